Source: an optimization exercise on an open RTL-to-GDS flow (aim: small area). Production flows keep margins and buffers that such runs may drop.
Only simulation tests tie the RTL to the original design; equivalence was not proved.
Runs are listed by start time; runs that overlapped did not see each other's results, and the first one shown may already differ from the original design.
Some runs may be left out. An edit can pass the tests and still lose a function that they never use.
Power is estimated from default activity; no workload was simulated. The flow treats the clock pin as an ideal source, which a real chip does not have.

### flow/run.sh
#!/bin/bash
# synth_recipe.tcl (not shown) runs the flow's synth.tcl, then flattens the netlist and writes it again
# the make line also repeats each setting of config.mk as NAME=value (left out here)
make -C /OpenROAD-flow-scripts/flow DESIGN_CONFIG=/design/flow/config.mk WORK_HOME=/design/flow/orfs CLKGATE_MAP_FILE= SYNTH_SCRIPT=/design/flow/synth_recipe.tcl finish
### flow/config.mk
export PLATFORM = sky130hd
export DESIGN_NAME = tlc_driver_top
export DESIGN_NICKNAME = tlc_driver_top
export VERILOG_FILES = /design/flow/design.v
export SDC_FILE = /design/flow/constraint.sdc
export NUM_CORES = 4
export LEC_CHECK = 0
export CAP_MARGIN = 20
export CORE_MARGIN = 2
export CORE_UTILIZATION = 40
export SLEW_MARGIN = 20
### flow/constraint.sdc
create_clock -name core_clock -period 8.0 [get_ports {clk}]
set_input_delay 1.6000 -clock core_clock [delete_from_list [all_inputs] [get_ports {clk}]]
set_output_delay 1.6000 -clock core_clock [all_outputs]
set_load 0.01 [all_outputs]
### flow/design.v
`timescale 1ns/1ps
`default_nettype none
module tlc_driver_top (
	input  wire          clk,
	input  wire          rst_n,
	input  wire [719:0]  frame_in,
	input  wire          frame_req,
	output logic         frame_ack,
	output logic [3:0]   sin,
	output logic         sclk,
	output logic         xlat,
	output logic         blank,
	output logic         gsclk
);
	logic         store, hold;
	logic         valid;           
	logic [719:0] frame;           
	assign store = frame_req & ~frame_ack;
	assign hold  = ~frame_req | frame_ack;
	always_ff @(posedge clk or negedge rst_n) begin
		if (!rst_n) begin
			frame_ack <= 1'b0;
			valid     <= 1'b0;
		end else begin
			frame_ack <= frame_req;
			valid     <= valid | store;
		end
	end
	always_ff @(posedge clk)
		frame <= (frame_in & {720{store}}) | (frame & {720{hold}});
	logic [2:0] r;        
	logic [2:0] s;        
	logic [5:0] k;        
	logic       tail;     
	logic       first;    
	logic [2:0] cup;
	logic       ld;       
	assign ld = tail & (r == 3'd6);
	always_ff @(posedge clk or negedge rst_n) begin
		if (!rst_n) begin
			r     <= 3'd6;
			s     <= 3'd6;
			k     <= 6'd0;
			tail  <= 1'b1;
			first <= 1'b1;
			cup   <= 3'd0;
		end else begin
			r <= r + 3'd1;
			if (r == 3'd7)
				tail <= (s == 3'd6);
			if (r == 3'd6) begin
				if (s == 3'd6) begin
					s <= 3'd5;
					k <= 6'd11;
				end else if (k == 6'd0) begin
					s <= (s == 3'd0) ? 3'd6 : s - 3'd1;
					k <= 6'd35;
				end else begin
					k <= k - 6'd1;
				end
			end
			if (tail && r == 3'd5) begin
				first <= 1'b0;
				cup   <= (cup == 3'd4) ? 3'd0 : cup + 3'd1;
			end
		end
	end
	logic [35:0] shadow [4];
	logic [4:0]  sel;
	logic        keep;
	always_comb
		for (int c = 0; c < 5; c++)
			sel[c] = ld & valid & (cup == 3'(c));
	assign keep = ~ld;
	always_ff @(posedge clk)
		for (int l = 0; l < 4; l++) begin
			logic [35:0] nxt;
			nxt = shadow[l] & {36{keep}};
			for (int c = 0; c < 5; c++)
				nxt = nxt | (frame[(3-l)*180 + c*36 +: 36] & {36{sel[c]}});
			shadow[l] <= nxt;
		end
	logic win;
	assign win = (s == cup);
	always_ff @(posedge clk or negedge rst_n) begin
		if (!rst_n)
			sin <= 4'd0;
		else if (r == 3'd7 && s != 3'd6)
			for (int l = 0; l < 4; l++)
				sin[l] <= win & shadow[l][k];
	end
	assign sclk  = r[2] & ~tail;
	assign blank = first | (tail & (r != 3'd0) & (r <= 3'd5));
	assign xlat  = tail & (r >= 3'd2) & (r <= 3'd4);
	assign gsclk = ~first & ~r[1] & (~tail | (r == 3'd0));
endmodule
`default_nettype wire
==> results of run 1 <==
## cells in the mapped netlist (5+ instances only)
library cell  instances
dfstp_2               6
inv_1                13
buf_2                38
mux2i_1               9
clkbuf_1             60
mux4_2               25
mux4_1                5
mux2_1               13
dfxtp_1             144
nor3b_1               6
a222oi_1            292
o21ai_0               5
nand2_1             150
nor2_1                7
dfrtp_1              17
edfxtp_1            720
a21oi_1               5
mux2_2                7
ha_1                 15
## layout by cell type (no fill, tap or decap), drive strengths merged, types with 3 or more instances in the layout
cell type        n
clkdlybuf4s50  731
edfxtp         720
a222oi         292
nand2          151
dfxtp          144
clkbuf         124
diode           40
clkinv          39
mux4            30
buf             24
mux2            20
dfrtp           17
inv             17
ha              15
mux2i            9
nor2             9
bufinv           6
dfstp            6
nor3b            6
o21ai            5
a21oi            5
and2             4
xnor2            4
a32oi            4
nand2b           3
a211oi           3
o31ai            3
a31oi            3
clkinvlp         3
## cells by family (layout without fill, tap and decap cells)
group | after synthesis | in the layout | share of synthesized area [%]
muxes | 59 | 59 | 3.27
xor gates and xnor gates | 5 | 5 | 0.142
AOI/OAI and AO/OA | 330 | 330 | 10.4
DFF | 887 | 887 | 81.1
and+or+nand+nor | 190 | 190 | 2.65
adders and majority gates | 15 | 15 | 0.607
other | 0 | 40 | 0
buffers and inverters | 126 | 944 | 1.83
## stage by stage
step                      setup WS [ps]  area [um^2]  std cells
final                              3970        42400       3500
after CTS                          3910        42300       3459
after floorplan                   -4960        30900       1612
after detailed placement           3670        39300       3286
after global routing               3860        42400       3495
after global placement             3740        39300       3286
## how the worst min path moves through the flow
stage	end	depth (start not counted)	start	slack [ps]
after floorplan	shadow[2][10]	2	flip-flop	430
after global placement	shadow[3][19]	2	flip-flop	440
after detailed placement	shadow[3][6]	2	flip-flop	440
after CTS	shadow[1][13]	2	flip-flop	450
after global routing	shadow[2][26]	2	flip-flop	470
final	shadow[1][13]	2	flip-flop	440
## per-layer routing
metal	routed length, um	global-route usage (%)
met5	172	0
met4	2810	10.7
met3	7780	5.52
met2	49100	39.3
met1	34200	27.4
## worst max-delay path, cell delays in order, from the launching register on
cell and delay (ps):
dfstp_2 580, inv_1 80, ha_1 190, inv_1 50, o211ai_1 80, a31o_2 270, clkdlybuf4s50_1 550
## cell type report
| type | count | area [um^2] |
|---|---|---|
| sequential | 887 | 25100 |
| fill | 5910 | 33800 |
| inverter | 16 | 60.1 |
| clock inverter | 49 | 429 |
| timing repair buffer | 755 | 7590 |
| antenna | 40 | 100 |
| clock buffer | 124 | 2540 |
| multi-input combinational | 599 | 5310 |
| tap | 1030 | 1290 |
## power breakdown
group          leakage [nW]  internal, mW  switching (mW)
Clock                  1.47          2.43            1.76
Combinational          4.89         0.357           0.169
Sequential             8.23          5.21          0.0652
Total                  14.6          8.00            2.00
==> results.json, run 1 <==
{
  "whs_ps": 444,
  "postCtsHoldBufs": 0,
  "status": "complete, no violations",
  "fmax_ghz": 0.248,
  "total_power_mw": 10.0,
  "ir_drop_uv": 184,
  "syn_inst": 1612,
  "drive_above_1_share_pct": 8.85,
  "r2r-start": "r[1]",
  "r2r_end": "shadow[2][35]",
  "setup_violations": 0,
  "tns_ps": 0,
  "insertion_delay_ps": 640,
  "worst_ep_required_time_ps": 6400,
  "endpoint_kind": "output pin",
  "period_needed_ps": 4030,
  "p_per_area_mw_per_mm2": 236,
  "dieHeight_um": 282,
  "yosys.area.top_type_share_pct": 69.9,
  "synth-main-ff-cell": "edfxtp_1",
  "final_max_slew_viol_count": 0,
  "post-cts-setup-buffers": 0,
  "die_x_um": 282,
  "rsz0062_at_grt": "no",
  "drv_cap": 0,
  "cts.repair.resized": 0,
  "leakage_nw": 14.6,
  "grt_max_degree": 200,
  "io_pins": 732,
  "finalHoldViolations": 0,
  "reg2reg_depth": 7,
  "cts_sinks": 887,
  "grt_pass1_vias": 19900,
  "grt_usage_pct": 23.0,
  "ys_ff_latch": 887,
  "numCtsBuffers": 92,
  "synth_area_mm2": 0.0309,
  "synth_cell_types": 59,
  "synth_area_leaders": "edfxtp_1 (70%), a222oi_1 (9.5%), dfxtp_1 (9.3%), mux4_2 (1.8%), nand2_1 (1.8%)",
  "avgSynthCellArea_um2": 19.2,
  "io_buffers": 731,
  "cts_buffer_depth": 3,
  "grt_antenna_before_repair": 53,
  "fin_nets": 3089,
  "antenna_left": 0,
  "worstSetupStartpoint": "r[1]",
  "crit_type": "reg -> out",
  "ys_warn_count": 2,
  "wl_um": 94100,
  "fin_util_pct": 55.7,
  "root_buffer": "clkbuf_16",
  "synth.largest_area_cell": "edfxtp_1",
  "crit_end": "blank",
  "grt_pass1_wl_um": 132000,
  "timing.slew.headroom_pct": 24.5,
  "hp-class": "reg -> reg",
  "postSynthNetCount": 2350,
  "fin_crit_sh_pct": 50.4,
  "die_area_mm2": 0.0796,
  "placementRows": 101,
  "cts_tree": "done",
  "skew_ps": 27.6,
  "via_count": 19200,
  "ys_seq_area_share_pct": 81.1,
  "drc": 0,
  "wl_per_cell_um": 26.9,
  "async_reset_ff_share_pct": 2.59,
  "initial_core_util_pct": 40.6,
  "via_per_inst": 5.48,
  "cp_max_fo": 7,
  "ff2ff_setup_slack_ps": 4420,
  "critPathLaunchType": "flip-flop",
  "finalWeightedCongestion": 0.830,
  "overflow": 0,
  "worst_pin_slew_ps": 1130,
  "core_area_mm2": 0.0762,
  "synth_edf_count": 720,
  "dpl.hpwl_um": 64700,
  "syn_to_final_growth_pct": 37.2,
  "first_pass_iters": 14,
  "worstPathArrival_ps": 2430,
  "clk_pin_slew_ps": 60,
  "detail_route.iter0.violations": 2598,
  "cts_max_level": 3
}
==> run 2, diff against run 1 <==
--- a/flow/design.v
+++ b/flow/design.v
@@ -14,14 +14,17 @@
 );
 	logic         store, hold;
+	logic         ack_n;           
 	logic         valid;           
 	logic [719:0] frame;           
 	assign store = frame_req & ~frame_ack;
-	assign hold  = ~frame_req | frame_ack;
+	assign hold  = ~frame_req | ~ack_n;
 	always_ff @(posedge clk or negedge rst_n) begin
 		if (!rst_n) begin
 			frame_ack <= 1'b0;
+			ack_n     <= 1'b1;
 			valid     <= 1'b0;
 		end else begin
 			frame_ack <= frame_req;
+			ack_n     <= ~frame_req;
 			valid     <= valid | store;
 		end
==> flow/flow/run.sh (new file) <==
#!/bin/bash
# Standard ORFS layout with two changes:
#  - port buffers use buf_1 instead of the default clkdlybuf4s50_1
#  - CTS uses clkbuf_8 with no dummy loads
set -euo pipefail
export BUFFER_PORTS_ARGS="-buffer_cell sky130_fd_sc_hd__buf_1"
export CTS_ARGS="-sink_clustering_enable -repair_clock_nets -buf_list sky130_fd_sc_hd__clkbuf_8 -dont_use_dummy_load"
bash standard.sh > standard.log 2>&1
==> flow/standard.sh (new file) <==
#!/bin/bash
# synth_recipe.tcl (not shown) runs the flow's synth.tcl, then flattens the netlist and writes it again
# the make line also repeats each setting of config.mk as NAME=value (left out here)
make -C /OpenROAD-flow-scripts/flow DESIGN_CONFIG=/design/flow/config.mk WORK_HOME=/design/flow/orfs CLKGATE_MAP_FILE= SYNTH_SCRIPT=/design/flow/synth_recipe.tcl "${@:-finish}"
removed: flow/run.sh
==> run 2 against run 1 <==
Net effect: critical path type is now reg -> reg; critical path depth rose by 1; worst hold slack got worse by 12 ps; count of clock-buffer cells in the layout rose by 25; final cell count rose by 19%; global-route usage rose by 3.3 points; cell area fell by 15%.
==> results.json, run 2 <==
{
  "status": "complete, no violations",
  "final_cell_mix": "dfxtp_1 (864), buf_1 (730), a22o_1 (721)",
  "grt_pass1_vias": 25700,
  "dpl.hpwl_um": 73600,
  "p_sw_mw": 2.33,
  "insertion_delay_ps": 780,
  "power.share.clock_pct": 34.1,
  "synth-main-ff-cell": "dfxtp_1",
  "drv_cap": 0,
  "synth.largest_area_cell": "dfxtp_1",
  "grt_max_degree": 246,
  "placedCellCount": 3974,
  "multiInputGateArea_mm2": 0.0116,
  "avgSynthCellArea_um2": 12.2,
  "synthTopCellsByCount": "dfxtp_1 (864), a22o_1 (721), a222oi_1 (288)",
  "rsz0062_at_grt": "no",
  "grt-busiest-layer": "met2",
  "syn_inst": 2510,
  "synth_cell_types": 46,
  "hp-class": "reg -> reg",
  "largest-register": "frame",
  "seq_area_mm2": 0.0179,
  "ys_warn_count": 2,
  "drc": 0,
  "wl_um": 109000,
  "core_area_mm2": 0.0758,
  "detail_route.iter0.violations": 3177,
  "post-cts-setup-buffers": 0,
  "io_buffers": 731,
  "fin_util_pct": 47.4,
  "met1_usage_pct": 31.8,
  "numCtsBuffers": 149,
  "worst_slack_ps": 4140,
  "grt.met2_usage_pct": 43.7,
  "ys_ff_latch": 888,
  "via_per_inst": 6.15,
  "worst_ep_required_time_ps": 8680,
  "seq_power_share_pct": 56.1,
  "worst_pin_slew_ps": 1160,
  "overflow": 0,
  "fin_nets": 3888,
  "final_max_slew_viol_count": 0,
  "die_area_mm2": 0.0786,
  "total_power_mw": 9.53,
  "timing.slew.headroom_pct": 22.6,
  "initial_core_util_pct": 40.3,
  "finalWeightedCongestion": 0.858,
  "antenna_left": 0,
  "syn_to_final_growth_pct": 17.7,
  "yosys.area.top_type_share_pct": 56.6,
  "switching_share_pct": 24.5,
  "hold_depth": 2,
  "tns_ps": 0,
  "die_x_um": 280,
  "ir_drop_uv": 128,
  "postSynthNetCount": 3248,
  "mostFrequentLayoutCell": "dfxtp_1",
  "leakage_nw": 14.3,
  "placementRows": 101,
  "wl_per_cell_um": 26.2,
  "crit_type": "reg -> reg",
  "first_pass_iters": 8,
  "grt_antenna_before_repair": 51,
  "dpl_cell_area_mm2": 0.0338,
  "cts_tree": "done",
  "internal-power_mw": 7.20,
  "cts_max_level": 4,
  "via_count": 25600,
  "cp_max_fo": 73,
  "ys_seq_area_share_pct": 58.6,
  "cts.repair.resized": 0,
  "root_buffer": "clkbuf_8",
  "clk_pin_slew_ps": 60,
  "p_per_area_mw_per_mm2": 265,
  "synth_area_mm2": 0.0306,
  "synth_edf_count": 0,
  "stdcell_area_mm2": 0.0360,
  "io_pins": 732,
  "post-place-ws_ps": 3990,
  "async_reset_ff_share_pct": 2.70,
  "drive_above_1_share_pct": 7.27,
  "grt_usage_pct": 26.3,
  "period_needed_ps": 3860,
  "largest_reg_flops": 720,
  "cts_buffer_depth": 3,
  "grt_pass1_wl_um": 158000,
  "pwr-share-comb_pct": 9.7,
  "instances_no_fill": 4163,
  "n_fill_cell": 7053,
  "postCtsHoldBufs": 0,
  "whs_ps": 432,
  "synth_area_leaders": "dfxtp_1 (57%), a22o_1 (21%), a222oi_1 (9.4%), clkbuf_1 (2.6%), mux4_2 (2.0%)",
  "setup_violations": 0,
  "fin_crit_sh_pct": 48.2,
  "worstPathArrival_ps": 4530,
  "reg_top3": "frame (720), shadow (144), k (6)",
  "reg2reg_depth": 7,
  "cts_sinks": 888,
  "endpoint_kind": "flip-flop",
  "skew_ps": 77.0,
  "synth.most_common_cell": "dfxtp_1",
  "critPathLaunchType": "flip-flop",
  "dieHeight_um": 280,
  "fmax_ghz": 0.259,
  "use_met3_pct": 7.14,
  "finalHoldViolations": 0
}
[run 2: cell types whose count changed after synthesis, moves of 11 or more]
| cell | previous run | this run |
|---|---|---|
| a22o_1 | 1 | 721 |
| mux2_1 | 13 | 0 |
| edfxtp_1 | 720 | 0 |
| clkbuf_1 | 60 | 213 |
| dfxtp_1 | 144 | 864 |
| nand3_1 | 2 | 13 |
| mux2i_1 | 9 | 23 |
[run 2: critical path, stage by stage (launching register included)]
cell	delay (ps)
dfstp_2	580
ha_1	230
nand4_1	260
nor2_1	280
and2_4	860
buf_4	890
a222oi_1	360
nand2_1	170
[run 2: cell families after synthesis]
group,share of synthesized area [%]
multiplexers,2.85
AND/OR/NAND/NOR,2.93
AO/OA/AOI/OAI,31.1
flip-flops,58.6
XOR/XNOR,0.172
adder cells (fa/ha/maj),0.614
buffers and inverters,3.78
[run 2: final timing paths]
| path | from | end | slack (ps) |
|---|---|---|---|
| max | r[1] | shadow[2][19] | 4140 |
| min reg2reg | frame[653] | shadow[0][5] | 430 |
| max in group asynchronous | rst_n | k[0] | 6370 |
| min in group asynchronous | rst_n | frame_ack | 940 |
| min | frame[653] | shadow[0][5] | 430 |
| max reg2reg | r[1] | shadow[2][19] | 4140 |
[run 2: routing by layer]
| layer | vias to the layer above | share of wire, % | wire length [um] |
|---|---|---|---|
| li1 | 11500 | - | - |
| met1 | 12600 | 39 | 43000 |
| met2 | 1235 | 48 | 52800 |
| met3 | 256 | 8.4 | 9130 |
| met4 | 30 | 3.5 | 3830 |
| met5 | - | 0.19 | 203 |
[run 2: cell type report]
class | count | area share (%)
Timing Repair Buffer | 758 | 8.58
Sequential cell | 888 | 49.8
Antenna cell | 37 | 0.257
Tap cell | 978 | 3.40
Inverter | 14 | 0.146
Multi-Input combinational cell | 1339 | 32.1
Clock buffer | 149 | 5.70
[run 2: power by group through the flow]
stage               Sequential [mW]  Combinational (mW)  Clock [mW]
global route                   5.40                1.01        3.51
finish                         5.35               0.926        3.25
global placement               5.40               0.886           0
floorplan                      5.31               0.648           0
CTS                            5.34               0.928        3.33
detailed placement             5.43               0.920           0
==> run 3, diff against run 2 <==
==> flow/flow/run.sh (replaced) <==
#!/bin/bash
# Standard ORFS layout with two changes:
#  - port buffers use buf_1 instead of the default clkdlybuf4s50_1
#  - CTS: clkbuf_16 in larger sink clusters, no dummy loads
set -euo pipefail
export BUFFER_PORTS_ARGS="-buffer_cell sky130_fd_sc_hd__buf_1"
export CTS_ARGS="-sink_clustering_enable -repair_clock_nets -buf_list sky130_fd_sc_hd__clkbuf_16 -sink_clustering_size 30 -sink_clustering_max_diameter 200 -dont_use_dummy_load"
bash standard.sh > standard.log 2>&1
--- a/flow/config.mk
+++ b/flow/config.mk
@@ -8,4 +8,4 @@
 export CAP_MARGIN = 20
 export CORE_MARGIN = 2
-export CORE_UTILIZATION = 40
+export CORE_UTILIZATION = 70
 export SLEW_MARGIN = 20
==> run 3 against run 2 <==
Net effect: first-iteration DRC count rose by 43%; largest cell class unchanged; still clean; count of clock-buffer cells in the layout fell by 114; worst hold slack improved by 31 ps.
==> results.json, run 3 <==
{
  "cp_top_family": "simple AND/OR/NAND/NOR gates",
  "numCtsBuffers": 35,
  "critical-path-max-stage-delay_ps": 860,
  "cp_max_fo": 79,
  "endpoint_kind": "flip-flop",
  "mostFrequentLayoutCell": "dfxtp_1",
  "synthTopCellsByCount": "dfxtp_1 (864), a22o_1 (721), a222oi_1 (288)",
  "critPathLaunchType": "flip-flop",
  "syn_inst": 2510,
  "drv_cap": 0,
  "yosys.area.top_type_share_pct": 56.6,
  "core_area_mm2": 0.0431,
  "placementRows": 76,
  "setup_violations": 0,
  "fmax_ghz": 0.254,
  "hold_depth": 2,
  "grt_pass1_vias": 23900,
  "via_count": 25900,
  "tns_ps": 0,
  "post-cts-setup-buffers": 0,
  "timing.slew.headroom_pct": 26.5,
  "worstHoldStart": "frame[705]",
  "synth_edf_count": 0,
  "ys_warn_count": 2,
  "wl_um": 99400,
  "reg_top3": "frame (720), shadow (144), k (6)",
  "ys_ff_latch": 888,
  "synth_area_leaders": "dfxtp_1 (57%), a22o_1 (21%), a222oi_1 (9.4%), clkbuf_1 (2.6%), mux4_2 (2.0%)",
  "wl_per_cell_um": 26.9,
  "largest_reg_flops": 720,
  "via_per_inst": 7.01,
  "cts_tree": "done",
  "grt_max_degree": 273,
  "grt_antenna_before_repair": 80,
  "synth.most_common_cell": "dfxtp_1",
  "worst_ep_required_time_ps": 8550,
  "finalWeightedCongestion": 0.913,
  "async_reset_ff_share_pct": 2.70,
  "path_cells": "ha_1 > nand4_1 > nor2_1 > and2_4 > buf_4 > a222oi_1 > nand2_1",
  "overflow": 0,
  "synth_cell_types": 46,
  "final_max_slew_viol_count": 0,
  "cts_buffer_depth": 3,
  "insertion_delay_ps": 610,
  "grt_pass1_wl_um": 143000,
  "hp-class": "reg -> reg",
  "finalHoldViolations": 0,
  "r2r-start": "r[1]",
  "worst-path-buf-inv": 1,
  "postSynthNetCount": 3248,
  "die_x_um": 213,
  "antenna_left": 0,
  "worstSetupStartpoint": "r[1]",
  "cts_sinks": 888,
  "r2r_end": "shadow[3][31]",
  "initial_core_util_pct": 71.0,
  "die_area_mm2": 0.0454,
  "postCtsHoldBufs": 0,
  "fin_nets": 3768,
  "cts_max_level": 2,
  "final_cell_mix": "dfxtp_1 (864), buf_1 (731), a22o_1 (721)",
  "ir_drop_uv": 190,
  "reg2reg_depth": 7,
  "avgSynthCellArea_um2": 12.2,
  "worst_pin_slew_ps": 1100,
  "drc": 0,
  "drive_above_1_share_pct": 3.57,
  "synth.largest_area_cell": "dfxtp_1",
  "ys_seq_area_share_pct": 58.6,
  "detail_route.iter0.violations": 4551,
  "p_per_area_mw_per_mm2": 243,
  "status": "complete, no violations",
  "crit_type": "reg -> reg",
  "root_buffer": "clkbuf_16",
  "synth-main-ff-cell": "dfxtp_1",
  "io_pins": 732,
  "leakage_nw": 13.6,
  "synth_area_mm2": 0.0306,
  "skew_ps": 42.1,
  "grt_usage_pct": 41.3,
  "dpl.hpwl_um": 66800,
  "cts.repair.resized": 0,
  "largest-register": "frame",
  "clk_pin_slew_ps": 120,
  "period_needed_ps": 3930,
  "fin_crit_sh_pct": 49.2,
  "syn_to_final_growth_pct": 12.4,
  "first_pass_iters": 10,
  "total_power_mw": 8.34,
  "worstPathArrival_ps": 4480,
  "holdPathEnd": "shadow[0][21]",
  "dieHeight_um": 213,
  "rsz0062_at_grt": "no",
  "io_buffers": 731,
  "slowest_stage": "buf_4",
  "ff2ff_setup_slack_ps": 4070
}
==> run 3: cell counts after synthesis <==
Identical to the previous run, type by type.
==> run 3: worst max-delay path by stage <==
stage / endpoint / slack, ps / depth (start not counted)
after floorplan: blank / 5220 / 5
after global placement: frame[667] / 4210 / 4
after detailed placement: frame[544] / 4120 / 4
after CTS: shadow[3][31] / 4240 / 7
after global routing: shadow[3][31] / 4030 / 7
final: shadow[3][31] / 4070 / 7
==> run 3: area by class of cell <==
type	instances	area [um^2]
fillers	2823	8730
diodes	79	198
repair buffers	752	3010
inverters	14	52.6
well taps	585	732
multi-input cells	1339	11600
clock buffers	35	876
flip-flops and latches	888	17900
==> run 3: power by group <==
group          total, mW  switching [mW]  internal, mW
combinational      0.918           0.369         0.548
clock               2.10            1.30         0.797
sequential          5.33           0.330          5.00
total               8.34            2.00          6.35
==> run 3: routing by layer <==
| metal | GRT usage [%] | share of wire, % | wire (um) | up-vias |
|---|---|---|---|---|
| met4 | 27.8 | 6.4 | 6370 | 26 |
| li1 | - | - | - | 11300 |
| met2 | 63.5 | 46 | 45500 | 1553 |
| met3 | 10.2 | 11 | 10600 | 346 |
| met5 | 0 | 0.18 | 181 | - |
| met1 | 51.7 | 37 | 36700 | 12700 |
==> run 3: worst register-to-register path, cell delays in order, from the launching register on <==
cell and delay [ps]:
dfstp_2 610, ha_1 240, nand4_1 280, nor2_1 280, and2_4 760, buf_4 890, a222oi_1 640, nand2_1 180
==> run 3: kinds of logic (layout without fill, tap and decap cells) <==
kind of cell               Yosys count  after routing  synth area share, %
AOI/OAI and AO/OA                 1051           1051                 31.1
DFF                                888            888                 58.6
buffers and inverters              283            801                 3.78
and+or+nand+nor                    214            214                 2.93
muxes                               53             53                 2.85
adders and majority gates           15             15                0.614
xor gates and xnor gates             6              6                0.172
other                                0             79                    0
==> run 3: through the flow <==
stage | setup WS [ps] | instance area (um^2) | hold slack, ps | util, % | std cells
4_1_cts | 4240 | 34100 | 456 | 79.1 | 3610
3_5_place_dp | 4120 | 33200 | 457 | 77.0 | 3575
6_report | 4070 | 34300 | 464 | 79.7 | 3692
5_1_grt | 4030 | 34300 | 482 | 79.6 | 3673
3_3_place_gp | 4210 | 33200 | 451 | 77.0 | 3575
2_1_floorplan | 5220 | 30600 | 439 | - | 2510
==> run 4, diff against run 3 <==
==> flow/flow/run.sh (replaced) <==
#!/bin/bash
# Standard ORFS layout with two changes:
#  - port buffers use buf_1 instead of the default clkdlybuf4s50_1
#  - CTS: clkbuf_16 in larger sink clusters, no dummy loads
set -euo pipefail
export BUFFER_PORTS_ARGS="-buffer_cell sky130_fd_sc_hd__buf_1"
export CTS_ARGS="-sink_clustering_enable -repair_clock_nets -buf_list sky130_fd_sc_hd__clkbuf_16 -sink_clustering_size 24 -sink_clustering_max_diameter 150 -dont_use_dummy_load"
bash standard.sh > standard.log 2>&1
--- a/flow/config.mk
+++ b/flow/config.mk
@@ -8,4 +8,4 @@
 export CAP_MARGIN = 20
 export CORE_MARGIN = 2
-export CORE_UTILIZATION = 70
+export CORE_UTILIZATION = 40
 export SLEW_MARGIN = 20
==> run 4 against run 3 <==
Net effect: register-to-register slack is essentially flat; via count decreased by 3.3%; worst hold slack better by 6.8 ps; global-route usage shrank 16 points; clock power up 11%; core utilization fell by 34 points.
==> results.json, run 4 <==
{
  "status": "complete, no violations",
  "dpl.hpwl_um": 73600,
  "skew_ps": 36.9,
  "mostFrequentLayoutCell": "dfxtp_1",
  "synth.most_common_cell": "dfxtp_1",
  "timing.slew.headroom_pct": 24.4,
  "grt_usage_pct": 25.6,
  "synth_comb_area_leader": "compound AO/OA/AOI/OAI gates",
  "syn_to_final_growth_pct": 14.5,
  "async_reset_ff_share_pct": 2.70,
  "synth-main-ff-cell": "dfxtp_1",
  "crit_type": "reg -> reg",
  "dpl_cell_area_mm2": 0.0338,
  "ys_seq_area_share_pct": 58.6,
  "synth_mux_area_share_pct": 2.85,
  "largest_reg_flops": 720,
  "yosys.area_share.simple_pct": 2.93,
  "fin_nets": 3781,
  "overflow": 0,
  "grt_antenna_before_repair": 65,
  "stdcell_area_mm2": 0.0350,
  "setup_violations": 0,
  "synth.largest_area_cell": "dfxtp_1",
  "avgSynthCellArea_um2": 12.2,
  "die_x_um": 280,
  "yosys.area.top_type_share_pct": 56.6,
  "wl_um": 108000,
  "grt_max_degree": 246,
  "reg_top3": "frame (720), shadow (144), k (6)",
  "drc": 0,
  "p_per_area_mw_per_mm2": 246,
  "root_buffer": "clkbuf_16",
  "post-place-ws_ps": 3990,
  "worst_ep_required_time_ps": 8520,
  "placementRows": 101,
  "worst_slack_ps": 4080,
  "hp-class": "reg -> reg",
  "fin_crit_sh_pct": 49.1,
  "cts_buffer_depth": 3,
  "post-cts-setup-buffers": 0,
  "io_pins": 732,
  "cp_max_fo": 73,
  "cts_max_level": 2,
  "rsz0062_at_grt": "no",
  "drv_cap": 0,
  "numCtsBuffers": 42,
  "endpoint_kind": "flip-flop",
  "worstPathArrival_ps": 4450,
  "cts.repair.resized": 0,
  "final_max_slew_viol_count": 0,
  "largest-register": "frame",
  "synthTopCellsByCount": "dfxtp_1 (864), a22o_1 (721), a222oi_1 (288)",
  "via_per_inst": 6.15,
  "synth-xor-area-share_pct": 0.172,
  "initial_core_util_pct": 40.3,
  "synth_area_leaders": "dfxtp_1 (57%), a22o_1 (21%), a222oi_1 (9.4%), clkbuf_1 (2.6%), mux4_2 (2.0%)",
  "detail_route.iter0.violations": 3258,
  "postSynthNetCount": 3248,
  "ir_drop_uv": 156,
  "wl_per_cell_um": 26.4,
  "syn_inst": 2510,
  "insertion_delay_ps": 610,
  "io_buffers": 731,
  "synth-compound-area-share_pct": 31.1,
  "tns_ps": 0,
  "cts_sinks": 888,
  "synth_cell_types": 46,
  "leakage_nw": 13.7,
  "postCtsHoldBufs": 0,
  "grt_pass1_wl_um": 155000,
  "worst_pin_slew_ps": 1130,
  "dieHeight_um": 280,
  "die_area_mm2": 0.0786,
  "ys_warn_count": 2,
  "synth_edf_count": 0,
  "finalWeightedCongestion": 0.858,
  "final_cell_mix": "dfxtp_1 (864), buf_1 (730), a22o_1 (721)",
  "antenna_left": 0,
  "finalHoldViolations": 0,
  "via_count": 25000,
  "clk_pin_slew_ps": 110,
  "fmax_ghz": 0.255,
  "yosys.area_share.adder_pct": 0.614,
  "period_needed_ps": 3920,
  "cts_tree": "done",
  "grt_pass1_vias": 24800,
  "synth_area_mm2": 0.0306,
  "n_fill_cell": 7120,
  "critPathLaunchType": "flip-flop",
  "core_area_mm2": 0.0758,
  "first_pass_iters": 10,
  "drive_above_1_share_pct": 4.01,
  "ys_ff_latch": 888
}
## run 4: per-layer routing
metal	track usage, %	routed length [um]	vias up
met4	12.9	4320	28
met2	41.7	51700	1088
met5	0	195	-
met1	31.6	42500	12400
li1	-	-	11300
met3	6.35	8960	216
## run 4: worst paths after layout
path,start,endpoint,slack [ps],depth (start not counted)
max,r[1],shadow[3][24],4080,7
min reg2reg,frame[699],shadow[0][15],470,2
min,frame[699],shadow[0][15],470,2
min in group asynchronous,rst_n,r[0],1060,1
max in group asynchronous,rst_n,k[0],6340,1
max reg2reg,r[1],shadow[3][24],4080,7
## run 4: where the power goes
group | total [mW] | internal, mW | switching (mW) | leakage, nW
clock network | 2.34 | 0.945 | 1.40 | 0.518
logic | 0.927 | 0.550 | 0.377 | 5.69
registers | 5.34 | 5.00 | 0.338 | 7.53
## run 4: kinds of logic after synthesis
kind of cell             count (synthesis)
adder cells (fa/ha/maj)                 15
AO/OA/AOI/OAI                         1051
XOR/XNOR                                 6
multiplexers                            53
AND/OR/NAND/NOR                        214
buffers and inverters                  283
flip-flops                             888
## run 4: cell type report
| cell class | count | area (um^2) | share of cell area [%] |
|---|---|---|---|
| diodes | 51 | 128 | 0.365 |
| well taps | 978 | 1220 | 3.50 |
| flip-flops and latches | 888 | 17900 | 51.2 |
| repair buffers | 758 | 3090 | 8.82 |
| inverters | 14 | 52.6 | 0.150 |
| clock buffers | 42 | 1050 | 3.00 |
| multi-input cells | 1339 | 11600 | 33.0 |
## run 4: worst max-delay path, stage by stage (launching register included)
cell and delay, ps:
dfstp_2 600, ha_1 220, nand4_1 260, nor2_1 280, and2_4 900, buf_4 870, a222oi_1 330, nand2_1 160
## run 4: stage by stage
step           power [mW]  util [%]  instances  hold slack [ps]
2_1_floorplan        5.95         -       2510              439
3_3_place_gp         6.29      44.5       3974              454
3_5_place_dp         6.35      44.5       3974              461
4_1_cts              8.65      45.9       4016              466
5_1_grt              8.95      46.2       4064              500
6_report             8.61      46.2       4070              470
==> run 5, diff against run 4 <==
==> flow/flow/run.sh (replaced) <==
#!/bin/bash
# Standard ORFS layout with two changes:
#  - port buffers use buf_1 instead of the default clkdlybuf4s50_1
#  - CTS: clkbuf_16 in larger sink clusters, no dummy loads
set -euo pipefail
export BUFFER_PORTS_ARGS="-buffer_cell sky130_fd_sc_hd__buf_1"
export CTS_ARGS="-sink_clustering_enable -repair_clock_nets -buf_list sky130_fd_sc_hd__clkbuf_16 -sink_clustering_size 28 -sink_clustering_max_diameter 120 -dont_use_dummy_load"
bash standard.sh > standard.log 2>&1
--- a/flow/config.mk
+++ b/flow/config.mk
@@ -8,4 +8,4 @@
 export CAP_MARGIN = 20
 export CORE_MARGIN = 2
-export CORE_UTILIZATION = 40
+export CORE_UTILIZATION = 55
 export SLEW_MARGIN = 20
==> run 5 against run 4 <==
Net effect: critical endpoint is now shadow[2][6]; critical path type unchanged; area after synthesis unchanged; maximum frequency increased by 2.8%; highest routed layer unchanged; worst hold slack improved by 1.2 ps; via count grew 0.14%; non-clock buffer count decreased by 6.
==> results.json, run 5 <==
{
  "period_needed_ps": 3820,
  "syn_to_final_growth_pct": 13.0,
  "finalHoldViolations": 0,
  "timing.slew.headroom_pct": 22.3,
  "mostFrequentLayoutCell": "dfxtp_1",
  "ff2ff_setup_slack_ps": 4180,
  "ir_drop_uv": 179,
  "dieHeight_um": 240,
  "first_pass_iters": 11,
  "io_buffers": 731,
  "grt_max_degree": 256,
  "holdPathEnd": "shadow[1][3]",
  "skew_ps": 46.8,
  "fin_util_pct": 62.8,
  "hold_depth": 2,
  "die_x_um": 240,
  "synthTopCellsByCount": "dfxtp_1 (864), a22o_1 (721), a222oi_1 (288)",
  "synth.largest_area_cell": "dfxtp_1",
  "postSynthNetCount": 3248,
  "critPathLaunchType": "flip-flop",
  "fmax_ghz": 0.262,
  "async_reset_ff_share_pct": 2.70,
  "synth_cell_types": 46,
  "synth_area_mm2": 0.0306,
  "reg_top3": "frame (720), shadow (144), k (6)",
  "syn_inst": 2510,
  "n_fill_cell": 4593,
  "numCtsBuffers": 37,
  "whs_ps": 472,
  "final_max_slew_viol_count": 0,
  "largest-register": "frame",
  "placedCellCount": 3739,
  "placementRows": 86,
  "worstPathArrival_ps": 4340,
  "endpoint_kind": "flip-flop",
  "hp-class": "reg -> reg",
  "fin_nets": 3770,
  "detail_route.iter0.violations": 3325,
  "yosys.area.top_type_share_pct": 56.6,
  "grt_pass1_wl_um": 146000,
  "final_cell_mix": "dfxtp_1 (864), buf_1 (730), a22o_1 (721)",
  "cts.repair.resized": 0,
  "worst_ep_required_time_ps": 8520,
  "post-cts-setup-buffers": 0,
  "io_pins": 732,
  "via_per_inst": 6.52,
  "cp_max_fo": 78,
  "cts_sinks": 888,
  "antenna_left": 0,
  "overflow": 0,
  "tns_ps": 0,
  "grt_pass1_vias": 23600,
  "synth-main-ff-cell": "dfxtp_1",
  "r2r_end": "shadow[2][6]",
  "leakage_nw": 13.6,
  "instances_no_fill": 3842,
  "drv_cap": 0,
  "initial_core_util_pct": 55.6,
  "ys_ff_latch": 888,
  "status": "complete, no violations",
  "synth.most_common_cell": "dfxtp_1",
  "r2r-start": "r[1]",
  "avgSynthCellArea_um2": 12.2,
  "cts_buffer_depth": 3,
  "largest_reg_flops": 720,
  "critical-path-max-stage-delay_ps": 900,
  "post-place-ws_ps": 4180,
  "synth_area_leaders": "dfxtp_1 (57%), a22o_1 (21%), a222oi_1 (9.4%), clkbuf_1 (2.6%), mux4_2 (2.0%)",
  "cts_max_level": 2,
  "core_area_mm2": 0.0550,
  "rsz0062_at_grt": "no",
  "grt_antenna_before_repair": 94,
  "ys_seq_area_share_pct": 58.6,
  "root_buffer": "clkbuf_16",
  "wl_um": 102000,
  "path_cells": "ha_1 > nand4_1 > nor2_1 > and2_4 > buf_4 > a222oi_1 > nand2_1",
  "ys_warn_count": 2,
  "drc": 0,
  "p_per_area_mw_per_mm2": 243,
  "insertion_delay_ps": 620,
  "setup_violations": 0,
  "crit_type": "reg -> reg",
  "finalWeightedCongestion": 0.872,
  "grt_usage_pct": 33.5,
  "reg2reg_depth": 7,
  "worstHoldStart": "frame[507]",
  "synth_edf_count": 0,
  "worst_slack_ps": 4180,
  "drive_above_1_share_pct": 3.66,
  "fin_crit_sh_pct": 47.7,
  "worst_pin_slew_ps": 1170,
  "via_count": 25000,
  "wl_per_cell_um": 26.6,
  "die_area_mm2": 0.0575,
  "clk_pin_slew_ps": 110,
  "slowest_stage": "and2_4",
  "dpl.hpwl_um": 68400,
  "cts_tree": "done",
  "postCtsHoldBufs": 0
}
[run 5: cell counts after synthesis]
Identical to the previous run, type by type.
[run 5: per-stage QoR]
stage | power (mW) | cell area [um^2]
after floorplan | 5.95 | 30600
after global placement | 6.24 | 33400
after detailed placement | 6.30 | 33400
after CTS | 8.41 | 34300
after global routing | 8.73 | 34500
final | 8.40 | 34600
[run 5: final cells by class]
class	count	area (um^2)	area share, %
repair buffers	752	3010	8.72
multi-input cells	1339	11600	33.4
diodes	64	160	0.464
inverters	14	52.6	0.152
clock buffers	37	926	2.68
flip-flops and latches	888	17900	51.8
well taps	748	936	2.71
[run 5: where the power goes]
group	switching [mW]	internal, mW	total (mW)
registers	0.320	5.00	5.32
clock network	1.34	0.840	2.18
logic	0.360	0.548	0.908
total	2.02	6.39	8.40
[run 5: metal layers]
| metal | GRT usage [%] | wire (um) | vias to the layer above |
|---|---|---|---|
| met5 | 0 | 384 | - |
| met4 | 15.4 | 3590 | 60 |
| met3 | 10.4 | 10200 | 211 |
| met2 | 52.7 | 48700 | 1185 |
| met1 | 42.0 | 39500 | 12300 |
| li1 | - | - | 11300 |
[run 5: cell families (layout without fill, tap and decap cells)]
logic type,Yosys count,count (layout),synth area share [%]
AOI/OAI and AO/OA,1051,1051,31.1
DFF,888,888,58.6
buffers and inverters,283,803,3.78
and+or+nand+nor,214,214,2.93
muxes,53,53,2.85
adders and majority gates,15,15,0.614
xor gates and xnor gates,6,6,0.172
other,0,64,0
[run 5: critical path, delay by kind of cell (launching register included)]
| kind | cells | cell delay (ps) |
|---|---|---|
| simple gates | 4 | 1590 |
| buf+inv | 1 | 860 |
| compound gates | 1 | 400 |
| flops | 1 | 610 |
| fa+ha+maj | 1 | 230 |
[run 5: worst max path at each step]
stage              start      endpoint  slack, ps
2_1_floorplan       r[1]         blank       5220
3_3_place_gp   frame_req    frame[377]       4260
3_5_place_dp   frame_req    frame[470]       4180
4_1_cts             r[1]  shadow[2][6]       4220
5_1_grt             r[1]  shadow[2][1]       4020
6_report            r[1]  shadow[2][6]       4180
==> run 6, diff against run 5 <==
==> flow/flow/run.sh (replaced) <==
#!/bin/bash
# Standard ORFS layout with two changes:
#  - port buffers use buf_1 instead of the default clkdlybuf4s50_1
#  - CTS: clkbuf_16 in larger sink clusters, no dummy loads
set -euo pipefail
export BUFFER_PORTS_ARGS="-buffer_cell sky130_fd_sc_hd__buf_1"
export CTS_ARGS="-sink_clustering_enable -repair_clock_nets -buf_list sky130_fd_sc_hd__clkbuf_16 -sink_clustering_size 31 -sink_clustering_max_diameter 100 -dont_use_dummy_load"
bash standard.sh > standard.log 2>&1
--- a/flow/config.mk
+++ b/flow/config.mk
@@ -6,6 +6,6 @@
 export NUM_CORES = 4
 export LEC_CHECK = 0
-export CAP_MARGIN = 20
+export CAP_MARGIN = 0
 export CORE_MARGIN = 2
 export CORE_UTILIZATION = 55
-export SLEW_MARGIN = 20
+export SLEW_MARGIN = 0
==> run 6 against run 5 <==
Net effect: still clean on timing, DRC and antenna; maximum frequency rose by 0.16%; worst hold slack got worse by 39 ps; core utilization fell by 0.27 points; cell area fell by 0.43%; largest power group unchanged; highest routed layer unchanged.
==> results.json, run 6 <==
{
  "ys_ff_latch": 888,
  "reg_top3": "frame (720), shadow (144), k (6)",
  "io_pins": 732,
  "r2r-start": "r[1]",
  "largest_reg_flops": 720,
  "grt_antenna_before_repair": 75,
  "synth_edf_count": 0,
  "cts_max_level": 2,
  "rsz0062_at_grt": "no",
  "async_reset_ff_share_pct": 2.70,
  "p_per_area_mw_per_mm2": 243,
  "finalHoldViolations": 0,
  "antenna_left": 0,
  "postCtsHoldBufs": 0,
  "postSynthNetCount": 3248,
  "synth_area_leaders": "dfxtp_1 (57%), a22o_1 (21%), a222oi_1 (9.4%), clkbuf_1 (2.6%), mux4_2 (2.0%)",
  "numCtsBuffers": 35,
  "setup_violations": 0,
  "dpl.hpwl_um": 68500,
  "cts_sinks": 888,
  "cp_max_fo": 78,
  "ir_drop_uv": 189,
  "critPathLaunchType": "flip-flop",
  "clk_pin_slew_ps": 110,
  "seq_power_share_pct": 63.7,
  "fin_crit_sh_pct": 47.6,
  "finalWeightedCongestion": 0.872,
  "final_max_slew_viol_count": 0,
  "core_area_mm2": 0.0550,
  "synth.largest_area_cell": "dfxtp_1",
  "avgSynthCellArea_um2": 12.2,
  "insertion_delay_ps": 600,
  "drv_cap": 0,
  "p_sw_mw": 2.00,
  "die_area_mm2": 0.0575,
  "drive_above_1_share_pct": 3.54,
  "timing.slew.headroom_pct": 11.7,
  "ff2ff_setup_slack_ps": 4190,
  "via_per_inst": 6.53,
  "endpoint_kind": "flip-flop",
  "die_x_um": 240,
  "overflow": 0,
  "worst_ep_required_time_ps": 8520,
  "final_cell_mix": "dfxtp_1 (864), buf_1 (730), a22o_1 (721)",
  "ys_warn_count": 2,
  "cts.repair.resized": 0,
  "synth_area_mm2": 0.0306,
  "first_pass_iters": 10,
  "period_needed_ps": 3810,
  "worst_pin_slew_ps": 1330,
  "yosys.area.top_type_share_pct": 56.6,
  "cts_tree": "done",
  "placementRows": 86,
  "power.share.clock_pct": 25.4,
  "hold_depth": 2,
  "dieHeight_um": 240,
  "initial_core_util_pct": 55.6,
  "grt_pass1_vias": 23600,
  "holdPathEnd": "shadow[0][22]",
  "wl_um": 102000,
  "post-place-ws_ps": 4160,
  "root_buffer": "clkbuf_16",
  "fmax_ghz": 0.262,
  "synth_cell_types": 46,
  "hp-class": "reg -> reg",
  "reg2reg_depth": 7,
  "fin_nets": 3766,
  "post-cts-setup-buffers": 0,
  "grt_pass1_wl_um": 147000,
  "switching_share_pct": 24.0,
  "largest-register": "frame",
  "whs_ps": 432,
  "grt_max_degree": 256,
  "io_buffers": 731,
  "status": "complete, no violations",
  "worstPathArrival_ps": 4330,
  "crit_type": "reg -> reg",
  "wl_per_cell_um": 26.7,
  "worst_slack_ps": 4190,
  "via_count": 25000,
  "grt_usage_pct": 33.4,
  "skew_ps": 57.5,
  "synth.most_common_cell": "dfxtp_1",
  "syn_to_final_growth_pct": 12.6,
  "internal-power_mw": 6.35,
  "syn_inst": 2510,
  "cts_buffer_depth": 3,
  "worstHoldStart": "frame[706]",
  "detail_route.iter0.violations": 3341,
  "pwr-share-comb_pct": 10.9,
  "synthTopCellsByCount": "dfxtp_1 (864), a22o_1 (721), a222oi_1 (288)",
  "leakage_nw": 13.6,
  "synth-main-ff-cell": "dfxtp_1",
  "ys_seq_area_share_pct": 58.6,
  "worstSetupStartpoint": "r[1]",
  "r2r_end": "shadow[2][6]",
  "tns_ps": 0,
  "mostFrequentLayoutCell": "dfxtp_1",
  "drc": 0
}
==> run 6: critical path: stages (launching register included) <==
cell,delay (ps)
dfstp_2,620
ha_1,230
nand4_1,270
nor2_1,270
and2_4,890
buf_4,840
a222oi_1,370
nand2_1,150
==> run 6: area by class of cell <==
class / count / area (um^2)
fill: 4607 / 20600
sequential: 888 / 17900
multi-input combinational: 1339 / 11600
timing repair buffer: 750 / 2950
tap: 748 / 936
clock buffer: 35 / 876
antenna: 49 / 123
inverter: 14 / 52.6
==> run 6: layer usage <==
| metal | vias up | part of all wire (%) | GRT usage (%) |
|---|---|---|---|
| met3 | 206 | 9.3 | 9.58 |
| met1 | 12400 | 39 | 42.3 |
| met2 | 1065 | 48 | 53.7 |
| li1 | 11200 | - | - |
| met5 | - | 0.37 | 0 |
| met4 | 58 | 3.0 | 13.5 |
==> run 6: power groups by stage <==
stage                     sequential, mW  clock, mW  combinational, mW
after floorplan                     5.31          0              0.648
after global placement              5.38          0              0.861
after detailed placement            5.41          0              0.897
after CTS                           5.31       2.15              0.904
after global routing                5.38       2.30              0.990
final                               5.32       2.12              0.906
==> run 6: logic make-up after synthesis <==
| family | after synthesis | synth area share [%] |
|---|---|---|
| AOI/OAI and AO/OA | 1051 | 31.1 |
| DFF | 888 | 58.6 |
| buffers and inverters | 283 | 3.78 |
| and+or+nand+nor | 214 | 2.93 |
| muxes | 53 | 2.85 |
| adders and majority gates | 15 | 0.614 |
| xor gates and xnor gates | 6 | 0.172 |
==> run 6: how the worst max path moves through the flow <==
stage	to	depth (start not counted)
after CTS	shadow[2][6]	7
after floorplan	blank	5
after global routing	shadow[2][1]	7
final	shadow[2][6]	7
after global placement	frame[377]	6
after detailed placement	frame[470]	6
==> run 6: stage by stage <==
stage               util (%)  power, mW  std cells  instance area, um^2
floorplan                  -       5.95       2510                30600
global placement        60.8       6.24       3739                33400
global route            62.5       8.67       3810                34400
CTS                     62.3       8.37       3774                34300
detailed placement      60.8       6.30       3739                33400
finish                  62.6       8.35       3823                34400
==> run 7, diff against run 6 <==
==> flow/flow/run.sh (replaced) <==
#!/bin/bash
# Standard ORFS layout with two changes:
#  - port buffers use buf_1 instead of the default clkdlybuf4s50_1
#  - CTS: clkbuf_16 in larger sink clusters, no dummy loads
set -euo pipefail
export BUFFER_PORTS_ARGS="-buffer_cell sky130_fd_sc_hd__buf_1"
export CTS_ARGS="-sink_clustering_enable -repair_clock_nets -buf_list {sky130_fd_sc_hd__clkbuf_8 sky130_fd_sc_hd__clkbuf_16} -sink_clustering_size 17 -sink_clustering_max_diameter 80 -dont_use_dummy_load"
bash standard.sh > standard.log 2>&1
==> run 7 against run 6 <==
Net effect: highest routed layer unchanged; count of clock-buffer cells in the layout grew 23; die area is the same; worst hold slack gained 34 ps; wire length grew 1.0%; sequential share of layout area shrank 0.86 points; combinational power is essentially flat.
==> results.json, run 7 <==
{
  "ys_warn_count": 2,
  "synth.largest_area_cell": "dfxtp_1",
  "cts_sinks": 888,
  "leakage_nw": 13.9,
  "first_pass_iters": 9,
  "synth_cell_types": 46,
  "pwr-share-comb_pct": 10.1,
  "cp_max_fo": 78,
  "grt_usage_pct": 33.7,
  "via_count": 25200,
  "dieHeight_um": 240,
  "synth.most_common_cell": "dfxtp_1",
  "fin_nets": 3789,
  "async_reset_ff_share_pct": 2.70,
  "drc": 0,
  "worst_ep_required_time_ps": 8570,
  "wl_per_cell_um": 26.8,
  "whs_ps": 466,
  "wl_um": 103000,
  "via_per_inst": 6.54,
  "finalHoldViolations": 0,
  "p_per_area_mw_per_mm2": 256,
  "largest_reg_flops": 720,
  "final_max_slew_viol_count": 0,
  "cts_max_level": 2,
  "drive_above_1_share_pct": 4.26,
  "power.share.clock_pct": 30.4,
  "fmax_ghz": 0.259,
  "seq_area_mm2": 0.0179,
  "drv_cap": 0,
  "grt_antenna_before_repair": 74,
  "cts_buffer_depth": 3,
  "dpl.hpwl_um": 68500,
  "postSynthNetCount": 3248,
  "multiInputGateArea_mm2": 0.0116,
  "setup_violations": 0,
  "synth-main-ff-cell": "dfxtp_1",
  "hp-class": "reg -> reg",
  "largest-register": "frame",
  "skew_ps": 33.6,
  "grt_pass1_vias": 23800,
  "reg_top3": "frame (720), shadow (144), k (6)",
  "insertion_delay_ps": 640,
  "p_sw_mw": 2.12,
  "overflow": 0,
  "ys_seq_area_share_pct": 58.6,
  "cts_tree": "done",
  "crit_type": "reg -> reg",
  "yosys.area_share.simple_pct": 2.93,
  "final_cell_mix": "dfxtp_1 (864), buf_1 (730), a22o_1 (721)",
  "io_pins": 732,
  "timing.slew.headroom_pct": 12.9,
  "critPathLaunchType": "flip-flop",
  "tns_ps": 0,
  "seq_power_share_pct": 59.5,
  "n_fill_cell": 4553,
  "internal-power_mw": 6.82,
  "detail_route.iter0.violations": 3274,
  "grt_max_degree": 256,
  "io_buffers": 731,
  "switching_share_pct": 23.7,
  "endpoint_kind": "flip-flop",
  "die_area_mm2": 0.0575,
  "yosys.area.top_type_share_pct": 56.6,
  "synth_area_mm2": 0.0306,
  "worstPathArrival_ps": 4430,
  "grt_pass1_wl_um": 148000,
  "synth_edf_count": 0,
  "synthTopCellsByCount": "dfxtp_1 (864), a22o_1 (721), a222oi_1 (288)",
  "finalWeightedCongestion": 0.872,
  "initial_core_util_pct": 55.6,
  "synth_mux_area_share_pct": 2.85,
  "synth_area_leaders": "dfxtp_1 (57%), a22o_1 (21%), a222oi_1 (9.4%), clkbuf_1 (2.6%), mux4_2 (2.0%)",
  "postCtsHoldBufs": 0,
  "core_area_mm2": 0.0550,
  "syn_to_final_growth_pct": 14.4,
  "synth-compound-area-share_pct": 31.1,
  "clk_pin_slew_ps": 80,
  "synth-xor-area-share_pct": 0.172,
  "post-cts-setup-buffers": 0,
  "rsz0062_at_grt": "no",
  "worst_pin_slew_ps": 1310,
  "cts.repair.resized": 0,
  "die_x_um": 240,
  "status": "complete, no violations",
  "syn_inst": 2510,
  "yosys.area_share.adder_pct": 0.614,
  "period_needed_ps": 3870,
  "total_power_mw": 8.95,
  "root_buffer": "clkbuf_16",
  "avgSynthCellArea_um2": 12.2,
  "mostFrequentLayoutCell": "dfxtp_1",
  "placementRows": 86,
  "synth_comb_area_leader": "compound AO/OA/AOI/OAI gates",
  "numCtsBuffers": 58,
  "fin_crit_sh_pct": 48.3,
  "ir_drop_uv": 175,
  "ys_ff_latch": 888,
  "antenna_left": 0
}
[run 7: cell count changes in the layout (fill, tap and decap cells not counted), sizes merged]
cell	previous run	this run
clkbuf	36	59
[run 7: metrics by stage]
stage / util (%) / area (um^2) / cells / setup WS (ps)
global placement: 60.8 / 33400 / 3739 / 4260
finish: 63.6 / 35000 / 3846 / 4130
CTS: 63.4 / 34900 / 3797 / 4180
global route: 63.6 / 35000 / 3835 / 4040
detailed placement: 60.8 / 33400 / 3739 / 4160
floorplan: - / 30600 / 2510 / 5220
[run 7: final timing paths]
check / slack [ps] / depth (start not counted) / start / end
max: 4130 / 7 / r[1] / shadow[2][6]
min: 470 / 2 / frame[507] / shadow[1][3]
max reg2reg: 4130 / 7 / r[1] / shadow[2][6]
min reg2reg: 470 / 2 / frame[507] / shadow[1][3]
max in group asynchronous: 6470 / 1 / rst_n / k[0]
min in group asynchronous: 1010 / 1 / rst_n / frame_ack
[run 7: cells by family (layout without fill, tap and decap cells)]
group,after synthesis,in the layout
fa+ha+maj,15,15
mux,53,53
other cells,0,49
xor+xnor,6,6
compound gates,1051,1051
simple gates,214,214
flops,888,888
buf+inv,283,822
[run 7: critical path, cell delays in order (launching register included)]
cell	delay, ps
dfstp_2	610
ha_1	230
nand4_1	270
nor2_1	280
and2_4	900
buf_4	790
a222oi_1	400
nand2_1	150
[run 7: power by group through the flow]
stage | sequential (mW) | combinational [mW] | clock, mW
CTS | 5.31 | 0.904 | 2.75
floorplan | 5.31 | 0.648 | 0
finish | 5.32 | 0.908 | 2.72
detailed placement | 5.41 | 0.897 | 0
global placement | 5.38 | 0.861 | 0
global route | 5.38 | 0.991 | 2.91
[run 7: layout make-up]
type	count	share of cell area, %
flip-flops and latches	888	51.2
multi-input cells	1339	33.0
repair buffers	750	8.43
clock buffers	58	4.15
well taps	748	2.68
diodes	49	0.351
inverters	14	0.150
[run 7: metal layers]
layer | up-vias | track usage [%] | part of all wire [%] | wire length, um
met1 | 12400 | 42.5 | 39 | 40400
met4 | 54 | 13.9 | 3.7 | 3770
met2 | 1129 | 53.7 | 47 | 48500
met3 | 239 | 10.4 | 9.6 | 9880
li1 | 11300 | - | - | -
met5 | - | 0 | 0.35 | 362
==> run 8, diff against run 7 <==
==> flow/flow/run.sh (replaced) <==
#!/bin/bash
# Standard ORFS layout with two changes:
#  - port buffers use buf_1 instead of the default clkdlybuf4s50_1
#  - CTS: clkbuf_16 in larger sink clusters, no dummy loads
set -euo pipefail
export BUFFER_PORTS_ARGS="-buffer_cell sky130_fd_sc_hd__buf_1"
export CTS_ARGS="-sink_clustering_enable -repair_clock_nets -buf_list sky130_fd_sc_hd__clkbuf_8 -sink_clustering_size 16 -sink_clustering_max_diameter 80 -dont_use_dummy_load"
bash standard.sh > standard.log 2>&1
==> run 8 against run 7 <==
Net effect: wire length decreased by 0.34%; combinational power about the same; area after synthesis unchanged; register-to-register slack improved by 40 ps; via count about the same; sequential power about the same; clock skew about the same; power decreased by 7.6%; synthesized cell count unchanged.
==> results.json, run 8 <==
{
  "status": "complete, no violations",
  "detail_route.iter0.violations": 3404,
  "root_buffer": "clkbuf_8",
  "synth_edf_count": 0,
  "final_max_slew_viol_count": 0,
  "syn_inst": 2510,
  "io_buffers": 731,
  "synth-main-ff-cell": "dfxtp_1",
  "placementRows": 86,
  "initial_core_util_pct": 55.6,
  "synthTopCellsByCount": "dfxtp_1 (864), a22o_1 (721), a222oi_1 (288)",
  "cp_max_fo": 7,
  "wl_per_cell_um": 26.6,
  "ff2ff_setup_slack_ps": 4170,
  "die_x_um": 240,
  "worst_pin_slew_ps": 1300,
  "fin_util_pct": 62.5,
  "worst_ep_required_time_ps": 6400,
  "core_area_mm2": 0.0550,
  "skew_ps": 33.2,
  "ir_drop_uv": 131,
  "postSynthNetCount": 3248,
  "synth.most_common_cell": "dfxtp_1",
  "worst_slack_ps": 4140,
  "grt_pass1_wl_um": 148000,
  "first_pass_iters": 10,
  "yosys.area.top_type_share_pct": 56.6,
  "via_count": 25100,
  "cts_sinks": 888,
  "post-place-ws_ps": 4160,
  "synth_area_mm2": 0.0306,
  "antenna_left": 0,
  "drv_cap": 0,
  "numCtsBuffers": 61,
  "fin_crit_sh_pct": 48.2,
  "ys_seq_area_share_pct": 58.6,
  "io_pins": 732,
  "ys_warn_count": 2,
  "cts_tree": "done",
  "period_needed_ps": 3860,
  "dieHeight_um": 240,
  "finalWeightedCongestion": 0.872,
  "largest-register": "frame",
  "dpl.hpwl_um": 68500,
  "cts_max_level": 2,
  "timing.slew.headroom_pct": 13.2,
  "drc": 0,
  "fmax_ghz": 0.259,
  "cts_buffer_depth": 3,
  "fin_nets": 3792,
  "async_reset_ff_share_pct": 2.70,
  "ys_ff_latch": 888,
  "synth.largest_area_cell": "dfxtp_1",
  "grt_pass1_vias": 23800,
  "finalHoldViolations": 0,
  "synth_comb_area_leader": "compound AO/OA/AOI/OAI gates",
  "tns_ps": 0,
  "mostFrequentLayoutCell": "dfxtp_1",
  "grt_antenna_before_repair": 75,
  "yosys.area_share.adder_pct": 0.614,
  "final_cell_mix": "dfxtp_1 (864), buf_1 (730), a22o_1 (721)",
  "leakage_nw": 13.6,
  "insertion_delay_ps": 720,
  "worstPathArrival_ps": 2260,
  "synth_mux_area_share_pct": 2.85,
  "setup_violations": 0,
  "cts.repair.resized": 0,
  "endpoint_kind": "output pin",
  "reg_top3": "frame (720), shadow (144), k (6)",
  "drive_above_1_share_pct": 4.36,
  "wl_um": 103000,
  "synth-compound-area-share_pct": 31.1,
  "postCtsHoldBufs": 0,
  "grt_usage_pct": 33.6,
  "overflow": 0,
  "critPathLaunchType": "flip-flop",
  "hp-class": "reg -> reg",
  "post-cts-setup-buffers": 0,
  "syn_to_final_growth_pct": 12.5,
  "crit_type": "reg -> out",
  "via_per_inst": 6.52,
  "synth-xor-area-share_pct": 0.172,
  "largest_reg_flops": 720,
  "p_per_area_mw_per_mm2": 240,
  "synth_area_leaders": "dfxtp_1 (57%), a22o_1 (21%), a222oi_1 (9.4%), clkbuf_1 (2.6%), mux4_2 (2.0%)",
  "die_area_mm2": 0.0575,
  "synth_cell_types": 46,
  "yosys.area_share.simple_pct": 2.93,
  "avgSynthCellArea_um2": 12.2,
  "rsz0062_at_grt": "no",
  "clk_pin_slew_ps": 100,
  "grt_max_degree": 256
}
run 8: cell counts after synthesis:
Identical to the previous run, type by type.
run 8: stage by stage:
step | power (mW) | instance area [um^2] | hold slack, ps | cells
CTS | 8.28 | 34200 | 480 | 3800
floorplan | 5.95 | 30600 | 439 | 2510
finish | 8.27 | 34400 | 482 | 3858
global route | 8.61 | 34300 | 500 | 3836
global placement | 6.24 | 33400 | 453 | 3739
detailed placement | 6.30 | 33400 | 457 | 3739
run 8: logic make-up (layout without fill, tap and decap cells):
logic type,after synthesis,count (layout)
DFF,888,888
AOI/OAI and AO/OA,1051,1051
muxes,53,53
adders and majority gates,15,15
buffers and inverters,283,825
xor gates and xnor gates,6,6
and+or+nand+nor,214,214
other,0,58
run 8: critical path, stage by stage, from the launching register on:
cell	delay [ps]
dfstp_2	610
inv_1	80
ha_1	190
inv_1	60
o211ai_1	80
a31o_2	250
buf_1	250
run 8: final timing paths:
path	startpoint	to	cells after the start
max	r[1]	blank	6
min	frame[711]	shadow[0][27]	2
max reg2reg	r[1]	shadow[2][6]	7
min reg2reg	frame[711]	shadow[0][27]	2
max in group asynchronous	rst_n	k[0]	1
min in group asynchronous	rst_n	frame_ack	1
run 8: cell type report:
class,instances,area [um^2]
well taps,748,936
repair buffers,750,2950
inverters,14,52.6
diodes,58,145
multi-input cells,1339,11600
fillers,4612,20600
clock buffers,61,840
flip-flops and latches,888,17900
run 8: routing by layer:
layer / vias up / track usage (%) / share of wire [%]
met5: - / 0 / 0.31
met4: 50 / 13.5 / 3.2
met3: 214 / 10.2 / 10
met2: 1153 / 54.0 / 48
met1: 12400 / 42.4 / 39
li1: 11300 / - / -
run 8: power by group:
| group | switching, mW | internal (mW) | leakage [nW] |
|---|---|---|---|
| registers | 0.320 | 5.00 | 7.53 |
| logic | 0.358 | 0.547 | 5.63 |
| clock network | 1.36 | 0.680 | 0.439 |
| total | 2.04 | 6.23 | 13.6 |
==> run 9, diff against run 8 <==
==> flow/flow/run.sh (replaced) <==
#!/bin/bash
# Standard ORFS layout with two changes:
#  - port buffers use buf_1 instead of the default clkdlybuf4s50_1
#  - CTS: clkbuf_16 in larger sink clusters, no dummy loads
set -euo pipefail
export BUFFER_PORTS_ARGS="-buffer_cell sky130_fd_sc_hd__buf_1"
export CTS_ARGS="-sink_clustering_enable -repair_clock_nets -buf_list sky130_fd_sc_hd__clkbuf_8 -root_buf sky130_fd_sc_hd__clkbuf_16 -sink_clustering_size 20 -sink_clustering_max_diameter 60 -dont_use_dummy_load"
bash standard.sh > standard.log 2>&1
==> run 9 against run 8 <==
Net effect: global-route usage shrank 0.13 points; worst setup slack gained 36 ps; via count shrank 0.42%; worst hold slack lost 18 ps; sequential power is essentially flat; register-to-register slack is essentially flat; non-clock buffer count is the same; critical path type is now reg -> reg; largest power group unchanged.
==> results.json, run 9 <==
{
  "overflow": 0,
  "placedCellCount": 3739,
  "post-place-ws_ps": 4160,
  "synth_cell_types": 46,
  "cts_buffer_depth": 3,
  "cts.repair.resized": 0,
  "first_pass_iters": 10,
  "skew_ps": 48.2,
  "worstSetupStartpoint": "r[1]",
  "largest_reg_flops": 720,
  "die_area_mm2": 0.0575,
  "placementRows": 86,
  "synth-compound-area-share_pct": 31.1,
  "finalHoldViolations": 0,
  "wl_um": 102000,
  "path_cells": "ha_1 > nand4_1 > nor2_1 > and2_4 > buf_4 > a222oi_1 > nand2_1",
  "synth_comb_area_leader": "compound AO/OA/AOI/OAI gates",
  "reg2reg_depth": 7,
  "initial_core_util_pct": 55.6,
  "worst_slack_ps": 4180,
  "crit_end": "shadow[2][6]",
  "io_pins": 732,
  "leakage_nw": 13.6,
  "fmax_ghz": 0.262,
  "timing.slew.headroom_pct": 13.9,
  "fin_util_pct": 62.4,
  "ys_seq_area_share_pct": 58.6,
  "cts_max_level": 2,
  "postSynthNetCount": 3248,
  "r2r-start": "r[1]",
  "syn_to_final_growth_pct": 12.3,
  "synth-xor-area-share_pct": 0.172,
  "synth.largest_area_cell": "dfxtp_1",
  "grt_pass1_wl_um": 147000,
  "grt_pass1_vias": 23700,
  "rsz0062_at_grt": "no",
  "syn_inst": 2510,
  "status": "complete, no violations",
  "synthTopCellsByCount": "dfxtp_1 (864), a22o_1 (721), a222oi_1 (288)",
  "worst_ep_required_time_ps": 8530,
  "ys_warn_count": 2,
  "final_max_slew_viol_count": 0,
  "cts_sinks": 888,
  "r2r_end": "shadow[2][6]",
  "drive_above_1_share_pct": 4.14,
  "io_buffers": 731,
  "grt_antenna_before_repair": 79,
  "yosys.area_share.adder_pct": 0.614,
  "dieHeight_um": 240,
  "total_power_mw": 8.22,
  "critical-path-max-stage-delay_ps": 900,
  "setup_violations": 0,
  "yosys.area_share.simple_pct": 2.93,
  "p_per_area_mw_per_mm2": 239,
  "largest-register": "frame",
  "post-cts-setup-buffers": 0,
  "core_area_mm2": 0.0550,
  "postCtsHoldBufs": 0,
  "fin_nets": 3785,
  "period_needed_ps": 3820,
  "cts_tree": "done",
  "ff2ff_setup_slack_ps": 4180,
  "instances_no_fill": 3846,
  "wl_per_cell_um": 26.6,
  "root_buffer": "clkbuf_16",
  "cp_max_fo": 78,
  "die_x_um": 240,
  "insertion_delay_ps": 600,
  "clk_pin_slew_ps": 120,
  "synth-main-ff-cell": "dfxtp_1",
  "reg_top3": "frame (720), shadow (144), k (6)",
  "endpoint_kind": "flip-flop",
  "synth_edf_count": 0,
  "worst_pin_slew_ps": 1290,
  "hp-class": "reg -> reg",
  "async_reset_ff_share_pct": 2.70,
  "critPathLaunchType": "flip-flop",
  "drc": 0,
  "synth_mux_area_share_pct": 2.85,
  "crit_type": "reg -> reg",
  "synth.most_common_cell": "dfxtp_1",
  "final_cell_mix": "dfxtp_1 (864), buf_1 (730), a22o_1 (721)",
  "via_per_inst": 6.51,
  "avgSynthCellArea_um2": 12.2,
  "numCtsBuffers": 54,
  "grt_usage_pct": 33.5,
  "slowest_stage": "and2_4",
  "grt_max_degree": 256,
  "yosys.area.top_type_share_pct": 56.6,
  "ir_drop_uv": 156,
  "via_count": 25000,
  "mostFrequentLayoutCell": "dfxtp_1",
  "drv_cap": 0,
  "synth_area_mm2": 0.0306,
  "antenna_left": 0,
  "worstPathArrival_ps": 4350,
  "dpl.hpwl_um": 68500,
  "synth_area_leaders": "dfxtp_1 (57%), a22o_1 (21%), a222oi_1 (9.4%), clkbuf_1 (2.6%), mux4_2 (2.0%)",
  "fin_crit_sh_pct": 47.8,
  "detail_route.iter0.violations": 3157,
  "finalWeightedCongestion": 0.872,
  "tns_ps": 0,
  "ys_ff_latch": 888
}
run 9: kinds of logic after synthesis:
logic type	Yosys count
adders and majority gates	15
AOI/OAI and AO/OA	1051
xor gates and xnor gates	6
buffers and inverters	283
and+or+nand+nor	214
DFF	888
muxes	53
run 9: power breakdown:
group	switching, mW	internal [mW]
sequential	0.319	5.00
combinational	0.358	0.547
clock	1.33	0.671
run 9: worst min-delay path by stage:
stage / from / endpoint / slack, ps / cells after the start
floorplan: frame[539] / shadow[1][35] / 440 / 2
global placement: valid / valid / 450 / 1
detailed placement: valid / valid / 460 / 1
CTS: frame[686] / shadow[0][2] / 450 / 2
global route: frame[686] / shadow[0][2] / 480 / 2
finish: frame[146] / shadow[3][2] / 460 / 2
run 9: metal layers:
layer | wire length (um) | vias to the layer above | global-route usage, %
met5 | 356 | - | 0
met4 | 3630 | 56 | 14.4
met3 | 9780 | 235 | 9.90
met2 | 48300 | 1060 | 53.5
met1 | 40100 | 12400 | 42.2
li1 | - | 11300 | -
run 9: cell type report:
type                       instances  area [um^2]
antenna                           53          133
clock buffer                      54          800
fill                            4624        20600
inverter                          14         52.6
multi-input combinational       1339        11600
sequential                       888        17900
tap                              748          936
timing repair buffer             750         2950
run 9: metrics by stage:
step | area [um^2] | hold WS [ps]
after CTS | 34200 | 452
after global placement | 33400 | 453
final | 34300 | 464
after floorplan | 30600 | 439
after global routing | 34300 | 476
after detailed placement | 33400 | 457
run 9: critical path, delay by kind of cell (launching register included):
kind / cells / cell delay (ps)
AO/OA/AOI/OAI: 1 / 380
adder cells (fa/ha/maj): 1 / 230
flip-flops: 1 / 610
buffers and inverters: 1 / 840
AND/OR/NAND/NOR: 4 / 1610
==> run 10, diff against run 9 <==
==> flow/flow/run.sh (replaced) <==
#!/bin/bash
# Standard ORFS layout with two changes:
#  - port buffers use buf_1 instead of the default clkdlybuf4s50_1
#  - CTS: clkbuf_16 in larger sink clusters, no dummy loads
set -euo pipefail
export BUFFER_PORTS_ARGS="-buffer_cell sky130_fd_sc_hd__buf_1"
export CTS_ARGS="-sink_clustering_enable -repair_clock_nets -buf_list sky130_fd_sc_hd__clkbuf_8 -sink_clustering_size 18 -sink_clustering_max_diameter 60 -dont_use_dummy_load"
bash standard.sh > standard.log 2>&1
==> run 10 against run 9 <==
Net effect: wire length up 0.53%; via count increased by 0.30%; critical path type is now reg -> out; synthesized cell count is the same; area after synthesis unchanged; largest power group unchanged; critical path depth fell by 1; worst hold slack got worse by 2.8 ps; sequential cell count unchanged.
==> results.json, run 10 <==
{
  "async_reset_ff_share_pct": 2.70,
  "synth_comb_area_leader": "compound AO/OA/AOI/OAI gates",
  "syn_to_final_growth_pct": 12.2,
  "yosys.area_share.adder_pct": 0.614,
  "cts.repair.resized": 0,
  "drive_above_1_share_pct": 4.20,
  "grt_pass1_wl_um": 148000,
  "worst-path-buf-inv": 3,
  "dpl_cell_area_mm2": 0.0334,
  "cts_max_level": 2,
  "ys_warn_count": 2,
  "finalWeightedCongestion": 0.872,
  "fin_crit_sh_pct": 48.2,
  "status": "complete, no violations",
  "synth.most_common_cell": "dfxtp_1",
  "instances_no_fill": 3845,
  "use_met3_pct": 9.67,
  "rsz0062_at_grt": "no",
  "critical-path-max-stage-delay_ps": 620,
  "placementRows": 86,
  "synth-main-ff-cell": "dfxtp_1",
  "worstHoldStart": "frame[689]",
  "mostFrequentLayoutCell": "dfxtp_1",
  "syn_inst": 2510,
  "n_fill_cell": 4652,
  "grt_max_degree": 256,
  "core_area_mm2": 0.0550,
  "dieHeight_um": 240,
  "p_per_area_mw_per_mm2": 239,
  "ys_ff_latch": 888,
  "largest-register": "frame",
  "clk_pin_slew_ps": 120,
  "drc": 0,
  "skew_ps": 40.7,
  "yosys.area_share.simple_pct": 2.93,
  "post-cts-setup-buffers": 0,
  "dpl.hpwl_um": 68500,
  "placedCellCount": 3739,
  "wl_per_cell_um": 26.7,
  "synth.largest_area_cell": "dfxtp_1",
  "detail_route.iter0.violations": 3240,
  "antenna_left": 0,
  "fmax_ghz": 0.259,
  "worst_ep_required_time_ps": 6400,
  "worstSetupStartpoint": "r[1]",
  "grt_usage_pct": 33.7,
  "ys_seq_area_share_pct": 58.6,
  "r2r-start": "r[1]",
  "yosys.area.top_type_share_pct": 56.6,
  "period_needed_ps": 3860,
  "worstPathArrival_ps": 2260,
  "timing.slew.headroom_pct": 12.3,
  "crit_type": "reg -> out",
  "worst_pin_slew_ps": 1320,
  "finalHoldViolations": 0,
  "overflow": 0,
  "io_buffers": 731,
  "stdcell_area_mm2": 0.0343,
  "grt_antenna_before_repair": 72,
  "synth-compound-area-share_pct": 31.1,
  "synthTopCellsByCount": "dfxtp_1 (864), a22o_1 (721), a222oi_1 (288)",
  "critPathLaunchType": "flip-flop",
  "synth_edf_count": 0,
  "grt-busiest-layer": "met2",
  "final_max_slew_viol_count": 0,
  "avgSynthCellArea_um2": 12.2,
  "path_cells": "inv_1 > ha_1 > inv_1 > o211ai_1 > a31o_2 > buf_1",
  "synth_area_leaders": "dfxtp_1 (57%), a22o_1 (21%), a222oi_1 (9.4%), clkbuf_1 (2.6%), mux4_2 (2.0%)",
  "synth_area_mm2": 0.0306,
  "grt.met2_usage_pct": 53.8,
  "fin_nets": 3787,
  "root_buffer": "clkbuf_8",
  "cp_max_fo": 7,
  "synth-xor-area-share_pct": 0.172,
  "met1_usage_pct": 42.7,
  "drv_cap": 0,
  "via_per_inst": 6.53,
  "first_pass_iters": 9,
  "cts_tree": "done",
  "postSynthNetCount": 3248,
  "insertion_delay_ps": 720,
  "slowest_stage": "dfstp_2",
  "cts_buffer_depth": 3,
  "setup_violations": 0,
  "total_power_mw": 8.20,
  "wl_um": 103000,
  "leakage_nw": 13.6,
  "synth_mux_area_share_pct": 2.85,
  "cts_sinks": 888,
  "grt_pass1_vias": 23700,
  "numCtsBuffers": 56,
  "cp_top_family": "flip-flops",
  "largest_reg_flops": 720,
  "io_pins": 732,
  "via_count": 25100,
  "hp-class": "reg -> reg",
  "endpoint_kind": "output pin",
  "postCtsHoldBufs": 0,
  "initial_core_util_pct": 55.6,
  "reg_top3": "frame (720), shadow (144), k (6)",
  "final_cell_mix": "dfxtp_1 (864), buf_1 (730), a22o_1 (721)",
  "synth_cell_types": 46,
  "die_area_mm2": 0.0575,
  "ir_drop_uv": 172,
  "tns_ps": 0,
  "die_x_um": 240,
  "cpMostUsedCell": "inv_1"
}
==> run 10: cells by family (layout without fill, tap and decap cells) <==
kind of cell    after synthesis  in the layout
fa+ha+maj                    15             15
other cells                   0             50
flops                       888            888
compound gates             1051           1051
buf+inv                     283            820
simple gates                214            214
mux                          53             53
xor+xnor                      6              6
==> run 10: layout make-up <==
| cell class | instances | area [um^2] | area share (%) |
|---|---|---|---|
| Inverter | 14 | 52.6 | 0.153 |
| Tap cell | 748 | 936 | 2.73 |
| Multi-Input combinational cell | 1339 | 11600 | 33.7 |
| Sequential cell | 888 | 17900 | 52.2 |
| Clock buffer | 56 | 771 | 2.25 |
| Timing Repair Buffer | 750 | 2950 | 8.60 |
| Antenna cell | 50 | 125 | 0.365 |
==> run 10: worst paths after layout <==
path | end | slack [ps] | cells after the start
setup / recovery | blank | 4140 | 6
hold / removal | shadow[0][5] | 460 | 2
setup reg to reg | shadow[2][6] | 4150 | 7
hold reg to reg | shadow[0][5] | 460 | 2
max in group asynchronous | k[0] | 6540 | 1
min in group asynchronous | frame_ack | 920 | 1
==> run 10: worst min-delay path: stages (launching register included) <==
cell and delay [ps]:
dfxtp_1 340, a222oi_1 70, nand2_1 60
==> run 10: metrics by stage <==
stage / worst slack [ps] / util (%) / hold WS (ps)
2_1_floorplan: 5220 / - / 439
4_1_cts: 4090 / 62.2 / 468
3_3_place_gp: 4260 / 60.8 / 453
3_5_place_dp: 4160 / 60.8 / 457
6_report: 4140 / 62.4 / 461
5_1_grt: 4030 / 62.3 / 496
==> run 10: power breakdown <==
part           internal, mW  total (mW)  switching (mW)
combinational         0.548       0.907           0.359
clock                 0.628        1.98            1.35
sequential             5.00        5.32           0.320
total                  6.18        8.20            2.03
==> run 10: per-layer routing <==
metal / share of wire [%] / vias up
li1: - / 11300
met1: 39 / 12400
met2: 48 / 1192
met3: 9.8 / 237
met4: 3.3 / 50
met5: 0.31 / -
==> run 11, diff against run 10 <==
==> flow/run.sh (new file) <==
#!/bin/bash
# synth_recipe.tcl (not shown) runs the flow's synth.tcl, then flattens the netlist and writes it again
# the make line also repeats each setting of config.mk as NAME=value (left out here)
make -C /OpenROAD-flow-scripts/flow DESIGN_CONFIG=/design/flow/config.mk WORK_HOME=/design/flow/orfs CLKGATE_MAP_FILE= SYNTH_SCRIPT=/design/flow/synth_recipe.tcl finish
--- a/flow/config.mk
+++ b/flow/config.mk
@@ -9,3 +9,6 @@
 export CORE_MARGIN = 2
 export CORE_UTILIZATION = 55
+export CTS_BUF_LIST = sky130_fd_sc_hd__clkbuf_8
+export CTS_CLUSTER_DIAMETER = 60
+export CTS_CLUSTER_SIZE = 18
 export SLEW_MARGIN = 0
removed: flow/flow/run.sh
removed: flow/standard.sh
==> run 11 against run 10 <==
Net effect: power is 5.5% higher; sequential share of layout area is 6.5 points lower; worst hold slack better by 19 ps; cell area is 14% higher; via count is 0.57% higher; final cell count is 1.4% higher; clock power is 11% higher; count of clock-buffer cells in the layout is 6 higher; first-iteration DRC count is 12% higher; non-clock buffer count is 6 higher; area after synthesis stayed put; register-to-register slack worse by 130 ps; highest routed layer unchanged.
==> results.json, run 11 <==
{
  "status": "complete, no violations",
  "dpl.hpwl_um": 71400,
  "timing.slew.headroom_pct": 15.8,
  "drive_above_1_share_pct": 4.84,
  "n_fill_cell": 4019,
  "worst_pin_slew_ps": 1260,
  "critical-path-max-stage-delay_ps": 660,
  "fin_nets": 3794,
  "hp-class": "reg -> reg",
  "fin_crit_sh_pct": 53.3,
  "wl_um": 105000,
  "io_buffers": 731,
  "drc": 0,
  "dieHeight_um": 240,
  "drv_cap": 0,
  "post-cts-setup-buffers": 0,
  "syn_to_final_growth_pct": 28.3,
  "wl_per_cell_um": 27.0,
  "syn_inst": 2510,
  "skew_ps": 30.4,
  "synth.largest_area_cell": "dfxtp_1",
  "numCtsBuffers": 57,
  "ir_drop_uv": 134,
  "final_cell_mix": "dfxtp_1 (864), clkdlybuf4s50_1 (731), a22o_1 (721)",
  "cts_max_level": 2,
  "grt_usage_pct": 34.9,
  "ys_seq_area_share_pct": 58.6,
  "antenna_left": 0,
  "total_power_mw": 8.66,
  "fmax_ghz": 0.234,
  "p_per_area_mw_per_mm2": 221,
  "synth_edf_count": 0,
  "largest-register": "frame",
  "detail_route.iter0.violations": 3626,
  "grt_max_degree": 240,
  "ys_ff_latch": 888,
  "finalWeightedCongestion": 0.895,
  "io_pins": 732,
  "final_max_slew_viol_count": 0,
  "slowest_stage": "clkdlybuf4s50_1",
  "async_reset_ff_share_pct": 2.70,
  "critPathLaunchType": "flip-flop",
  "synth.most_common_cell": "dfxtp_1",
  "via_per_inst": 6.48,
  "leakage_nw": 15.7,
  "die_area_mm2": 0.0575,
  "grt_pass1_wl_um": 152000,
  "cp_top_family": "buffers and inverters",
  "first_pass_iters": 8,
  "crit_type": "reg -> out",
  "cts_sinks": 888,
  "finalHoldViolations": 0,
  "grt_pass1_vias": 24600,
  "postSynthNetCount": 3248,
  "root_buffer": "clkbuf_8",
  "grt_antenna_before_repair": 94,
  "placementRows": 86,
  "synthTopCellsByCount": "dfxtp_1 (864), a22o_1 (721), a222oi_1 (288)",
  "via_count": 25300,
  "insertion_delay_ps": 730,
  "core_area_mm2": 0.0550,
  "postCtsHoldBufs": 0,
  "cpMostUsedCell": "inv_1",
  "die_x_um": 240,
  "worst_ep_required_time_ps": 6400,
  "endpoint_kind": "output pin",
  "synth_cell_types": 46,
  "period_needed_ps": 4270,
  "dpl_cell_area_mm2": 0.0380,
  "cts.repair.resized": 0,
  "reg_top3": "frame (720), shadow (144), k (6)",
  "mostFrequentLayoutCell": "dfxtp_1",
  "ff2ff_setup_slack_ps": 4020,
  "tns_ps": 0,
  "overflow": 0,
  "cts_tree": "done",
  "cp_max_fo": 7,
  "path_cells": "inv_1 > ha_1 > inv_1 > o211ai_1 > a31o_2 > clkdlybuf4s50_1",
  "ys_warn_count": 2,
  "rsz0062_at_grt": "no",
  "largest_reg_flops": 720,
  "synth-main-ff-cell": "dfxtp_1",
  "stdcell_area_mm2": 0.0392,
  "synth_area_mm2": 0.0306,
  "clk_pin_slew_ps": 120,
  "avgSynthCellArea_um2": 12.2,
  "worst-path-buf-inv": 3,
  "worstPathArrival_ps": 2670,
  "setup_violations": 0,
  "synth_area_leaders": "dfxtp_1 (57%), a22o_1 (21%), a222oi_1 (9.4%), clkbuf_1 (2.6%), mux4_2 (2.0%)",
  "initial_core_util_pct": 55.6,
  "cts_buffer_depth": 3,
  "yosys.area.top_type_share_pct": 56.6
}
-- run 11: cell counts after synthesis --
Identical to the previous run, type by type.
-- run 11: cell type report --
class / count / area, um^2 / area share (%)
sequential: 888 / 17900 / 45.7
multi-input combinational: 1339 / 11600 / 29.5
timing repair buffer: 756 / 7550 / 19.3
tap: 748 / 936 / 2.39
clock buffer: 62 / 853 / 2.18
antenna: 73 / 183 / 0.466
clock inverter: 18 / 158 / 0.402
inverter: 14 / 52.6 / 0.134
-- run 11: power breakdown --
part,internal (mW),leakage [nW],switching [mW],total [mW]
logic,0.776,7.64,0.361,1.14
clock network,0.803,0.555,1.39,2.20
registers,5.00,7.53,0.324,5.32
total,6.58,15.7,2.08,8.66
-- run 11: final timing paths --
path / startpoint / to / cells after the start
min in group asynchronous: rst_n / frame_ack / 2
setup / recovery: r[1] / blank / 6
max in group asynchronous: rst_n / s[1] / 2
setup reg to reg: r[1] / shadow[3][31] / 8
hold / removal: frame[145] / shadow[3][1] / 2
hold reg to reg: frame[145] / shadow[3][1] / 2
-- run 11: logic make-up (layout without fill, tap and decap cells) --
logic type	after synthesis	in the layout	share of synthesized area [%]
flip-flops	888	888	58.6
multiplexers	53	53	2.85
buffers and inverters	283	850	3.78
AND/OR/NAND/NOR	214	214	2.93
adder cells (fa/ha/maj)	15	15	0.614
AO/OA/AOI/OAI	1051	1051	31.1
other	0	73	0
XOR/XNOR	6	6	0.172
-- run 11: worst register-to-register path, cell delays in order, from the launching register on --
cell and delay (ps):
dfstp_2 610, ha_1 230, nand4_1 260, nor2_1 260, and2_4 540, buf_4 720, buf_4 720, a222oi_1 440
nand2_1 150
-- run 11: stage by stage --
step / cells / hold slack (ps) / util (%) / worst slack [ps]
after global placement: 3745 / 453 / 69.1 / 3800
after floorplan: 2510 / 439 / - / 5220
after detailed placement: 3745 / 459 / 69.1 / 3690
after global routing: 3884 / 503 / 71.2 / 3660
final: 3898 / 480 / 71.3 / 3730
after CTS: 3825 / 482 / 71.0 / 3720
-- run 11: per-layer routing --
layer	vias up	GRT usage (%)	wire length, um
met5	-	0	351
met4	52	19.1	4560
met3	263	10.6	10700
met2	1155	54.7	49700
met1	12400	42.9	40000
li1	11300	-	-

==> re-timing with driven ports <==
In the flow no input, the clock included, has a driving cell. The finished layouts below were timed again as built, in two steps.
Step 1 (the two cells are an assumption about what drives the block):
set clk [get_ports {clk}]
set_driving_cell -lib_cell sky130_fd_sc_hd__clkbuf_16 $clk
set_driving_cell -lib_cell sky130_fd_sc_hd__buf_2 [delete_from_list [all_inputs] $clk]
Step 2 moves the port delays by t, midway between the first and last clock arrival at a register: inputs arrive t later, outputs are due t later. That takes back most of the time a late clock gives input paths.
a / b / c = ideal / step 1 / step 2; a / b = the first two.
run	shift t [ns]	slack for setup (ns)	worst setup path after step 2	worst register clock-pin slew, ns
run 1	0.692	3.969 / 3.904 / 3.607	input to register	0.07 / 0.07
run 2	0.806	4.143 / 4.112 / 3.924	input to register	0.07 / 0.07
run 3	0.639	4.067 / 4.067 / 4.020	input to register	0.12 / 0.12
run 4	0.655	4.076 / 4.076 / 3.903	input to register	0.11 / 0.11
run 5	0.658	4.183 / 4.183 / 3.985	input to register	0.11 / 0.11
run 6	0.637	4.189 / 4.189 / 3.966	input to register	0.12 / 0.12
run 7	0.688	4.135 / 4.135 / 4.028	input to register	0.08 / 0.08
run 8	0.767	4.143 / 4.080 / 4.037	input to register	0.10 / 0.10
run 9	0.643	4.179 / 4.179 / 4.010	input to register	0.12 / 0.12
run 10	0.762	4.145 / 4.084 / 4.018	input to register	0.12 / 0.12
run 11	0.778	3.733 / 3.671 / 3.531	input to register	0.12 / 0.12
After both steps every run listed still meets setup and hold. For run 1, which loses most, drivers alone change the setup slack by -0.065 ns; drivers and shift together by -0.362 ns.
